What follows belongs to an exercise in optimizing a design on an open flow for a short achievable clock period and few clock cycles; a production flow would make more cautious choices. RTL that was checked went through simulation tests only; none was proved equivalent to the original. Runs are listed by start time; runs that overlapped did not see each other's results, and the first one shown may already differ from the original design. Some runs may be left out. An edit can pass the tests and still lose a function that they never use. For run 2, only the layout was checked, not whether the RTL still works.

### config.mk
export PLATFORM = sky130hd
export DESIGN_NAME = mipsCore
export DESIGN_NICKNAME = mipsCore
export VERILOG_FILES = /design/flow/design.v
export SDC_FILE = /design/flow/constraint.sdc
export NUM_CORES = 4
export LEC_CHECK = 0
export CAP_MARGIN = 20
export CORE_MARGIN = 2
export CORE_UTILIZATION = 40
export SLEW_MARGIN = 20
### constraint.sdc
create_clock -name core_clock -period 11.0 [get_ports {clk}]
set_input_delay 2.2000 -clock core_clock [delete_from_list [all_inputs] [get_ports {clk}]]
set_output_delay 2.2000 -clock core_clock [all_outputs]
set_load 0.01 [all_outputs]
### design.v
package mipsPkg;
    typedef logic [32-1:0] word_t;
    typedef logic [$clog2(32)-1:0] regIdx_t;
    typedef logic [5:0] opcode_t;  
    typedef logic [5:0] funct_t;   
    typedef enum logic [2:0] {
        ALU_NOP  = 3'd0,
        ALU_ADD  = 3'd1,
        ALU_SUB  = 3'd2,
        ALU_AND  = 3'd3,
        ALU_OR   = 3'd4,
        ALU_SLT  = 3'd5,
        ALU_SLTU = 3'd6
    } aluOp_t;
endpackage
module control
(
    input  mipsPkg::word_t  instr,
    output logic            regDst,    
    output logic            jump,
    output logic            branch,
    output logic            memToReg,  
    output mipsPkg::aluOp_t aluOp,
    output logic            memWrite,
    output logic            aluSrc,    
    output logic            regWrite,
    output logic            extZero    
);
    mipsPkg::opcode_t opcode;
    mipsPkg::funct_t  funct;
    mipsPkg::aluOp_t  rTypeOp;     
    logic             rTypeValid;  
    assign opcode = instr[31:26];
    assign funct  = instr[5:0];
    always_comb
    begin
        rTypeValid = 1'b1;
        case (funct)
            6'b100000, 6'b100001: rTypeOp = mipsPkg::ALU_ADD;  
            6'b100010, 6'b100011: rTypeOp = mipsPkg::ALU_SUB;
            6'b100100:              rTypeOp = mipsPkg::ALU_AND;
            6'b100101:               rTypeOp = mipsPkg::ALU_OR;
            6'b101010:              rTypeOp = mipsPkg::ALU_SLT;
            6'b101011:             rTypeOp = mipsPkg::ALU_SLTU;
            default:
            begin
                rTypeOp    = mipsPkg::ALU_NOP;
                rTypeValid = 1'b0;
            end
        endcase
    end
    always_comb
    begin
        regDst   = 1'b0;
        jump     = 1'b0;
        branch   = 1'b0;
        memToReg = 1'b0;
        aluOp    = mipsPkg::ALU_NOP;
        memWrite = 1'b0;
        aluSrc   = 1'b0;
        regWrite = 1'b0;
        extZero  = 1'b0;
        case (opcode)
            6'b000000:
            begin
                regDst   = 1'b1;
                aluOp    = rTypeOp;
                regWrite = rTypeValid;  
            end
            6'b001000:
            begin
                aluOp    = mipsPkg::ALU_ADD;
                aluSrc   = 1'b1;
                regWrite = 1'b1;
            end
            6'b001101:
            begin
                aluOp    = mipsPkg::ALU_OR;
                aluSrc   = 1'b1;
                regWrite = 1'b1;
                extZero  = 1'b1;
            end
            6'b100011:
            begin
                memToReg = 1'b1;
                aluOp    = mipsPkg::ALU_ADD;  
                aluSrc   = 1'b1;
                regWrite = 1'b1;
            end
            6'b101011:
            begin
                aluOp    = mipsPkg::ALU_ADD;
                aluSrc   = 1'b1;
                memWrite = 1'b1;
            end
            6'b000100:
            begin
                branch = 1'b1;
                aluOp  = mipsPkg::ALU_SUB;  
            end
            6'b000010: jump = 1'b1;
            default: ;
        endcase
    end
endmodule
module alu
(
    input  mipsPkg::word_t  a,
    input  mipsPkg::word_t  b,
    input  mipsPkg::aluOp_t aluOp,
    output mipsPkg::word_t  result,
    output logic            zero
);
    mipsPkg::word_t sum;
    mipsPkg::word_t diff;
    assign sum  = a + b;
    assign diff = a - b;
    always_comb
    begin
        case (aluOp)
            mipsPkg::ALU_ADD:  result = sum;
            mipsPkg::ALU_SUB:  result = diff;
            mipsPkg::ALU_AND:  result = a & b;
            mipsPkg::ALU_OR:   result = a | b;
            mipsPkg::ALU_SLT:
            begin
                result = {31'b0, $signed(a) < $signed(b)};
            end
            mipsPkg::ALU_SLTU: result = {31'b0, a < b};
            default:           result = '0;  
        endcase
    end
    assign zero = (result == '0);
endmodule
module regFile
(
    input  logic             clk,
    input  logic             rst,
    input  mipsPkg::regIdx_t readAddrA,
    input  mipsPkg::regIdx_t readAddrB,
    output mipsPkg::word_t   readDataA,
    output mipsPkg::word_t   readDataB,
    input  logic             writeEn,
    input  mipsPkg::regIdx_t writeAddr,
    input  mipsPkg::word_t   writeData
);
    mipsPkg::word_t regs [1:32-1];
    always_ff @(posedge clk)
    begin
        if (rst)
        begin
            for (int i = 1; i < 32; i++)
                regs[i] <= '0;
        end
        else if (writeEn && (writeAddr != '0))
        begin
            regs[writeAddr] <= writeData;
        end
    end
    assign readDataA = (readAddrA == '0) ? '0 : regs[readAddrA];
    assign readDataB = (readAddrB == '0) ? '0 : regs[readAddrB];
endmodule
module pcUnit
(
    input  logic           clk,
    input  logic           rst,
    input  logic           jump,
    input  logic           branch,
    input  logic           zero,
    input  mipsPkg::word_t instr,
    output mipsPkg::word_t pc
);
    mipsPkg::word_t pcPlus4;
    mipsPkg::word_t branchOffset;
    mipsPkg::word_t branchTarget;
    mipsPkg::word_t jumpTarget;
    mipsPkg::word_t nextPc;
    assign pcPlus4 = pc + 32'd4;
    assign branchOffset = {{14{instr[15]}}, instr[15:0], 2'b00};
    assign branchTarget = pcPlus4 + branchOffset;
    assign jumpTarget = {pcPlus4[31:28], instr[25:0], 2'b00};
    always_comb
    begin
        nextPc = pcPlus4;  
        if (jump)
            nextPc = jumpTarget;
        else if (branch && zero)
            nextPc = branchTarget;  
    end
    always_ff @(posedge clk)
    begin
        if (rst)
            pc <= 32'h0000_0000;
        else
            pc <= nextPc;
    end
endmodule
module mipsCore
(
    input  logic           clk,
    input  logic           rst,
    output mipsPkg::word_t instrAddr,
    input  mipsPkg::word_t instr,
    output mipsPkg::word_t dataAddr,
    output mipsPkg::word_t dataWrite,
    output logic           dataWriteEn,
    input  mipsPkg::word_t dataRead
);
    logic            ctrlRegDst;
    logic            ctrlJump;
    logic            ctrlBranch;
    logic            ctrlMemToReg;
    mipsPkg::aluOp_t ctrlAluOp;
    logic            ctrlMemWrite;
    logic            ctrlAluSrc;
    logic            ctrlRegWrite;
    logic            ctrlExtZero;
    mipsPkg::regIdx_t rs;
    mipsPkg::regIdx_t rt;
    mipsPkg::regIdx_t rd;
    mipsPkg::regIdx_t writeReg;
    logic [15:0]      imm;
    mipsPkg::word_t   immExt;
    mipsPkg::word_t   regA;
    mipsPkg::word_t   regB;
    mipsPkg::word_t   aluB;
    mipsPkg::word_t   aluResult;
    logic             aluZero;
    mipsPkg::word_t   writeBack;
    mipsPkg::word_t   pc;
    logic             regWriteEn;
    assign rs  = instr[25:21];
    assign rt  = instr[20:16];
    assign rd  = instr[15:11];
    assign imm = instr[15:0];
    assign immExt = ctrlExtZero ? {16'b0, imm} : {{16{imm[15]}}, imm};
    assign aluB   = ctrlAluSrc ? immExt : regB;
    assign writeReg   = ctrlRegDst ? rd : rt;
    assign writeBack  = ctrlMemToReg ? dataRead : aluResult;
    assign regWriteEn = ctrlRegWrite && !rst;  
    control decoder_i (
        .instr    (instr),
        .regDst   (ctrlRegDst),
        .jump     (ctrlJump),
        .branch   (ctrlBranch),
        .memToReg (ctrlMemToReg),
        .aluOp    (ctrlAluOp),
        .memWrite (ctrlMemWrite),
        .aluSrc   (ctrlAluSrc),
        .regWrite (ctrlRegWrite),
        .extZero  (ctrlExtZero)
    );
    regFile regs_i (
        .clk       (clk),
        .rst       (rst),
        .readAddrA (rs),
        .readAddrB (rt),
        .readDataA (regA),
        .readDataB (regB),
        .writeEn   (regWriteEn),
        .writeAddr (writeReg),
        .writeData (writeBack)
    );
    alu alu_i (
        .a      (regA),
        .b      (aluB),
        .aluOp  (ctrlAluOp),
        .result (aluResult),
        .zero   (aluZero)
    );
    pcUnit pcUnit_i (
        .clk    (clk),
        .rst    (rst),
        .jump   (ctrlJump),
        .branch (ctrlBranch),
        .zero   (aluZero),
        .instr  (instr),
        .pc     (pc)
    );
    assign instrAddr   = pc;
    assign dataAddr    = aluResult;
    assign dataWrite   = regB;
    assign dataWriteEn = ctrlMemWrite && !rst;
endmodule
### run.sh
#!/bin/bash
# synth_recipe.tcl (not shown) runs the flow's synth.tcl, then flattens the netlist and writes it again
# the make line also repeats each setting of config.mk as NAME=value (left out here)
make -C /OpenROAD-flow-scripts/flow DESIGN_CONFIG=/design/flow/config.mk WORK_HOME=/design/flow/orfs CLKGATE_MAP_FILE= SYNTH_SCRIPT=/design/flow/synth_recipe.tcl finish
==> results of run 1 <==
cells in the final DEF, fill, tap and decap left out, types with 15 or more instances in the layout:
cell type and instances:
nor2_1 1166, mux2i_1 71, mux2i_4 24, nand2_1 143
nor3_1 25, nand4_1 15, nand2b_2 24, ha_1 128
nand3_1 25, clkinv_1 30, nand2_2 31, dfxtp_1 30
clkinv_2 20, o221ai_1 15, nand2b_1 55, edfxtp_1 1024
xor2_1 17, o211ai_1 18, o21ai_0 50, a21oi_1 135
conb_1 34, nor2b_1 19, mux4_2 640, clkbuf_16 114
clkbuf_1 19, a211oi_1 37, xnor2_1 42, buf_12 17
buf_4 173, inv_1 143, a21o_1 32, clkdlybuf4s50_1 149
o21a_1 17, o21bai_1 15
routing by layer:
metal / track usage / up-vias / part of all wire
li1: - / 17700 / -
met2: 0.435 / 3051 / 0.46
met1: 0.371 / 22300 / 0.37
met4: 0.109 / 10 / 0.044
met3: 0.0723 / 516 / 0.13
met5: 0 / - / 0.00035
cell usage after synthesis, types with 9 or more instances:
library cell  instances  area share
and3_1               12      0.0012
nor2_1             1167       0.072
nor4_1               13      0.0013
o31ai_1              14      0.0017
o21ai_0              50      0.0041
o22ai_1              10      0.0010
nand3_1              26      0.0021
mux2i_1              95       0.016
edfxtp_1           1024        0.50
xnor2_1              42      0.0060
or3_1                11      0.0011
nand2b_1             86      0.0088
o21bai_1             15      0.0018
o211ai_1             18      0.0022
a21o_1               32      0.0039
nand2_1             174       0.011
buf_1                45      0.0028
inv_1               143      0.0088
and2_1               10      0.0010
a221oi_1             11      0.0016
mux4_2              640        0.24
nor2b_1              19      0.0019
o21ai_1               9     0.00074
a211oi_1             37      0.0046
xor2_1               17      0.0024
nand4_1              15      0.0015
a221o_1              14      0.0023
a21oi_1             135       0.011
nor3_1               26      0.0021
clkbuf_1            369       0.023
o221ai_1             15      0.0022
dfxtp_1              30      0.0099
a31oi_1              14      0.0014
o21a_1               17      0.0021
ha_1                128       0.026
critical path, cell delays in order:
cell and delay, ns:
buf_8 0.16, buf_12 0.25, buf_4 0.31, mux4_2 0.53, mux4_2 0.57, mux2i_1 0.23
nor2_1 0.15, nand2_1 0.14, nand2_1 0.08, ha_1 0.39, inv_1 0.15, a2111oi_0 0.44
buf_4 0.21, a2111oi_1 0.14, a221o_1 0.40, a2111oi_0 0.68, nor2_1 0.16, o221a_2 0.27
o21ai_0 0.15, buf_4 0.16, clkdlybuf4s50_1 0.58
worst max-delay path by stage:
stage,depth (start not counted),slack (ns),endpoint,start
2_1_floorplan,21,0.75,dataAddr[28],instr[21]
3_3_place_gp,21,0.45,dataAddr[28],instr[16]
3_5_place_dp,21,0.55,dataAddr[28],instr[16]
4_1_cts,21,0.50,dataAddr[28],instr[16]
5_1_grt,21,0.02,dataAddr[28],instr[16]
6_report,21,0.36,dataAddr[28],instr[16]
per-stage QoR:
stage / hold slack [ns] / cells / setup slack [ns] / utilization / instance area, um^2
floorplan: 0.693 / 4650 / 0.746 / - / 61100
global placement: 0.684 / 6601 / 0.453 / 0.434 / 65800
detailed placement: 0.700 / 6607 / 0.546 / 0.435 / 65900
CTS: 0.716 / 6815 / 0.504 / 0.458 / 69500
global route: 0.757 / 6824 / 0.0196 / 0.460 / 69700
finish: 0.708 / 6825 / 0.359 / 0.460 / 69700
cell type report:
cell class                      instances  area (um^2)
Fill cell                           13400        82000
Antenna cell                            2         5.00
Sequential cell                      1054        31400
Inverter                              143          537
Timing Repair Buffer                  361         3560
Clock inverter                         72          651
Multi-Input combinational cell       3027        28100
Tap cell                             2030         2540
Clock buffer                          136         2950
kinds of logic (layout without fill, tap and decap cells):
kind of cell | after synthesis | count (layout) | share of synthesized area
simple gates | 1606 | 1606 | 0.110
other cells | 1 | 36 | 0.0000615
mux | 738 | 738 | 0.253
compound gates | 459 | 459 | 0.0512
buf+inv | 569 | 712 | 0.0358
xor+xnor | 59 | 59 | 0.00848
flops | 1054 | 1054 | 0.514
fa+ha+maj | 131 | 131 | 0.0273
flip-flops by register name, indices dropped and copies added (netlist names):
name and flops:
pcUnit_i.pc 30, regs_i.regs 1024
==> flow_metrics.tcl, run 1 <==
set metrics [dict create \
    status "timing/DRC/antenna clean" \
    antenna_left 0 \
    avgSynthCellArea_um2 13.2 \
    whs_path_depth 3 \
    crit_path_start_kind "primary input" \
    hp-class "reg -> reg" \
    worst_slew_pin_slew_ns 1.19 \
    syn-cell-area_mm2 0.0610 \
    slew_viol_final 0 \
    dpl.hpwl_mm 138 \
    track_usage 0.278 \
    dr.first_iter.drc_count 6554 \
    io_buffers 160 \
    cts_buffer_depth 3 \
    row_count 143 \
    antenna_found_initial 7 \
    area_growth_pct 14.4 \
    globalplace.congestion 0.930 \
    initial_utilization 0.402 \
    rsz0062_at_grt "no" \
    post-route-drc-count 0 \
    synth_cell_types 81 \
    die_w_um 394 \
    slew-limit-headroom 0.210 \
    min_from "pcUnit_i.pc[31]" \
    grt_pass1_wl_mm 311 \
    clockRootBuffer "clkbuf_16" \
    cts_hold_buf 0 \
    cts.repair.resized 0 \
    ioPinCount 163 \
    yosysWarnings 4 \
    period_share 0.967 \
    post_cts_buffers 0 \
    crit_type "in -> out" \
    drt-pass1-iter-count 8 \
    r2r_slack_ns 3.18 \
    nNetsFinal 4896 \
    critPathCaptureType "output pin" \
    vias 43500 \
    r2r-end "pcUnit_i.pc[22]" \
    ys_seq_area_frac 0.514 \
    path_max_fanout 26 \
    grt_pass1_vias 42500 \
    reg2regPathDepth 23 \
    clk_latency_ns 0.74 \
    syn_inst 4617 \
    async_flop_share 0 \
    period_needed_ns 10.64 \
    avgViaCountPerCell 6.38 \
    setup_viol_count_final 0 \
    htree_levels 3 \
    fin_setup_tns_ns 0 \
    die_area_mm2 0.156 \
    skew_ns 0.0527 \
    grt-ovfl-total 0 \
    fmax_mhz 94.0 \
    core_mm2 0.152 \
    cp.required_ns 8.80 \
    synth_edf_count 1024 \
    synth_seq_cells 1054 \
    critPathArrivalTime_ns 8.44 \
    yosys_most_used_dff "edfxtp_1" \
    hold_end "pcUnit_i.pc[31]" \
    clk_pin_slew_ns 0.06 \
    die_h_um 394 \
    cts_inserted_buffers 112 \
    drive_gt1_frac 0.237 \
    wl_per_cell_um 32.1 \
    grt_max_degree 58 \
    cts_tree "done" \
    cap_viol_max_count 0 \
    r2r-start "regs_i.regs[15][4]" \
    cts_sinks 1054 \
    wirelength_mm 219 \
    final-hold-violation-count 0 \
]
Testbench counts, summed over its fixed seeds: cycles 106,433.
Power of run 1 is not shown: the default activity estimate is doubtful for this run.
==> inputs of run 2 (changes only) <==
--- a/design.v
+++ b/design.v
@@ -206,79 +206,133 @@
     output logic           dataWriteEn,
     input  mipsPkg::word_t dataRead
 );
-    logic            ctrlRegDst;
-    logic            ctrlJump;
-    logic            ctrlBranch;
-    logic            ctrlMemToReg;
-    mipsPkg::aluOp_t ctrlAluOp;
-    logic            ctrlMemWrite;
-    logic            ctrlAluSrc;
-    logic            ctrlRegWrite;
-    logic            ctrlExtZero;
-    mipsPkg::regIdx_t rs;
-    mipsPkg::regIdx_t rt;
-    mipsPkg::regIdx_t rd;
-    mipsPkg::regIdx_t writeReg;
-    logic [15:0]      imm;
-    mipsPkg::word_t   immExt;
-    mipsPkg::word_t   regA;
-    mipsPkg::word_t   regB;
-    mipsPkg::word_t   aluB;
-    mipsPkg::word_t   aluResult;
-    logic             aluZero;
-    mipsPkg::word_t   writeBack;
-    mipsPkg::word_t   pc;
-    logic             regWriteEn;
-    assign rs  = instr[25:21];
-    assign rt  = instr[20:16];
-    assign rd  = instr[15:11];
-    assign imm = instr[15:0];
-    assign immExt = ctrlExtZero ? {16'b0, imm} : {{16{imm[15]}}, imm};
-    assign aluB   = ctrlAluSrc ? immExt : regB;
-    assign writeReg   = ctrlRegDst ? rd : rt;
-    assign writeBack  = ctrlMemToReg ? dataRead : aluResult;
-    assign regWriteEn = ctrlRegWrite && !rst;  
-    control decoder_i (
-        .instr    (instr),
-        .regDst   (ctrlRegDst),
-        .jump     (ctrlJump),
-        .branch   (ctrlBranch),
-        .memToReg (ctrlMemToReg),
-        .aluOp    (ctrlAluOp),
-        .memWrite (ctrlMemWrite),
-        .aluSrc   (ctrlAluSrc),
-        .regWrite (ctrlRegWrite),
-        .extZero  (ctrlExtZero)
-    );
-    regFile regs_i (
-        .clk       (clk),
-        .rst       (rst),
-        .readAddrA (rs),
-        .readAddrB (rt),
-        .readDataA (regA),
-        .readDataB (regB),
-        .writeEn   (regWriteEn),
-        .writeAddr (writeReg),
-        .writeData (writeBack)
-    );
-    alu alu_i (
-        .a      (regA),
-        .b      (aluB),
-        .aluOp  (ctrlAluOp),
-        .result (aluResult),
-        .zero   (aluZero)
-    );
-    pcUnit pcUnit_i (
-        .clk    (clk),
-        .rst    (rst),
-        .jump   (ctrlJump),
-        .branch (ctrlBranch),
-        .zero   (aluZero),
-        .instr  (instr),
-        .pc     (pc)
-    );
-    assign instrAddr   = pc;
-    assign dataAddr    = aluResult;
-    assign dataWrite   = regB;
-    assign dataWriteEn = ctrlMemWrite && !rst;
+    logic [31:0] pc;
+    logic [31:0] regs [1:31];
+    logic [31:0] exA;         
+    logic [31:0] exB;         
+    logic [31:0] exAluB;      
+    logic [4:0]  exRd;        
+    logic        exRdNz;
+    logic        exMemWrite;
+    logic        exMemToReg;
+    logic        exBranch;
+    logic        exPredTaken;
+    logic [31:0] exAltPc;     
+    logic        exSelSum, exSelSub, exSelAnd, exSelOr, exSelSlt, exSelSltu;
+    logic [31:0] sum, diff, aluResult, wbData;
+    logic        lessS, lessU, eq, mispredict;
+    assign sum   = exA + exAluB;
+    assign diff  = exA - exAluB;
+    assign lessU = exA < exAluB;
+    assign lessS = $signed(exA) < $signed(exAluB);
+    assign aluResult = ({32{exSelSum}}  & sum)
+                     | ({32{exSelSub}}  & diff)
+                     | ({32{exSelAnd}}  & (exA & exAluB))
+                     | ({32{exSelOr}}   & (exA | exAluB))
+                     | {31'b0, (exSelSlt & lessS) | (exSelSltu & lessU)};
+    assign wbData = exMemToReg ? dataRead : aluResult;
+    assign eq         = (exA == exB);
+    assign mispredict = exBranch && (eq != exPredTaken);
+    assign dataAddr    = sum;
+    assign dataWrite   = exB;
+    assign dataWriteEn = exMemWrite && !rst;
+    always_ff @(posedge clk)
+    begin
+        if (rst)
+        begin
+            for (int i = 1; i < 32; i++)
+                regs[i] <= '0;
+        end
+        else if (exRdNz)
+        begin
+            regs[exRd] <= wbData;
+        end
+    end
+    logic [5:0]  op, funct;
+    logic [4:0]  rs, rt, rd;
+    logic [15:0] imm;
+    assign op    = instr[31:26];
+    assign funct = instr[5:0];
+    assign rs    = instr[25:21];
+    assign rt    = instr[20:16];
+    assign rd    = instr[15:11];
+    assign imm   = instr[15:0];
+    logic isR, isAddi, isOri, isLw, isSw, isBeq, isJ;
+    logic fAdd, fSub, fAnd, fOr, fSlt, fSltu, rValid;
+    assign isR    = (op == 6'b000000);
+    assign isAddi = (op == 6'b001000);
+    assign isOri  = (op == 6'b001101);
+    assign isLw   = (op == 6'b100011);
+    assign isSw   = (op == 6'b101011);
+    assign isBeq  = (op == 6'b000100);
+    assign isJ    = (op == 6'b000010);
+    assign fAdd   = (funct == 6'b100000) || (funct == 6'b100001);
+    assign fSub   = (funct == 6'b100010) || (funct == 6'b100011);
+    assign fAnd   = (funct == 6'b100100);
+    assign fOr    = (funct == 6'b100101);
+    assign fSlt   = (funct == 6'b101010);
+    assign fSltu  = (funct == 6'b101011);
+    assign rValid = fAdd || fSub || fAnd || fOr || fSlt || fSltu;
+    logic        regWrite, useImm;
+    logic [4:0]  dst;
+    logic [31:0] immExt;
+    assign regWrite = (isR && rValid) || isAddi || isOri || isLw;
+    assign dst      = !regWrite ? 5'd0 : (isR ? rd : rt);
+    assign useImm   = isAddi || isOri || isLw || isSw;
+    assign immExt   = isOri ? {16'b0, imm} : {{16{imm[15]}}, imm};
+    logic [31:0] rA, rB, fA, fB;
+    assign rA = (rs == 5'd0) ? 32'd0 : regs[rs];
+    assign rB = (rt == 5'd0) ? 32'd0 : regs[rt];
+    assign fA = (exRdNz && (exRd == rs)) ? wbData : rA;
+    assign fB = (exRdNz && (exRd == rt)) ? wbData : rB;
+    logic [31:0] pcPlus4, branchTarget, jumpTarget;
+    logic        predTaken;
+    assign pcPlus4      = pc + 32'd4;
+    assign branchTarget = pcPlus4 + {{14{imm[15]}}, imm, 2'b00};
+    assign jumpTarget   = {pcPlus4[31:28], instr[25:0], 2'b00};
+    assign predTaken    = (rs == rt) || imm[15];
+    always_ff @(posedge clk)
+    begin
+        if (rst)
+            pc <= 32'h0000_0000;
+        else if (mispredict)
+            pc <= exAltPc;
+        else if (isJ)
+            pc <= jumpTarget;
+        else if (isBeq && predTaken)
+            pc <= branchTarget;
+        else
+            pc <= pcPlus4;
+    end
+    always_ff @(posedge clk)
+    begin
+        exA     <= fA;
+        exB     <= fB;
+        exAluB  <= useImm ? immExt : fB;
+        exAltPc <= predTaken ? pcPlus4 : branchTarget;
+        exPredTaken <= predTaken;
+        exSelSum  <= isAddi || isLw || isSw || (isR && fAdd);
+        exSelSub  <= isR && fSub;
+        exSelAnd  <= isR && fAnd;
+        exSelOr   <= isOri || (isR && fOr);
+        exSelSlt  <= isR && fSlt;
+        exSelSltu <= isR && fSltu;
+        if (rst || mispredict)
+        begin
+            exRd       <= 5'd0;
+            exRdNz     <= 1'b0;
+            exMemWrite <= 1'b0;
+            exMemToReg <= 1'b0;
+            exBranch   <= 1'b0;
+        end
+        else
+        begin
+            exRd       <= dst;
+            exRdNz     <= (dst != 5'd0);
+            exMemWrite <= isSw;
+            exMemToReg <= isLw;
+            exBranch   <= isBeq;
+        end
+    end
+    assign instrAddr = pc;
 endmodule
--- a/config.mk
+++ b/config.mk
@@ -8,4 +8,5 @@
 export CAP_MARGIN = 20
 export CORE_MARGIN = 2
 export CORE_UTILIZATION = 40
+export SETUP_SLACK_MARGIN = 5
 export SLEW_MARGIN = 20
==> run 2 against run 1 <==
  * Still clean
  * Sequential share of layout area increased by 0.26 points
  * Via count increased by 16%
  * Hold slack got worse by 0.34 ns
  * Clock skew decreased by 0.014 ns
  * Utilization decreased by 0.50 points
  * First-iteration DRC count increased by 16%
  * Cell count increased by 14%
  * Clock-buffer cell count increased by 36
  * Flip-flop and latch count increased by 146
  * Worst setup slack improved by 4.7 ns
  * Routed wire length increased by 18%
  * Cell area increased by 8.8%
  * Critical path type is now reg -> out
==> flow_metrics.tcl, run 2 <==
set metrics [dict create \
    slew-limit-headroom 0.140 \
    regMostFlops "regs" \
    synth_cell_types 94 \
    wirelength_mm 259 \
    async_flop_share 0 \
    synth_seq_cells 1200 \
    period_needed_ns 5.93 \
    cp.required_ns 8.80 \
    initial_utilization 0.402 \
    crit_buf_inv 1 \
    cts_buffer_depth 3 \
    final_area_mm2 0.0758 \
    dr.first_iter.drc_count 7586 \
    avgViaCountPerCell 6.49 \
    row_count 150 \
    crit_type "reg -> out" \
    grt_pass1_wl_mm 362 \
    die_area_mm2 0.171 \
    r2r_slack_ns 6.27 \
    synthTopCellsByCount "nor2_1, edfxtp_1, mux4_2, clkbuf_1, nand2_1" \
    period_share 0.539 \
    skew_ns 0.0388 \
    core_mm2 0.167 \
    fin_hold_ws_ns 0.364 \
    vias 50600 \
    ioPinCount 163 \
    area_growth_pct 13.1 \
    grt_max_degree 120 \
    most-common-layout-cells "nor2_1, edfxtp_1, mux4_2" \
    setup_viol_count_final 0 \
    cp.depth 8 \
    largest_register_ffs 1024 \
    grt_pass1_vias 48600 \
    dp_slack_ns 4.62 \
    dpl.hpwl_mm 161 \
    post-route-drc-count 0 \
    die_w_um 413 \
    ys_seq_area_frac 0.511 \
    antenna_found_initial 12 \
    clk_pin_slew_ns 0.06 \
    status "timing/DRC/antenna clean" \
    synth_edf_count 1024 \
    yosys_most_used_dff "edfxtp_1" \
    cts_sinks 1200 \
    fin_setup_tns_ns 0 \
    hp-class "reg -> reg" \
    path_max_fanout 4 \
    globalplace.congestion 0.967 \
    critPathCaptureType "output pin" \
    crit_family "compound AO/OA/AOI/OAI gates" \
    critPathArrivalTime_ns 3.73 \
    fmax_mhz 169 \
    avgSynthCellArea_um2 12.2 \
    netlist.area_leader.share 0.458 \
    crit_start "exA[0]" \
    syn-cell-area_mm2 0.0671 \
    cts_tree "done" \
    drive_gt1_frac 0.204 \
    yosysTopAreaCell "edfxtp_1" \
    rsz0062_at_grt "no" \
    grt-ovfl-total 0 \
    synthTopCellsByArea "edfxtp_1, mux4_2, nor2_1" \
    drt-pass1-iter-count 6 \
    cts_inserted_buffers 134 \
    syn_inst 5516 \
    io_buffers 162 \
    nNetsFinal 5695 \
    reg2regPathDepth 12 \
    htree_levels 4 \
    cp_cell_sequence "ha_4 > fa_1 > a21o_1 > a221oi_4 > o21ai_1 > a41oi_1 > xnor2_1 > clkdlybuf4s50_1" \
    cp_slowest_cell "clkdlybuf4s50_1" \
    antenna_left 0 \
    r2r-start "exA[0]" \
    wl_per_cell_um 33.2 \
    slew_viol_final 0 \
    clk_latency_ns 0.80 \
    r2r-end "exAluB[0]" \
    yosysWarnings 1 \
    crit_end "dataAddr[12]" \
    track_usage 0.299 \
    synth.most_common_cell "nor2_1" \
    die_h_um 413 \
    slowest_delay_ns 0.61 \
    worst_slew_pin_slew_ns 1.29 \
    layout_setup_ws_ns 5.07 \
    clockRootBuffer "clkbuf_16" \
    cts_hold_buf 0 \
    final-hold-violation-count 0 \
    crit_path_start_kind "flop" \
    final_common_cell "nor2_1" \
    cap_viol_max_count 0 \
    post_dp_cell_area_mm2 0.0711 \
]
## run 2: changes by cell type in the layout (fill, tap and decap cells not counted), sizes merged, moves of 34 or more
cell,previous run,this run
o22ai,10,86
mux4,640,505
nand2,174,272
a21oi,136,200
nand3,27,63
mux2i,95,182
o21ai,59,145
nand2b,86,28
clkbuf,137,172
conb,34,0
mux2,3,67
xor2,17,69
dfxtp,30,176
## run 2: worst min-delay path by stage
stage                     depth (start not counted)         end  slack (ns)  startpoint
final                                             0  exAltPc[1]        0.36       pc[1]
after floorplan                                   0  exAltPc[0]        0.39       pc[0]
after detailed placement                          0  exAltPc[1]        0.36       pc[1]
after CTS                                         0  exAltPc[1]        0.37       pc[1]
after global placement                            0  exAltPc[0]        0.36       pc[0]
after global routing                              0  exAltPc[1]        0.37       pc[1]
## run 2: cell families (layout without fill, tap and decap cells)
logic type,after synthesis,in the layout,synth area share
and+or+nand+nor,1815,1815,0.114
DFF,1200,1200,0.511
AOI/OAI and AO/OA,833,833,0.0854
muxes,754,754,0.208
buffers and inverters,652,731,0.0393
adders and majority gates,136,136,0.0257
xor gates and xnor gates,126,126,0.0165
other,0,3,0
## run 2: layout make-up
type,instances,area (um^2)
Sequential cell,1200,34300
Fill cell,14900,91000
Multi-Input combinational cell,3664,31000
Antenna cell,3,7.51
Timing Repair Buffer,344,3120
Tap cell,2204,2760
Clock inverter,66,514
Clock buffer,172,3610
Inverter,149,559
## run 2: routing by layer
metal / up-vias / part of all wire / GRT usage
li1: 20700 / - / -
met1: 25600 / 0.37 / 0.390
met2: 3615 / 0.45 / 0.457
met3: 654 / 0.12 / 0.0788
met4: 4 / 0.060 / 0.155
met5: - / 0.00010 / 0
## run 2: stage by stage
stage	util	cells
floorplan	-	5516
global placement	0.426	7535
detailed placement	0.426	7537
CTS	0.453	7792
global route	0.455	7800
finish	0.455	7802
## run 2: timing repair
item                                    CTS  global route
setup buffers                            17             6
resized for setup                        70            25
endpoints found under the setup margin   24            13
pin swaps                                12             8
## run 2: worst reg2reg max path: stages (launching register included)
cell,delay [ns]
dfxtp_1,0.45
inv_1,0.11
ha_1,0.34
fa_1,0.45
o21bai_1,0.25
and3_1,0.33
o211ai_1,0.22
a21boi_1,0.62
o21ai_0,0.34
a21oi_4,0.19
buf_4,0.49
o22ai_1,0.36
mux2_2,0.43
Power of run 2 is not shown: the default activity estimate is doubtful for this run.
==> inputs of run 3 (changes only) <==
==> design.v (replaced) <==
package mipsPkg;
    typedef logic [32-1:0] word_t;
    typedef logic [$clog2(32)-1:0] regIdx_t;
    typedef logic [5:0] opcode_t;  
    typedef logic [5:0] funct_t;   
    typedef enum logic [2:0] {
        ALU_NOP  = 3'd0,
        ALU_ADD  = 3'd1,
        ALU_SUB  = 3'd2,
        ALU_AND  = 3'd3,
        ALU_OR   = 3'd4,
        ALU_SLT  = 3'd5,
        ALU_SLTU = 3'd6
    } aluOp_t;
endpackage
module control
(
    input  mipsPkg::word_t  instr,
    output logic            regDst,    
    output logic            jump,
    output logic            branch,
    output logic            memToReg,  
    output mipsPkg::aluOp_t aluOp,
    output logic            memWrite,
    output logic            aluSrc,    
    output logic            regWrite,
    output logic            extZero    
);
    mipsPkg::opcode_t opcode;
    mipsPkg::funct_t  funct;
    mipsPkg::aluOp_t  rTypeOp;     
    logic             rTypeValid;  
    assign opcode = instr[31:26];
    assign funct  = instr[5:0];
    always_comb
    begin
        rTypeValid = 1'b1;
        case (funct)
            6'b100000, 6'b100001: rTypeOp = mipsPkg::ALU_ADD;  
            6'b100010, 6'b100011: rTypeOp = mipsPkg::ALU_SUB;
            6'b100100:              rTypeOp = mipsPkg::ALU_AND;
            6'b100101:               rTypeOp = mipsPkg::ALU_OR;
            6'b101010:              rTypeOp = mipsPkg::ALU_SLT;
            6'b101011:             rTypeOp = mipsPkg::ALU_SLTU;
            default:
            begin
                rTypeOp    = mipsPkg::ALU_NOP;
                rTypeValid = 1'b0;
            end
        endcase
    end
    always_comb
    begin
        regDst   = 1'b0;
        jump     = 1'b0;
        branch   = 1'b0;
        memToReg = 1'b0;
        aluOp    = mipsPkg::ALU_NOP;
        memWrite = 1'b0;
        aluSrc   = 1'b0;
        regWrite = 1'b0;
        extZero  = 1'b0;
        case (opcode)
            6'b000000:
            begin
                regDst   = 1'b1;
                aluOp    = rTypeOp;
                regWrite = rTypeValid;  
            end
            6'b001000:
            begin
                aluOp    = mipsPkg::ALU_ADD;
                aluSrc   = 1'b1;
                regWrite = 1'b1;
            end
            6'b001101:
            begin
                aluOp    = mipsPkg::ALU_OR;
                aluSrc   = 1'b1;
                regWrite = 1'b1;
                extZero  = 1'b1;
            end
            6'b100011:
            begin
                memToReg = 1'b1;
                aluOp    = mipsPkg::ALU_ADD;  
                aluSrc   = 1'b1;
                regWrite = 1'b1;
            end
            6'b101011:
            begin
                aluOp    = mipsPkg::ALU_ADD;
                aluSrc   = 1'b1;
                memWrite = 1'b1;
            end
            6'b000100:
            begin
                branch = 1'b1;
                aluOp  = mipsPkg::ALU_SUB;  
            end
            6'b000010: jump = 1'b1;
            default: ;
        endcase
    end
endmodule
module ksAdd #(parameter int W = 32)
(
    input  logic [W-1:0] a,
    input  logic [W-1:0] b,
    input  logic         cin,
    output logic [W-1:0] sum,
    output logic         cout
);
    localparam int L = $clog2(W);
    logic [W-1:0] g [0:L];
    logic [W-1:0] p [0:L];
    always_comb
    begin
        for (int i = 0; i < W; i++)
        begin
            g[0][i] = a[i] & b[i];
            p[0][i] = a[i] ^ b[i];
        end
        g[0][0] = (a[0] & b[0]) | (cin & (a[0] ^ b[0]));
    end
    for (genvar l = 0; l < L; l++)
    begin : lvl
        for (genvar i = 0; i < W; i++)
        begin : bitx
            if (i >= (1 << l))
            begin : comb
                assign g[l+1][i] = g[l][i] | (p[l][i] & g[l][i - (1 << l)]);
                assign p[l+1][i] = p[l][i] & p[l][i - (1 << l)];
            end
            else
            begin : pass
                assign g[l+1][i] = g[l][i];
                assign p[l+1][i] = p[l][i];
            end
        end
    end
    always_comb
    begin
        sum[0] = a[0] ^ b[0] ^ cin;
        for (int i = 1; i < W; i++)
            sum[i] = a[i] ^ b[i] ^ g[L][i-1];
    end
    assign cout = g[L][W-1];
endmodule
module ksAdd32
(
    input  logic [31:0] a,
    input  logic [31:0] b,
    input  logic        cin,
    output logic [31:0] sum,
    output logic        cout
);
    ksAdd #(.W(32)) add_i (.a(a), .b(b), .cin(cin), .sum(sum), .cout(cout));
endmodule
module ksAdd30
(
    input  logic [29:0] a,
    input  logic [29:0] b,
    input  logic        cin,
    output logic [29:0] sum,
    output logic        cout
);
    ksAdd #(.W(30)) add_i (.a(a), .b(b), .cin(cin), .sum(sum), .cout(cout));
endmodule
module regFile
(
    input  logic             clk,
    input  logic             rst,
    input  mipsPkg::regIdx_t readAddrA,
    input  mipsPkg::regIdx_t readAddrB,
    output mipsPkg::word_t   readDataA,
    output mipsPkg::word_t   readDataB,
    input  logic             writeEn,
    input  mipsPkg::regIdx_t writeAddr,
    input  mipsPkg::word_t   writeData
);
    mipsPkg::word_t regs [1:32-1];
    always_ff @(posedge clk)
    begin
        if (rst)
        begin
            for (int i = 1; i < 32; i++)
                regs[i] <= '0;
        end
        else if (writeEn && (writeAddr != '0))
        begin
            regs[writeAddr] <= writeData;
        end
    end
    assign readDataA = (readAddrA == '0) ? '0 : regs[readAddrA];
    assign readDataB = (readAddrB == '0) ? '0 : regs[readAddrB];
endmodule
module pcUnit
(
    input  logic           clk,
    input  logic           rst,
    input  logic           jump,
    input  logic           branch,
    input  logic           zero,
    input  mipsPkg::word_t instr,
    output mipsPkg::word_t pc
);
    mipsPkg::word_t pcPlus4;
    mipsPkg::word_t branchOffset;
    mipsPkg::word_t branchTarget;
    mipsPkg::word_t jumpTarget;
    mipsPkg::word_t nextPc;
    assign pcPlus4 = pc + 32'd4;
    assign branchOffset = {{14{instr[15]}}, instr[15:0], 2'b00};
    assign branchTarget = pcPlus4 + branchOffset;
    assign jumpTarget = {pcPlus4[31:28], instr[25:0], 2'b00};
    always_comb
    begin
        nextPc = pcPlus4;  
        if (jump)
            nextPc = jumpTarget;
        else if (branch && zero)
            nextPc = branchTarget;  
    end
    always_ff @(posedge clk)
    begin
        if (rst)
            pc <= 32'h0000_0000;
        else
            pc <= nextPc;
    end
endmodule
module mipsCore
(
    input  logic           clk,
    input  logic           rst,
    output mipsPkg::word_t instrAddr,
    input  mipsPkg::word_t instr,
    output mipsPkg::word_t dataAddr,
    output mipsPkg::word_t dataWrite,
    output logic           dataWriteEn,
    input  mipsPkg::word_t dataRead
);
    logic [31:0] pc;
    logic [31:0] regs [1:31];
    logic [31:1] regZero;       
    logic [31:1] dSelA;         
    logic        dSelAAlu;      
    logic        dSelBImm;      
    logic [31:1] dSelT;         
    logic        dSelTAlu;
    logic        dSelTLd;
    logic [31:0] dImm;          
    logic        dSum, dSub, dAnd, dOr, dSlt, dSltu;
    logic [4:0]  dDst;          
    logic        dNz;
    logic        dLw;
    logic        dSw;
    logic        dCheck;        
    logic        dPredTaken;
    logic [31:0] dPc4;          
    logic [31:0] dBrTarget;     
    logic [31:0] mAddr;
    logic [31:0] mWData;
    logic [31:0] mAlu;
    logic        mAluZero;
    logic        mWe;
    logic        mLoad;
    logic [4:0]  mRd;           
    logic        mRdNz;
    logic [31:0] wbData;
    logic        wbZero;
    assign wbData = mLoad ? dataRead : mAlu;
    assign wbZero = mLoad ? (dataRead == 32'd0) : mAluZero;
    assign dataAddr    = mAddr;
    assign dataWrite   = mWData;
    assign dataWriteEn = mWe && !rst;
    always_ff @(posedge clk)
    begin
        if (rst)
        begin
            for (int i = 1; i < 32; i++)
                regs[i] <= '0;
            regZero <= '1;
        end
        else if (mRdNz)
        begin
            regs[mRd]    <= wbData;
            regZero[mRd] <= wbZero;
        end
    end
    logic [31:0] opA, aluB, opT, opR;
    always_comb
    begin
        opA = ({32{dSelAAlu}} & mAlu);
        opR = ({32{dSelTAlu}} & mAlu);
        for (int i = 1; i < 32; i++)
        begin
            opA = opA | ({32{dSelA[i]}} & regs[i]);
            opR = opR | ({32{dSelT[i]}} & regs[i]);
        end
    end
    assign opT  = opR | ({32{dSelTLd}} & dataRead);
    assign aluB = dSelBImm ? dImm : opR;
    logic [31:0] sum, diff, aluResult;
    logic        carrySub, lessS, lessU, aluZero;
    ksAdd32 add_i (.a(opA), .b(aluB),  .cin(1'b0), .sum(sum),  .cout());
    ksAdd32 sub_i (.a(opA), .b(~aluB), .cin(1'b1), .sum(diff), .cout(carrySub));
    assign lessU = !carrySub;
    assign lessS = lessU ^ opA[31] ^ aluB[31];
    assign aluResult = ({32{dSum}} & sum)
                     | ({32{dSub}} & diff)
                     | ({32{dAnd}} & (opA & aluB))
                     | ({32{dOr}}  & (opA | aluB))
                     | {31'b0, (dSlt & lessS) | (dSltu & lessU)};
    assign aluZero = (dSum  && ((opA ^ aluB) == {opA[30:0] | aluB[30:0], 1'b0}))
                  || (dSub  && (opA == aluB))
                  || (dAnd  && ((opA & aluB) == 32'd0))
                  || (dOr   && ((opA | aluB) == 32'd0))
                  || (dSlt  && !lessS)
                  || (dSltu && !lessU);
    logic mispredict;
    logic [31:0] altPc;         
    assign mispredict = dCheck && ((opA == opT) != dPredTaken);
    assign altPc      = dPredTaken ? dPc4 : dBrTarget;
    always_ff @(posedge clk)
    begin
        mAddr    <= sum;
        mWData   <= opT;
        mAlu     <= aluResult;
        mAluZero <= aluZero;
        if (rst)
        begin
            mWe   <= 1'b0;
            mLoad <= 1'b0;
            mRd   <= 5'd0;
            mRdNz <= 1'b0;
        end
        else
        begin
            mWe   <= dSw;
            mLoad <= dLw;
            mRd   <= dDst;
            mRdNz <= dNz;
        end
    end
    logic [5:0]  fOp, fFunct;
    logic [4:0]  fRs, fRt, fRd;
    logic [15:0] fImm;
    assign fOp    = instr[31:26];
    assign fFunct = instr[5:0];
    assign fRs    = instr[25:21];
    assign fRt    = instr[20:16];
    assign fRd    = instr[15:11];
    assign fImm   = instr[15:0];
    logic isR, isAddi, isOri, isLw, isSw, isBeq, isJ;
    logic fAdd, fSub, fAnd, fOr, fSlt, fSltu, rValid;
    assign isR    = (fOp == 6'b000000);
    assign isAddi = (fOp == 6'b001000);
    assign isOri  = (fOp == 6'b001101);
    assign isLw   = (fOp == 6'b100011);
    assign isSw   = (fOp == 6'b101011);
    assign isBeq  = (fOp == 6'b000100);
    assign isJ    = (fOp == 6'b000010);
    assign fAdd   = (fFunct == 6'b100000) || (fFunct == 6'b100001);
    assign fSub   = (fFunct == 6'b100010) || (fFunct == 6'b100011);
    assign fAnd   = (fFunct == 6'b100100);
    assign fOr    = (fFunct == 6'b100101);
    assign fSlt   = (fFunct == 6'b101010);
    assign fSltu  = (fFunct == 6'b101011);
    assign rValid = fAdd || fSub || fAnd || fOr || fSlt || fSltu;
    logic       regWrite, useImm;
    logic [4:0] fDst;
    assign regWrite = (isR && rValid) || isAddi || isOri || isLw;
    assign fDst     = !regWrite ? 5'd0 : (isR ? fRd : fRt);
    assign useImm   = isAddi || isOri || isLw || isSw;
    logic fwdA, fwdT;
    assign fwdA = dNz && (dDst == fRs);
    assign fwdT = dNz && (dDst == fRt);
    logic stall;
    assign stall = dLw && (fwdA || (fwdT && isR));
    logic [4:0] rOther;
    logic       oneZero, fwdOD, fwdOM, zO, kO;
    logic [31:0] zeroFlags;
    assign zeroFlags = {regZero, 1'b1};
    assign oneZero   = (fRs == 5'd0) || (fRt == 5'd0);
    assign rOther    = fRs | fRt;
    assign fwdOD     = dNz && (dDst == rOther);
    assign fwdOM     = mRdNz && (mRd == rOther);
    assign zO        = fwdOD ? aluZero : (fwdOM ? wbZero : zeroFlags[rOther]);
    assign kO        = !(fwdOD && dLw);
    logic resolved, taken;
    assign resolved = (fRs == fRt) || (oneZero && kO);
    assign taken    = (fRs == fRt) || ((oneZero && kO) ? zO : fImm[15]);
    logic [31:0] pcPlus4, branchTarget, jumpTarget, seqPc;
    assign pcPlus4 = pc + 32'd4;
    ksAdd30 target_i (
        .a    (pcPlus4[31:2]),
        .b    ({{14{fImm[15]}}, fImm}),
        .cin  (1'b0),
        .sum  (branchTarget[31:2]),
        .cout ()
    );
    assign branchTarget[1:0] = pcPlus4[1:0];
    assign jumpTarget = {pcPlus4[31:28], instr[25:0], 2'b00};
    localparam int NJ = 4;
    logic [NJ-1:0] jValid;
    logic [31:2]   jAddr   [NJ];
    logic [31:2]   jTarget [NJ];
    logic [$clog2(NJ)-1:0] jNext;    
    logic          fSeq;             
    logic          jIns;             
    logic [31:2]   jInsAddr;
    logic [31:2]   jInsTarget;
    logic [NJ-1:0] jHit;
    logic          fold;
    logic [31:0]   foldPc;
    always_comb
    begin
        foldPc = '0;
        for (int i = 0; i < NJ; i++)
        begin
            jHit[i] = jValid[i] && (jAddr[i] == pcPlus4[31:2]);
            foldPc  = foldPc | ({32{jHit[i]}} & {jTarget[i], 2'b00});
        end
    end
    assign fold = |jHit;
    assign seqPc = isJ ? jumpTarget : (fold ? foldPc : pcPlus4);
    always_ff @(posedge clk)
    begin
        if (rst)
        begin
            jValid <= '0;
            jNext  <= '0;
        end
        else if (jIns)
        begin
            jValid[jNext] <= 1'b1;
            jNext         <= jNext + 1'b1;
        end
    end
    always_ff @(posedge clk)
    begin
        if (jIns)
        begin
            jAddr[jNext]   <= jInsAddr;
            jTarget[jNext] <= jInsTarget;
        end
    end
    always_ff @(posedge clk)
    begin
        jIns       <= isJ && fSeq && !rst;
        jInsAddr   <= pc[31:2];
        jInsTarget <= jumpTarget[31:2];
    end
    always_ff @(posedge clk)
    begin
        if (rst)
        begin
            pc   <= 32'h0000_0000;
            fSeq <= 1'b0;
        end
        else if (mispredict)
        begin
            pc   <= altPc;
            fSeq <= 1'b0;
        end
        else if (stall)
            pc <= pc;
        else if (isBeq && taken)
        begin
            pc   <= branchTarget;
            fSeq <= 1'b0;
        end
        else
        begin
            pc   <= seqPc;
            fSeq <= !isJ && !fold;
        end
    end
    always_ff @(posedge clk)
    begin
        for (int i = 1; i < 32; i++)
        begin
            dSelA[i] <= (fRs == 5'(i)) && !fwdA;
            dSelT[i] <= (fRt == 5'(i)) && !fwdT;
        end
        dSelAAlu <= fwdA && !dLw;
        dSelBImm <= useImm;
        dSelTAlu <= fwdT && !dLw;
        dSelTLd  <= fwdT && dLw;
        dImm     <= isOri ? {16'b0, fImm} : {{16{fImm[15]}}, fImm};
        dSum     <= isAddi || isLw || isSw || (isR && fAdd);
        dSub     <= isR && fSub;
        dAnd     <= isR && fAnd;
        dOr      <= isOri || (isR && fOr);
        dSlt     <= isR && fSlt;
        dSltu    <= isR && fSltu;
        dPredTaken <= taken;
        dPc4       <= pcPlus4;
        dBrTarget  <= branchTarget;
        if (rst || mispredict || stall)
        begin
            dDst   <= 5'd0;
            dNz    <= 1'b0;
            dLw    <= 1'b0;
            dSw    <= 1'b0;
            dCheck <= 1'b0;
        end
        else
        begin
            dDst   <= fDst;
            dNz    <= (fDst != 5'd0);
            dLw    <= isLw;
            dSw    <= isSw;
            dCheck <= isBeq && !resolved;
        end
    end
    assign instrAddr = pc;
endmodule
==> flow/run.sh (new file) <==
#!/bin/bash
# Standard ORFS layout (standard.sh) with these changes:
# - timing repair aims well below the clock period, to push the achieved
#   period down;
# - the ports get real buffers (buf_4) instead of the smallest buffer;
# - adders are left to abc (no half/full adder cell extraction), and the
#   adder modules are kept apart during abc so each is mapped for depth on
#   its own; the standard flow's synthesis script flattens them afterwards, and every
#   register stays in the top module, so register names are unchanged.
# Each ORFS step writes its full log under orfs/logs/; this script's own
# output goes to run_standard.log.
set -euo pipefail
export SETUP_SLACK_MARGIN=${SETUP_SLACK_MARGIN:-6.5}
export ADDER_MAP_FILE=
export SYNTH_KEEP_MODULES="ksAdd32 ksAdd30"
export BUFFER_PORTS_ARGS="-buffer_cell sky130_fd_sc_hd__buf_4"
bash standard.sh finish > run_standard.log 2>&1
==> standard.sh (new file) <==
#!/bin/bash
# synth_recipe.tcl (not shown) runs the flow's synth.tcl, then flattens the netlist and writes it again
# the make line also repeats each setting of config.mk as NAME=value (left out here)
make -C /OpenROAD-flow-scripts/flow DESIGN_CONFIG=/design/flow/config.mk WORK_HOME=/design/flow/orfs CLKGATE_MAP_FILE= SYNTH_SCRIPT=/design/flow/synth_recipe.tcl "${@:-finish}"
--- a/config.mk
+++ b/config.mk
@@ -7,6 +7,5 @@
 export LEC_CHECK = 0
 export CAP_MARGIN = 20
 export CORE_MARGIN = 2
-export CORE_UTILIZATION = 40
-export SETUP_SLACK_MARGIN = 5
+export CORE_UTILIZATION = 35
 export SLEW_MARGIN = 20
removed: run.sh
==> run 3 against run 2 <==
  * Still clean on timing, DRC and antenna
  * Non-clock buffer count increased by 409
  * Synthesized cell count increased by 29%
  * Maximum frequency decreased by 1.1%
  * Global-route usage increased by 9.3 points
  * Clock skew increased by 0.016 ns
  * Routed wire length increased by 78%
  * Via count increased by 46%
  * Cell area increased by 25%
  * Hold slack improved by 0.016 ns
  * Sequential share of layout area increased by 2.0 points
  * Largest cell class unchanged
  * Worst setup slack got worse by 0.065 ns
  * Highest routed layer unchanged
  * Critical endpoint is now pc[21]
==> flow_metrics.tcl, run 3 <==
set metrics [dict create \
    rsz0062_at_grt "yes" \
    globalplace.congestion 1.05 \
    row_count 172 \
    syn-cell-area_mm2 0.0775 \
    period_share 0.545 \
    die_w_um 475 \
    cap_viol_max_count 0 \
    slew_viol_final 0 \
    fin_hold_ws_ns 0.380 \
    track_usage 0.392 \
    nFillCells 20700 \
    cts_sinks 1609 \
    wirelength_mm 459 \
    cts_buffer_depth 3 \
    setup_viol_count_final 0 \
    cts_hold_buf 0 \
    syn_inst 7117 \
    clk_latency_ns 0.89 \
    initial_utilization 0.353 \
    ioPinCount 163 \
    regMostFlops "regs" \
    status "timing/DRC/antenna clean" \
    dr.first_iter.drc_count 15500 \
    drt-pass1-iter-count 13 \
    antenna_found_initial 40 \
    hp-class "reg -> reg" \
    largest_register_ffs 992 \
    vias 73900 \
    final_common_cell "nor2_1" \
    yosysWarnings 627 \
    post-route-drc-count 0 \
    io_buffers 162 \
    crit_type "reg -> reg" \
    final_area_mm2 0.0948 \
    htree_levels 4 \
    core_mm2 0.220 \
    worst_slew_pin_slew_ns 1.22 \
    cp.required_ns 11.73 \
    critPathArrivalTime_ns 6.73 \
    fmax_mhz 167 \
    avgSynthCellArea_um2 10.9 \
    skew_ns 0.0543 \
    slew-limit-headroom 0.185 \
    critPathCaptureType "flop" \
    cts_tree "done" \
    top_regs "regs x992, jAddr x120, jTarget x120" \
    area_growth_pct 22.3 \
    clk_pin_slew_ns 0.06 \
    drive_gt1_frac 0.215 \
    grt_pass1_wl_mm 600 \
    grt-ovfl-total 0 \
    antenna_left 0 \
    path_max_fanout 10 \
    crit_path_start_kind "flop" \
    nNetsFinal 7553 \
    wl_per_cell_um 43.2 \
    grt_pass1_vias 67400 \
    die_area_mm2 0.225 \
    final-hold-violation-count 0 \
    avgViaCountPerCell 6.96 \
    period_needed_ns 6.00 \
    die_h_um 475 \
    fin_setup_tns_ns 0 \
    dpl.hpwl_mm 275 \
    most-common-layout-cells "nor2_1, edfxtp_1, a22oi_1" \
    clockRootBuffer "clkbuf_16" \
    cts_inserted_buffers 177 \
    grt_max_degree 64 \
    post_dp_cell_area_mm2 0.0828 \
]
run 3: cell count changes in the layout (fill, tap and decap cells not counted), moves of 143 or more:
| cell | delta |
|---|---|
| clkdlybuf4s50_1 | -145 |
| edfxtp_1 | +208 |
| dfxtp_1 | +143 |
| xnor2_1 | +179 |
| mux4_2 | -497 |
| a22oi_1 | +949 |
| buf_4 | +413 |
| nand4_1 | +224 |
run 3: metrics by stage:
step / utilization / std cells / setup slack (ns)
finish: 0.431 / 10600 / 5.00
detailed placement: 0.376 / 9947 / 3.03
floorplan: - / 7126 / 6.01
CTS: 0.422 / 10500 / 5.17
global route: 0.431 / 10600 / 4.98
global placement: 0.376 / 9946 / 3.04
run 3: repair_timing:
| action | CTS | global route |
|---|---|---|
| endpoints found under the setup margin | 321 | 122 |
| pin swaps | 62 | 98 |
| setup buffers | 181 | 109 |
| cloned | 21 | 7 |
| gates resized for setup | 417 | 204 |
run 3: critical path, cell delays in order (launching register included):
cell	delay [ns]
dfxtp_4	0.41
buf_4	0.22
bufbuf_16	0.35
a22oi_1	0.20
nand4_1	0.20
nor4_4	0.34
buf_12	0.18
a21oi_4	0.07
inv_4	0.13
xnor2_1	0.13
nor2_2	0.23
and3_1	0.24
nand2_1	0.16
o41ai_4	0.50
o2111a_1	0.25
nor2_1	0.06
o41a_1	0.14
nor3_4	0.34
a31oi_1	0.13
a31o_2	0.25
nor3_4	0.15
o31ai_4	0.17
a21oi_4	0.25
buf_12	0.15
buf_16	0.13
buf_16	0.13
nor3_2	0.04
a311o_1	0.27
run 3: metal layers:
layer / global-route usage / up-vias / wire length (um)
li1: - / 27700 / -
met1: 0.486 / 36300 / 163000
met4: 0.287 / 36 / 45100
met5: 0.00584 / - / 658
met3: 0.167 / 2302 / 70000
met2: 0.540 / 7598 / 181000
run 3: worst paths after layout:
kind              from      endpoint  slack [ns]  cells after the start
max reg2reg  dSelT[13]        pc[21]        5.00                     27
min reg2reg      pc[1]  dBrTarget[1]        0.38                      0
min              pc[1]  dBrTarget[1]        0.38                      0
max          dSelT[13]        pc[21]        5.00                     27
run 3: cell type report:
cell class / instances / area [um^2] / share of cell area
diodes: 27 / 67.6 / 0.000712
clock buffers: 223 / 4760 / 0.0501
clock inverters: 107 / 1080 / 0.0114
inverters: 143 / 608 / 0.00641
multi-input cells: 4800 / 32500 / 0.343
flip-flops and latches: 1609 / 44800 / 0.472
well taps: 2958 / 3700 / 0.0390
repair buffers: 753 / 7350 / 0.0775
repair inverters: 3 / 15.0 / 0.000158
Testbench counts for the RTL of run 3, summed over its fixed seeds: cycles 104,177.
Power of run 3 is not shown: the default activity estimate is doubtful for this run.
==> inputs of run 4 (changes only) <==
==> design.v (replaced) <==
package mipsPkg;
    typedef logic [32-1:0] word_t;
    typedef logic [$clog2(32)-1:0] regIdx_t;
    typedef logic [5:0] opcode_t;  
    typedef logic [5:0] funct_t;   
    typedef enum logic [2:0] {
        ALU_NOP  = 3'd0,
        ALU_ADD  = 3'd1,
        ALU_SUB  = 3'd2,
        ALU_AND  = 3'd3,
        ALU_OR   = 3'd4,
        ALU_SLT  = 3'd5,
        ALU_SLTU = 3'd6
    } aluOp_t;
endpackage
module control
(
    input  mipsPkg::word_t instr,
    output logic           isR,       
    output logic           isLw,
    output logic           isSw,
    output logic           isBeq,
    output logic           isJ,
    output logic           isOri,
    output logic           plain,     
    output logic [4:0]     dst,       
    output logic           useImm,    
    output logic [5:0]     aluSel     
);
    logic [5:0] op, funct;
    logic       opR, isAddi;
    logic       fAdd, fSub, fAnd, fOr, fSlt, fSltu;
    assign op    = instr[31:26];
    assign funct = instr[5:0];
    assign opR    = (op == 6'b000000);
    assign isAddi = (op == 6'b001000);
    assign isOri  = (op == 6'b001101);
    assign isLw   = (op == 6'b100011);
    assign isSw   = (op == 6'b101011);
    assign isBeq  = (op == 6'b000100);
    assign isJ    = (op == 6'b000010);
    assign fAdd  = (funct == 6'b100000) || (funct == 6'b100001);
    assign fSub  = (funct == 6'b100010) || (funct == 6'b100011);
    assign fAnd  = (funct == 6'b100100);
    assign fOr   = (funct == 6'b100101);
    assign fSlt  = (funct == 6'b101010);
    assign fSltu = (funct == 6'b101011);
    assign isR    = opR && (fAdd || fSub || fAnd || fOr || fSlt || fSltu);
    assign plain  = isR || isAddi || isOri || isLw || isSw;
    assign useImm = isAddi || isOri || isLw || isSw;
    assign dst    = isR ? instr[15:11] : ((isAddi || isOri || isLw) ? instr[20:16] : 5'd0);
    assign aluSel[0] = isAddi || isLw || isSw || (opR && fAdd);
    assign aluSel[1] = opR && fSub;
    assign aluSel[2] = opR && fAnd;
    assign aluSel[3] = isOri || (opR && fOr);
    assign aluSel[4] = opR && fSlt;
    assign aluSel[5] = opR && fSltu;
endmodule
module fwdSource
(
    input  logic [4:0] r,
    input  logic       dNz,
    input  logic [4:0] dDst,
    input  logic       dLw,
    input  logic       eNz,
    input  logic [4:0] eDst,
    input  logic       eLw,
    output logic [1:0] src
);
    always_comb
    begin
        if (eNz && (eDst == r))
            src = eLw ? 2'd3 : 2'd2;
        else if (dNz && (dDst == r))
            src = dLw ? 2'd3 : 2'd1;
        else
            src = 2'd0;
    end
endmodule
module brResolve
(
    input  logic [4:0]  rs,
    input  logic [4:0]  rt,
    input  logic        backward,
    input  logic        dNz,
    input  logic [4:0]  dDst,
    input  logic        dLw,
    input  logic        dZero,
    input  logic        eNz,
    input  logic [4:0]  eDst,
    input  logic        eLw,
    input  logic        eZero,
    input  logic        mRdNz0,
    input  logic [4:0]  mRd0,
    input  logic        wbZero0,
    input  logic        mRdNz1,
    input  logic [4:0]  mRd1,
    input  logic        wbZero1,
    input  logic [31:1] regZero,
    output logic        resolved,
    output logic        taken
);
    logic [4:0]  rOther;
    logic        oneZero, zO, kO;
    logic [31:0] zeroFlags;
    logic        fwdOE, fwdOD, fwdOM1, fwdOM0;
    assign zeroFlags = {regZero, 1'b1};
    assign oneZero   = (rs == 5'd0) || (rt == 5'd0);
    assign rOther    = rs | rt;
    assign fwdOE     = eNz && (eDst == rOther);
    assign fwdOD     = dNz && (dDst == rOther);
    assign fwdOM1    = mRdNz1 && (mRd1 == rOther);
    assign fwdOM0    = mRdNz0 && (mRd0 == rOther);
    assign zO        = fwdOE ? eZero : fwdOD ? dZero : fwdOM1 ? wbZero1 : fwdOM0 ? wbZero0 : zeroFlags[rOther];
    assign kO        = fwdOE ? !eLw : (fwdOD ? !dLw : 1'b1);
    assign resolved = (rs == rt) || (oneZero && kO);
    assign taken    = (rs == rt) || ((oneZero && kO) ? zO : backward);
endmodule
module ksAdd #(parameter int W = 32)
(
    input  logic [W-1:0] a,
    input  logic [W-1:0] b,
    input  logic         cin,
    output logic [W-1:0] sum,
    output logic         cout
);
    localparam int L = $clog2(W);
    logic [W-1:0] g [0:L];
    logic [W-1:0] p [0:L];
    always_comb
    begin
        for (int i = 0; i < W; i++)
        begin
            g[0][i] = a[i] & b[i];
            p[0][i] = a[i] ^ b[i];
        end
        g[0][0] = (a[0] & b[0]) | (cin & (a[0] ^ b[0]));
    end
    for (genvar l = 0; l < L; l++)
    begin : lvl
        for (genvar i = 0; i < W; i++)
        begin : bitx
            if (i >= (1 << l))
            begin : comb
                assign g[l+1][i] = g[l][i] | (p[l][i] & g[l][i - (1 << l)]);
                assign p[l+1][i] = p[l][i] & p[l][i - (1 << l)];
            end
            else
            begin : pass
                assign g[l+1][i] = g[l][i];
                assign p[l+1][i] = p[l][i];
            end
        end
    end
    always_comb
    begin
        sum[0] = a[0] ^ b[0] ^ cin;
        for (int i = 1; i < W; i++)
            sum[i] = a[i] ^ b[i] ^ g[L][i-1];
    end
    assign cout = g[L][W-1];
endmodule
module ksAdd32
(
    input  logic [31:0] a,
    input  logic [31:0] b,
    input  logic        cin,
    output logic [31:0] sum,
    output logic        cout
);
    ksAdd #(.W(32)) add_i (.a(a), .b(b), .cin(cin), .sum(sum), .cout(cout));
endmodule
module ksAdd30
(
    input  logic [29:0] a,
    input  logic [29:0] b,
    input  logic        cin,
    output logic [29:0] sum,
    output logic        cout
);
    ksAdd #(.W(30)) add_i (.a(a), .b(b), .cin(cin), .sum(sum), .cout(cout));
endmodule
module aluUnit
(
    input  logic [31:0] a,
    input  logic [31:0] b,
    input  logic [5:0]  sel,       
    output logic [31:0] sum,
    output logic [31:0] result,
    output logic        zero
);
    logic [31:0] diff;
    logic        carrySub, lessS, lessU;
    ksAdd32 add_i (.a(a), .b(b),  .cin(1'b0), .sum(sum),  .cout());
    ksAdd32 sub_i (.a(a), .b(~b), .cin(1'b1), .sum(diff), .cout(carrySub));
    assign lessU = !carrySub;
    assign lessS = lessU ^ a[31] ^ b[31];
    assign result = ({32{sel[0]}} & sum)
                  | ({32{sel[1]}} & diff)
                  | ({32{sel[2]}} & (a & b))
                  | ({32{sel[3]}} & (a | b))
                  | {31'b0, (sel[4] & lessS) | (sel[5] & lessU)};
    logic zeroLogic;
    zeroDet zero_i (.a(a), .b(b), .sel(sel[3:0]), .zero(zeroLogic));
    assign zero = zeroLogic || (sel[4] && !lessS) || (sel[5] && !lessU);
endmodule
module zeroDet
(
    input  logic [31:0] a,
    input  logic [31:0] b,
    input  logic [3:0]  sel,       
    output logic        zero
);
    assign zero = (sel[0] && ((a ^ b) == {a[30:0] | b[30:0], 1'b0}))
               || (sel[1] && (a == b))
               || (sel[2] && ((a & b) == 32'd0))
               || (sel[3] && ((a | b) == 32'd0));
endmodule
module eqDet
(
    input  logic [31:0] a,
    input  logic [31:0] b,
    output logic        eq
);
    assign eq = (a == b);
endmodule
module mipsCore
(
    input  logic           clk,
    input  logic           rst,
    output mipsPkg::word_t instrAddr,
    input  mipsPkg::word_t instr,
    output mipsPkg::word_t dataAddr,
    output mipsPkg::word_t dataWrite,
    output logic           dataWriteEn,
    input  mipsPkg::word_t dataRead
);
    logic [31:0] pcSeq;         
    logic [31:0] pcBr;          
    logic [31:0] pcAlt;         
    logic        selBr, selAlt;
    logic [31:0] pc;
    logic [31:0] regs [1:31];
    logic [31:1] regZero;       
    logic [31:0] dA, dT;
    logic        dSelAAlu0, dSelTAlu0, dSelTLd;
    logic        dSelBImm;              
    logic [31:0] dImm;
    logic [5:0]  dAluSel;
    logic [4:0]  dDst;                  
    logic        dNzR;                  
    logic        dLwR;
    logic        dSwR;
    logic        dCheckR;               
    logic        dValid;                
    logic        dNz, dLw, dSw, dCheck;
    logic        dPredTaken;
    logic [31:0] dPc4;                  
    logic [31:0] dBrTarget;             
    logic [31:0] mAddr;
    logic [31:0] mWData;
    logic        mWe;
    logic [31:0] mAlu0;
    logic        mAluZero0;
    logic        mLoad0;
    logic [4:0]  mRd0;                  
    logic        mRdNz0;
    assign dNz    = dNzR && dValid;
    assign dLw    = dLwR && dValid;
    assign dSw    = dSwR && dValid;
    assign dCheck = dCheckR && dValid;
    assign pc = selAlt ? pcAlt : (selBr ? pcBr : pcSeq);
    logic [31:0] wbData0;
    logic        loadZero, wbZero0;
    assign loadZero = (dataRead == 32'd0);
    assign wbData0  = mLoad0 ? dataRead : mAlu0;
    assign wbZero0  = mLoad0 ? loadZero : mAluZero0;
    assign dataAddr    = mAddr;
    assign dataWrite   = mWData;
    assign dataWriteEn = mWe && !rst;
    always_ff @(posedge clk)
    begin
        if (rst)
        begin
            for (int i = 1; i < 32; i++)
                regs[i] <= '0;
            regZero <= '1;
        end
        else
        begin
            for (int i = 1; i < 32; i++)
            begin
                if (mRdNz0 && (mRd0 == 5'(i)))
                begin
                    regs[i]    <= wbData0;
                    regZero[i] <= wbZero0;
                end
            end
        end
    end
    logic [31:0] dOpA, dOpR, dOpT, dAluB;
    assign dOpA = dSelAAlu0 ? mAlu0 : dA;
    assign dOpR = dSelTAlu0 ? mAlu0 : dT;
    assign dOpT  = dSelTLd ? dataRead : dOpR;
    assign dAluB = dSelBImm ? dImm : dOpR;
    logic [31:0] dSum, dResult;
    logic        dZero;
    aluUnit alu0_i (.a(dOpA), .b(dAluB), .sel(dAluSel), .sum(dSum), .result(dResult), .zero(dZero));
    logic        mispredict;
    logic [31:0] altPc;         
    logic dEq;
    eqDet eq_i (.a(dOpA), .b(dOpT), .eq(dEq));
    assign mispredict = dCheck && (dEq != dPredTaken);
    assign altPc      = dPredTaken ? dPc4 : dBrTarget;
    always_ff @(posedge clk)
    begin
        mAddr     <= dSum;
        mWData    <= dOpT;
        mAlu0     <= dResult;
        mAluZero0 <= dZero;
        if (rst)
        begin
            mWe    <= 1'b0;
            mLoad0 <= 1'b0;
            mRd0   <= 5'd0;
            mRdNz0 <= 1'b0;
        end
        else
        begin
            mWe    <= dSw;
            mLoad0 <= dLw;
            mRd0   <= dDst;
            mRdNz0 <= dNz;
        end
    end
    logic [4:0]  fRs, fRt;
    logic [15:0] fImm;
    assign fRs  = instr[25:21];
    assign fRt  = instr[20:16];
    assign fImm = instr[15:0];
    logic       isR, isLw, isSw, isBeq, isJ, isOri, fPlain, useImm;
    logic [4:0] fDst;
    logic [5:0] fAluSel;
    control dec0_i (
        .instr  (instr),
        .isR    (isR),
        .isLw   (isLw),
        .isSw   (isSw),
        .isBeq  (isBeq),
        .isJ    (isJ),
        .isOri  (isOri),
        .plain  (fPlain),
        .dst    (fDst),
        .useImm (useImm),
        .aluSel (fAluSel)
    );
    logic [1:0] srcA, srcT;
    fwdSource srcA_i (.r(fRs), .dNz(dNz), .dDst(dDst), .dLw(dLw), .eNz(1'b0), .eDst(5'd0), .eLw(1'b0), .src(srcA));
    fwdSource srcT_i (.r(fRt), .dNz(dNz), .dDst(dDst), .dLw(dLw), .eNz(1'b0), .eDst(5'd0), .eLw(1'b0), .src(srcT));
    logic [31:0] fA, fT;
    always_comb
    begin
        fA = '0;
        fT = '0;
        for (int i = 1; i < 32; i++)
        begin
            fA = fA | ({32{fRs == 5'(i)}} & regs[i]);
            fT = fT | ({32{fRt == 5'(i)}} & regs[i]);
        end
        if (mRdNz0 && (mRd0 == fRs)) fA = wbData0;
        if (mRdNz0 && (mRd0 == fRt)) fT = wbData0;
    end
    logic stall;
    assign stall = (srcA == 2'd3) || ((srcT == 2'd3) && isR);
    logic resolved, taken;
    brResolve resolve_i (
        .rs       (fRs),
        .rt       (fRt),
        .backward (fImm[15]),
        .dNz      (dNz),
        .dDst     (dDst),
        .dLw      (dLw),
        .dZero    (dZero),
        .eNz      (1'b0),
        .eDst     (5'd0),
        .eLw      (1'b0),
        .eZero    (1'b0),
        .mRdNz0   (mRdNz0),
        .mRd0     (mRd0),
        .wbZero0  (wbZero0),
        .mRdNz1   (1'b0),
        .mRd1     (5'd0),
        .wbZero1  (1'b0),
        .regZero  (regZero),
        .resolved (resolved),
        .taken    (taken)
    );
    logic [31:0] pcPlus4, branchTarget, jumpTarget, seqPc;
    assign pcPlus4 = pc + 32'd4;
    ksAdd30 target_i (
        .a    (pcPlus4[31:2]),
        .b    ({{14{fImm[15]}}, fImm}),
        .cin  (1'b0),
        .sum  (branchTarget[31:2]),
        .cout ()
    );
    assign branchTarget[1:0] = pcPlus4[1:0];
    assign jumpTarget = {pcPlus4[31:28], instr[25:0], 2'b00};
    localparam int NJ = 4;
    logic [NJ-1:0] jValid;
    logic [NJ-1:0][31:2] jAddr;
    logic [NJ-1:0][31:2] jTarget;
    logic [$clog2(NJ)-1:0] jNext;    
    logic          jIns;             
    logic [31:2]   jInsTarget;
    logic [31:2]   prevA;            
    logic [NJ-1:0] jHit;
    logic          fold;
    logic [31:0]   foldPc;
    always_comb
    begin
        foldPc = '0;
        for (int i = 0; i < NJ; i++)
        begin
            jHit[i] = jValid[i] && (jAddr[i] == pcPlus4[31:2]);
            foldPc  = foldPc | ({32{jHit[i]}} & {jTarget[i], 2'b00});
        end
    end
    assign fold = |jHit;
    assign seqPc = isJ ? jumpTarget : (fold ? foldPc : pcPlus4);
    always_ff @(posedge clk)
    begin
        if (rst)
        begin
            jValid <= '0;
            jNext  <= '0;
        end
        else if (jIns)
        begin
            for (int i = 0; i < NJ; i++)
                if (jNext == i)
                    jValid[i] <= 1'b1;
            jNext <= jNext + 1'b1;
        end
    end
    always_ff @(posedge clk)
    begin
        for (int i = 0; i < NJ; i++)
        begin
            if (jIns && (jNext == i))
            begin
                jAddr[i]   <= prevA;
                jTarget[i] <= jInsTarget;
            end
        end
    end
    always_ff @(posedge clk)
    begin
        jIns       <= isJ && !rst;
        jInsTarget <= jumpTarget[31:2];
        prevA      <= pc[31:2];
    end
    always_ff @(posedge clk)
    begin
        pcAlt <= altPc;
        pcBr  <= branchTarget;
        pcSeq <= stall ? pc : seqPc;
        if (rst)
        begin
            pcSeq  <= 32'h0000_0000;
            selBr  <= 1'b0;
            selAlt <= 1'b0;
        end
        else
        begin
            selAlt <= mispredict;
            selBr  <= !mispredict && !stall && isBeq && taken;
        end
    end
    always_ff @(posedge clk)
    begin
        dA         <= fA;
        dT         <= fT;
        dSelAAlu0  <= (srcA == 2'd1);
        dSelTAlu0  <= (srcT == 2'd1);
        dSelTLd    <= (srcT == 2'd3);
        dSelBImm   <= useImm;
        dImm       <= isOri ? {16'b0, fImm} : {{16{fImm[15]}}, fImm};
        dAluSel    <= fAluSel;
        dPredTaken <= taken;
        dPc4       <= pcPlus4;
        dBrTarget  <= branchTarget;
        dDst       <= fDst;
        dNzR       <= (fDst != 5'd0);
        dLwR       <= isLw;
        dSwR       <= isSw;
        dCheckR    <= isBeq && !resolved;
        dValid     <= !rst && !mispredict && !stall;
    end
    assign instrAddr = pc;
endmodule
==> flow/run.sh (replaced) <==
#!/bin/bash
# Standard ORFS layout (standard.sh) with these changes:
# - timing repair aims well below the clock period, to push the achieved
#   period down;
# - the ports get real buffers (buf_4) instead of the smallest buffer;
# - adders are left to abc (no half/full adder cell extraction), and the
#   adders and a few small combinational blocks (zero and equality detection,
#   the F-stage BEQ resolution) are kept apart during abc so each is mapped
#   for depth on its own; the standard flow's synthesis script flattens them afterwards,
#   and every register stays in the top module, so register names are
#   unchanged.
# Each ORFS step writes its full log under orfs/logs/; this script's own
# output goes to run_standard.log.
set -euo pipefail
export SETUP_SLACK_MARGIN=${SETUP_SLACK_MARGIN:-6.5}
export ADDER_MAP_FILE=
export SYNTH_KEEP_MODULES="ksAdd32 ksAdd30 zeroDet brResolve eqDet"
export BUFFER_PORTS_ARGS="-buffer_cell sky130_fd_sc_hd__buf_4"
bash standard.sh finish > run_standard.log 2>&1
==> run 4 against run 3 <==
  * Worst setup slack better by 1.1 ns
  * Critical path depth decreased by 4
  * Clock skew up 0.016 ns
  * Synthesized cell count grew 18%
  * Cell area rose by 2.2%
  * Highest routed layer unchanged
  * Maximum frequency rose by 23%
  * Synthesized area grew 1.3%
  * Global-route usage fell by 4.9 points
  * Cell count rose by 10%
  * Die area up 1.3%
==> flow_metrics.tcl, run 4 <==
set metrics [dict create \
    dr.first_iter.drc_count 16500 \
    grt-ovfl-total 0 \
    grt_pass1_vias 72600 \
    slew_viol_final 0 \
    clk_pin_slew_ns 0.06 \
    rsz0062_at_grt "yes" \
    grt_pass1_wl_mm 567 \
    skew_ns 0.0705 \
    final_common_cell "dfxtp_1" \
    cp.required_ns 11.71 \
    wl_per_cell_um 35.4 \
    most-common-layout-cells "dfxtp_1, nor2_1, a211oi_1" \
    grt.met3_usage 0.146 \
    avgViaCountPerCell 6.85 \
    drive_gt1_frac 0.214 \
    drt-pass1-iter-count 14 \
    cts_buffer_depth 3 \
    htree_levels 4 \
    worst_slew_pin_slew_ns 1.26 \
    final-hold-violation-count 0 \
    largest_register_ffs 992 \
    io_buffers 162 \
    post-route-drc-count 0 \
    row_count 173 \
    multiInputGateArea_mm2 0.0435 \
    ioPinCount 163 \
    hold_end "pcAlt[0]" \
    post_dp_cell_area_mm2 0.0834 \
    top_regs "regs x992, jAddr x120, jTarget x120" \
    vias 80300 \
    die_area_mm2 0.228 \
    yosysWarnings 629 \
    antenna_left 0 \
    reg2regPathDepth 23 \
    critPathCaptureType "flop" \
    min_from "pcBr[0]" \
    avgSynthCellArea_um2 9.34 \
    path_max_fanout 15 \
    slew-limit-headroom 0.163 \
    antenna_found_initial 27 \
    fmax_mhz 205 \
    track_usage 0.343 \
    syn-cell-area_mm2 0.0786 \
    wirelength_mm 415 \
    nNetsFinal 8651 \
    fin_setup_tns_ns 0 \
    seq_area_mm2 0.0354 \
    globalRouteMet1Util 0.440 \
    r2r_slack_ns 6.12 \
    whs_path_depth 0 \
    cts_inserted_buffers 178 \
    clockRootBuffer "clkbuf_16" \
    r2r-end "pcSeq[11]" \
    setup_viol_count_final 0 \
    dpl.hpwl_mm 246 \
    area_growth_pct 23.3 \
    cts_tree "done" \
    regMostFlops "regs" \
    crit_path_start_kind "flop" \
    cap_viol_max_count 0 \
    grt_max_degree 222 \
    period_needed_ns 4.88 \
    status "timing/DRC/antenna clean" \
    use_met2 0.473 \
    clk_latency_ns 0.88 \
    busiest_layer "met2" \
    nFillCells 21000 \
    syn_inst 8413 \
    initial_utilization 0.353 \
    die_w_um 478 \
    die_h_um 478 \
    hp-class "reg -> reg" \
    cts_sinks 1645 \
    globalplace.congestion 0.992 \
    final_area_mm2 0.0969 \
    crit_type "reg -> reg" \
    r2r-start "selAlt" \
    critPathArrivalTime_ns 5.59 \
    core_mm2 0.223 \
    period_share 0.444 \
]
-- run 4: repair_timing --
| item | in CTS | in global routing |
|---|---|---|
| setup endpoints to repair | 160 | 210 |
| hold buffers | 0 | 0 |
| cloned | 20 | 1 |
| resized for setup | 510 | 210 |
| setup buffers | 260 | 102 |
| pin swaps | 123 | 149 |
-- run 4: how the worst max path moves through the flow --
stage / startpoint / end / slack (ns) / cells after the start
global placement: selAlt / pcSeq[4] / 3.81 / 17
CTS: rst / dataWriteEn / 6.21 / 3
floorplan: rst / dataWriteEn / 6.20 / 3
detailed placement: selAlt / pcSeq[4] / 3.84 / 17
global route: selBr / pcSeq[11] / 6.03 / 19
finish: selAlt / pcSeq[11] / 6.12 / 23
-- run 4: per-stage QoR --
step | hold WS [ns] | worst slack [ns] | std cells | util
final | 0.358 | 6.12 | 11700 | 0.435
after global routing | 0.367 | 6.03 | 11700 | 0.435
after CTS | 0.357 | 6.21 | 11600 | 0.425
after detailed placement | 0.340 | 3.84 | 11000 | 0.375
after global placement | 0.334 | 3.81 | 11000 | 0.373
after floorplan | 0.405 | 6.20 | 8438 | -
-- run 4: layout make-up --
| type | instances | share of cell area |
|---|---|---|
| multi-input cells | 5870 | 0.449 |
| flip-flops and latches | 1645 | 0.365 |
| repair buffers | 774 | 0.0751 |
| clock buffers | 248 | 0.0532 |
| well taps | 2975 | 0.0384 |
| clock inverters | 83 | 0.0124 |
| inverters | 116 | 0.00617 |
| diodes | 17 | 0.000439 |
-- run 4: routing by layer --
metal	wire length (um)	vias up
met5	471	-
met2	163000	7235
li1	-	32500
met3	65500	2000
met1	154000	38600
met4	31500	37
-- run 4: critical path, cell delays in order (launching register included) --
cell        delay (ns)
dfxtp_4           0.44
buf_12            0.16
clkinvlp_4        0.15
buf_12            0.16
buf_4             0.12
o211a_4           0.16
buf_4             0.15
o211a_4           0.26
buf_12            0.16
nand2_1           0.12
buf_12            0.20
nor3_4            0.08
buf_6             0.14
o211ai_1          0.27
a31oi_4           0.17
or4_4             0.54
nor4_4            0.37
buf_12            0.18
nor4_4            0.05
and2_4            0.18
buf_12            0.13
buf_16            0.15
a221oi_2          0.27
a221oi_2          0.08
Testbench counts for the RTL of run 4, summed over its fixed seeds: cycles 104,177.
Power of run 4 is not shown: the default activity estimate is doubtful for this run.
==> inputs of run 5 (changes only) <==
--- a/design.v
+++ b/design.v
@@ -398,17 +398,17 @@
     logic [31:0] pcPlus4, branchTarget, jumpTarget, seqPc;
     assign pcPlus4 = pc + 32'd4;
     ksAdd30 target_i (
-        .a    (pcPlus4[31:2]),
+        .a    (pc[31:2]),
         .b    ({{14{fImm[15]}}, fImm}),
-        .cin  (1'b0),
+        .cin  (1'b1),
         .sum  (branchTarget[31:2]),
         .cout ()
     );
-    assign branchTarget[1:0] = pcPlus4[1:0];
+    assign branchTarget[1:0] = pc[1:0];
     assign jumpTarget = {pcPlus4[31:28], instr[25:0], 2'b00};
     localparam int NJ = 4;
     logic [NJ-1:0] jValid;
-    logic [NJ-1:0][31:2] jAddr;
+    logic [NJ-1:0][31:2] jKey;       
     logic [NJ-1:0][31:2] jTarget;
     logic [$clog2(NJ)-1:0] jNext;    
     logic          jIns;             
@@ -422,7 +422,7 @@
         foldPc = '0;
         for (int i = 0; i < NJ; i++)
         begin
-            jHit[i] = jValid[i] && (jAddr[i] == pcPlus4[31:2]);
+            jHit[i] = jValid[i] && (jKey[i] == pc[31:2]);
             foldPc  = foldPc | ({32{jHit[i]}} & {jTarget[i], 2'b00});
         end
     end
@@ -449,7 +449,7 @@
         begin
             if (jIns && (jNext == i))
             begin
-                jAddr[i]   <= prevA;
+                jKey[i]    <= prevA - 30'd1;
                 jTarget[i] <= jInsTarget;
             end
         end
==> run 5 against run 4 <==
  * Non-clock buffer count fell by 194
  * Die area fell by 2.2%
  * Cell area fell by 5.9%
  * Register-to-register slack improved by 0.24 ns
  * Clock skew fell by 0.0037 ns
==> flow_metrics.tcl, run 5 <==
set metrics [dict create \
    hp-class "reg -> reg" \
    die_h_um 473 \
    path_max_fanout 24 \
    critPathMostFrequentCell "buf_4" \
    skew_ns 0.0668 \
    crit_family "simple AND/OR/NAND/NOR gates" \
    clockRootBuffer "clkbuf_16" \
    antenna_left 0 \
    crit_start "instr[17]" \
    top_regs "regs x992, jKey x120, jTarget x120" \
    wl_per_cell_um 34.6 \
    setup_viol_count_final 0 \
    grt_pass1_vias 69500 \
    final_common_cell "dfxtp_1" \
    initial_utilization 0.351 \
    clk_latency_ns 0.87 \
    clk_pin_slew_ns 0.06 \
    nNetsFinal 8216 \
    cp.required_ns 11.67 \
    drt-pass1-iter-count 17 \
    avgViaCountPerCell 6.84 \
    status "timing/DRC/antenna clean" \
    nFillCells 20900 \
    cts_tree "done" \
    r2r_slack_ns 6.36 \
    rsz0062_at_grt "yes" \
    post-route-drc-count 0 \
    avgSynthCellArea_um2 9.43 \
    cp_cell_sequence "buf_4 > nand2_1 > nor2_4 > buf_4 > a22oi_1 > nand4_1 > nor3_1 > mux2i_2" \
    yosysWarnings 629 \
    fin_setup_tns_ns 0 \
    syn-cell-area_mm2 0.0769 \
    row_count 172 \
    cts_buffer_depth 3 \
    globalplace.congestion 1.00 \
    grt_pass1_wl_mm 535 \
    die_area_mm2 0.223 \
    cts_inserted_buffers 173 \
    cts_hold_buf 0 \
    cap_viol_max_count 0 \
    critPathCaptureType "flop" \
    syn_inst 8150 \
    r2r-start "dSelTAlu0" \
    antenna_found_initial 33 \
    grt_max_degree 216 \
    grt-ovfl-total 0 \
    core_mm2 0.219 \
    crit_path_start_kind "primary input" \
    dpl.hpwl_mm 228 \
    slew_viol_final 0 \
    final-hold-violation-count 0 \
    min_from "pcBr[1]" \
    crit_type "in -> reg" \
    dr.first_iter.drc_count 16000 \
    worst_slew_pin_slew_ns 1.28 \
    critPathArrivalTime_ns 5.44 \
    die_w_um 473 \
    fmax_mhz 210 \
    regMostFlops "regs" \
    htree_levels 4 \
    most-common-layout-cells "dfxtp_1, nor2_1, a211oi_1" \
    wirelength_mm 388 \
    cp_slowest_cell "buf_4" \
    io_buffers 162 \
    largest_register_ffs 992 \
    cts_sinks 1645 \
    ioPinCount 163 \
    slowest_delay_ns 0.70 \
    vias 76600 \
    period_share 0.433 \
    slew-limit-headroom 0.148 \
    period_needed_ns 4.77 \
    crit_buf_inv 2 \
    area_growth_pct 18.6 \
    drive_gt1_frac 0.172 \
    track_usage 0.330 \
]
-- run 5: metal layers --
layer / up-vias / routed length (um) / track usage
li1: 31000 / - / -
met5: - / 710 / 0.0197
met1: 36300 / 141000 / 0.408
met2: 6961 / 156000 / 0.474
met4: 26 / 31800 / 0.197
met3: 2249 / 57800 / 0.139
-- run 5: worst reg2reg max path, cell delays in order (launching register included) --
cell and delay [ns]:
dfxtp_4 0.41, clkbuf_16 0.18, buf_4 0.15, mux2_2 0.36, o21a_4 0.27, inv_4 0.11
xnor2_1 0.11, nor2_2 0.28, and3_1 0.26, nand2_1 0.12, o41ai_4 0.35, buf_6 0.18
o2111a_1 0.20, nor2_2 0.05, o41a_1 0.13, nor3_4 0.18, inv_2 0.09, a31oi_4 0.17
nand2_4 0.10, o2bb2a_4 0.21, a41oi_1 0.10, a221o_1 0.36, and3_1 0.15
-- run 5: cell type report --
type                            count  area, um^2  share of cell area
Antenna cell                       34        85.1            0.000933
Multi-Input combinational cell   5644       40200               0.441
Inverter                          106         536             0.00587
Tap cell                         2871        3590              0.0394
Timing Repair Buffer              580        5340              0.0586
Sequential cell                  1645       35400               0.388
Clock inverter                     83        1200              0.0131
Clock buffer                      237        4870              0.0534
-- run 5: repair_timing --
item / CTS / global route
gates resized for setup: 210 / 112
setup buffers: 120 / 76
pin swaps: 18 / 30
setup endpoints to repair: 330 / 71
cloned: 11 / 1
-- run 5: stage by stage --
step                      hold WS, ns  worst slack (ns)  instance area [um^2]  utilization  instances
after global placement          0.336              4.97                 81400        0.372      10600
final                           0.359              6.23                 91200        0.416      11200
after floorplan                 0.405              6.20                 77100            -       8175
after CTS                       0.357              6.24                 89800        0.410      11100
after detailed placement        0.346              5.06                 81600        0.372      10600
after global routing            0.368              6.24                 91100        0.416      11200
-- run 5: worst paths after layout --
path	end	cells past startpoint
min reg2reg	pcAlt[1]	0
max reg2reg	selBr	22
min	pcAlt[1]	0
max	dT[0]	8
Testbench counts for the RTL of run 5, summed over its fixed seeds: cycles 104,177.
Power of run 5 is not shown: the default activity estimate is doubtful for this run.

[static timing again, ports no longer ideal]
No port has a modelled driver above. Below, the same layouts with a new extraction and two added sets of constraints.
Step 1 sets driving cells, clkbuf_16 on the clock port and buf_2 on the other inputs (assumed; they add their load-dependent delay and slew).
Step 2 times the ports against the registers' clock, not the clock port: input delays grow and output delays shrink by t, the midpoint of the rising clock arrivals with the driver on.
a / b / c = ideal / step 1 / step 2; a / b = the first two.
run	shift t [ns]	setup WS [ns]	worst setup path at the end	worst data-port slew with drivers (ns)
run 1	0.796	0.359 / 0.301 / 0.301	input to output	0.12
run 2	0.861	5.069 / 4.986 / 4.464	input to register	0.10
run 3	0.959	5.004 / 5.004 / 4.429	input to register	0.37
run 4	0.946	6.120 / 6.092 / 5.267	input to register	0.22
run 5	0.936	6.232 / 6.032 / 5.309	input to register	0.29
After both steps every run listed still meets setup and hold. The setup slack of run 5, which loses most, moves by -0.200 ns with the drivers and by -0.923 ns with both steps.
